Background: an optimization exercise with open tools, aiming at a short achievable clock period and few clock cycles. Do not read the settings as production practice. Function was checked by simulation only, so behaviour that the tests miss may differ from the original. Order is by start time. A run may have started before the one above it ended, and the first run may already hold edits. Some runs may be left out. An edit can pass the tests and still lose a function that they never use.

$ cat design/flow/design.v
`default_nettype none
package CacheTypes;
    typedef enum logic [1:0] {
        CacheCommand_WriteThrough = 2'd0,
        CacheCommand_Replace      = 2'd1,
        CacheCommand_Invalidate   = 2'd2
    } CacheCommand;
    typedef enum logic [1:0] {
        CacheOp_Load  = 2'd0,
        CacheOp_Store = 2'd1,
        CacheOp_Flush = 2'd2
    } CacheOp;
endpackage
`default_nettype wire
`timescale 1ns/1ps
`default_nettype none
module DCacheArray (
    input  logic clk,
    input  logic rst,
    input  logic writeEnable,
    input  logic [3-1:0] index,
    input  logic writeValid,
    input  logic [7-1:0] writeTag,
    input  logic [((1 << 2) * 32)-1:0] writeData,
    output logic readValid,
    output logic [7-1:0] readTag,
    output logic [((1 << 2) * 32)-1:0] readData
);
    localparam int LineCount = 1 << 3;
    logic [LineCount-1:0] validBits;
    logic [7-1:0] tags [LineCount];
    logic [((1 << 2) * 32)-1:0] lines [LineCount];
    always_ff @(posedge clk) begin
        if (rst) begin
            validBits <= '0;
        end else if (writeEnable) begin
            validBits[index] <= writeValid;
        end
    end
    always_ff @(posedge clk) begin
        if (writeEnable) begin
            tags[index] <= writeTag;
            lines[index] <= writeData;
        end
    end
    assign readValid = validBits[index];
    assign readTag = tags[index];
    assign readData = lines[index];
endmodule
`default_nettype wire
`timescale 1ns/1ps
`default_nettype none
module DCacheReplacer (
    input  logic clk,
    input  logic rst,
    input  logic enable,
    input  CacheTypes::CacheCommand command,
    input  logic [(7 + 3)-1:0] commandAddr,
    output logic done,
    output logic arrayWriteEnable,
    output logic [3-1:0] arrayIndex,
    output logic arrayWriteValid,
    output logic [7-1:0] arrayWriteTag,
    output logic [((1 << 2) * 32)-1:0] arrayWriteData,
    input  logic [((1 << 2) * 32)-1:0] arrayReadData,
    output logic [(7 + 3)-1:0] memAddr,
    output logic memReadEnable,
    output logic memWriteEnable,
    output logic [((1 << 2) * 32)-1:0] memWriteValue,
    input  logic memReadDone,
    input  logic memWriteDone,
    input  logic [((1 << 2) * 32)-1:0] memReadValue
);
    typedef enum logic [2:0] {
        StateNone                 = 3'h0,
        StateReadCache            = 3'h1,
        StateWriteMemory          = 3'h2,
        StateInvalidateForReplace = 3'h3,
        StateReadMemory           = 3'h4,
        StateWriteCache           = 3'h5,
        StateInvalidate           = 3'h6
    } State;
    State state;
    State nextState;
    logic [((1 << 2) * 32)-1:0] lineReg;
    assign arrayIndex = commandAddr[3-1:0];
    assign arrayWriteTag = commandAddr[(7 + 3)-1:3];
    assign arrayWriteEnable = (state == StateInvalidate)
                           || (state == StateInvalidateForReplace)
                           || (state == StateWriteCache);
    assign arrayWriteValid = (state == StateWriteCache);
    assign arrayWriteData = lineReg;
    assign memAddr = commandAddr;
    assign memReadEnable = (state == StateReadMemory);
    assign memWriteEnable = (state == StateWriteMemory);
    assign memWriteValue = lineReg;
    assign done = ((state == StateWriteMemory) && memWriteDone)
               || (state == StateWriteCache)
               || (state == StateInvalidate);
    always_comb begin
        nextState = state;
        case (state)
            StateNone: begin
                if (enable) begin
                    case (command)
                        CacheTypes::CacheCommand_WriteThrough: nextState = StateReadCache;
                        CacheTypes::CacheCommand_Replace:      nextState = StateInvalidateForReplace;
                        CacheTypes::CacheCommand_Invalidate:   nextState = StateInvalidate;
                        default:                   nextState = StateNone;
                    endcase
                end
            end
            StateReadCache: nextState = StateWriteMemory;
            StateWriteMemory: begin
                if (memWriteDone) begin
                    nextState = StateNone;
                end
            end
            StateInvalidateForReplace: nextState = StateReadMemory;
            StateReadMemory: begin
                if (memReadDone) begin
                    nextState = StateWriteCache;
                end
            end
            StateWriteCache: nextState = StateNone;
            StateInvalidate: nextState = StateNone;
            default: nextState = StateNone;
        endcase
    end
    always_ff @(posedge clk) begin
        if (rst) begin
            state <= StateNone;
        end else begin
            state <= nextState;
        end
    end
    always_ff @(posedge clk) begin
        if (state == StateReadCache) begin
            lineReg <= arrayReadData;
        end else if ((state == StateReadMemory) && memReadDone) begin
            lineReg <= memReadValue;
        end
    end
endmodule
`default_nettype wire
`timescale 1ns/1ps
`default_nettype none
module DCacheController (
    input  logic clk,
    input  logic rst,
    input  logic reqValid,
    input  CacheTypes::CacheOp reqOp,
    input  logic [((7 + 3) + 2)-1:0] reqAddr,
    input  logic [32-1:0] reqData,
    output logic busy,
    output logic respDone,
    output logic [32-1:0] respData,
    output logic replacerEnable,
    output CacheTypes::CacheCommand replacerCommand,
    output logic [(7 + 3)-1:0] replacerAddr,
    input  logic replacerDone,
    input  logic rplWriteEnable,
    input  logic [3-1:0] rplIndex,
    input  logic rplWriteValid,
    input  logic [7-1:0] rplWriteTag,
    input  logic [((1 << 2) * 32)-1:0] rplWriteData,
    output logic arrayWriteEnable,
    output logic [3-1:0] arrayIndex,
    output logic arrayWriteValid,
    output logic [7-1:0] arrayWriteTag,
    output logic [((1 << 2) * 32)-1:0] arrayWriteData,
    input  logic arrayReadValid,
    input  logic [7-1:0] arrayReadTag,
    input  logic [((1 << 2) * 32)-1:0] arrayReadData
);
    typedef enum logic [2:0] {
        StateIdle, StateLookup, StateIssue, StateWaitReplacer, StateMerge, StateRespond
    } State;
    State state;
    State nextState;
    CacheTypes::CacheCommand cmdReg;
    CacheTypes::CacheCommand nextCmd;
    CacheTypes::CacheOp opReg;
    logic [((7 + 3) + 2)-1:0] addrReg;
    logic [32-1:0] dataReg;
    logic [2-1:0] addrOffset;
    logic [3-1:0] addrIndex;
    logic [7-1:0] addrTag;
    logic hit;
    logic replacerActive;
    logic [((1 << 2) * 32)-1:0] mergedLine;
    assign addrOffset = addrReg[2-1:0];
    assign addrIndex = addrReg[2 +: 3];
    assign addrTag = addrReg[((7 + 3) + 2)-1 -: 7];
    assign hit = arrayReadValid && (arrayReadTag == addrTag);
    assign busy = (state != StateIdle);
    assign respDone = (state == StateRespond);
    assign respData = arrayReadData[addrOffset * 32 +: 32];
    assign replacerEnable = (state == StateIssue);
    assign replacerCommand = cmdReg;
    assign replacerAddr = addrReg[((7 + 3) + 2)-1:2];
    always_comb begin
        mergedLine = arrayReadData;
        mergedLine[addrOffset * 32 +: 32] = dataReg;
    end
    assign replacerActive = (state == StateIssue) || (state == StateWaitReplacer);
    always_comb begin
        if (replacerActive) begin
            arrayWriteEnable = rplWriteEnable;
            arrayIndex = rplIndex;
            arrayWriteValid = rplWriteValid;
            arrayWriteTag = rplWriteTag;
            arrayWriteData = rplWriteData;
        end else begin
            arrayWriteEnable = (state == StateMerge);
            arrayIndex = addrIndex;
            arrayWriteValid = 1'b1;
            arrayWriteTag = addrTag;
            arrayWriteData = mergedLine;
        end
    end
    always_comb begin
        nextState = state;
        nextCmd = cmdReg;
        case (state)
            StateIdle: begin
                if (reqValid) begin
                    nextState = StateLookup;
                end
            end
            StateLookup: begin
                case (opReg)
                    CacheTypes::CacheOp_Load,
                    CacheTypes::CacheOp_Store: begin
                        if (!hit) begin
                            nextState = StateIssue;
                            nextCmd = CacheTypes::CacheCommand_Replace;
                        end else if (opReg == CacheTypes::CacheOp_Store) begin
                            nextState = StateMerge;
                        end else begin
                            nextState = StateRespond;
                        end
                    end
                    CacheTypes::CacheOp_Flush: begin
                        nextState = StateIssue;
                        nextCmd = CacheTypes::CacheCommand_Invalidate;
                    end
                    default: nextState = StateRespond;
                endcase
            end
            StateIssue: nextState = StateWaitReplacer;
            StateWaitReplacer: begin
                if (replacerDone) begin
                    if ((cmdReg == CacheTypes::CacheCommand_Replace) && (opReg == CacheTypes::CacheOp_Store)) begin
                        nextState = StateMerge;
                    end else begin
                        nextState = StateRespond;
                    end
                end
            end
            StateMerge: begin
                nextState = StateIssue;
                nextCmd = CacheTypes::CacheCommand_WriteThrough;
            end
            StateRespond: nextState = StateIdle;
            default: nextState = StateIdle;
        endcase
    end
    always_ff @(posedge clk) begin
        if (rst) begin
            state <= StateIdle;
            cmdReg <= CacheTypes::CacheCommand_WriteThrough;
        end else begin
            state <= nextState;
            cmdReg <= nextCmd;
        end
    end
    always_ff @(posedge clk) begin
        if ((state == StateIdle) && reqValid) begin
            opReg <= reqOp;
            addrReg <= reqAddr;
            dataReg <= reqData;
        end
    end
endmodule
`default_nettype wire
`timescale 1ns/1ps
`default_nettype none
module DCacheTop (
    input  logic clk,
    input  logic rst,
    input  logic reqValid,
    input  logic [1:0] reqOp,
    input  logic [((7 + 3) + 2)-1:0] reqAddr,
    input  logic [32-1:0] reqData,
    output logic busy,
    output logic respDone,
    output logic [32-1:0] respData,
    output logic [(7 + 3)-1:0] memAddr,
    output logic memReadEnable,
    output logic memWriteEnable,
    output logic [((1 << 2) * 32)-1:0] memWriteValue,
    input  logic memReadDone,
    input  logic memWriteDone,
    input  logic [((1 << 2) * 32)-1:0] memReadValue
);
    logic replacerEnable;
    CacheTypes::CacheCommand replacerCommand;
    logic [(7 + 3)-1:0] replacerAddr;
    logic replacerDone;
    logic rplWriteEnable;
    logic [3-1:0] rplIndex;
    logic rplWriteValid;
    logic [7-1:0] rplWriteTag;
    logic [((1 << 2) * 32)-1:0] rplWriteData;
    logic arrayWriteEnable;
    logic [3-1:0] arrayIndex;
    logic arrayWriteValid;
    logic [7-1:0] arrayWriteTag;
    logic [((1 << 2) * 32)-1:0] arrayWriteData;
    logic arrayReadValid;
    logic [7-1:0] arrayReadTag;
    logic [((1 << 2) * 32)-1:0] arrayReadData;
    DCacheController DCacheController_inst (
        .clk(clk), .rst(rst),
        .reqValid(reqValid), .reqOp(reqOp), .reqAddr(reqAddr), .reqData(reqData),
        .busy(busy), .respDone(respDone), .respData(respData),
        .replacerEnable(replacerEnable), .replacerCommand(replacerCommand),
        .replacerAddr(replacerAddr), .replacerDone(replacerDone),
        .rplWriteEnable(rplWriteEnable), .rplIndex(rplIndex),
        .rplWriteValid(rplWriteValid), .rplWriteTag(rplWriteTag),
        .rplWriteData(rplWriteData),
        .arrayWriteEnable(arrayWriteEnable), .arrayIndex(arrayIndex),
        .arrayWriteValid(arrayWriteValid), .arrayWriteTag(arrayWriteTag),
        .arrayWriteData(arrayWriteData),
        .arrayReadValid(arrayReadValid), .arrayReadTag(arrayReadTag),
        .arrayReadData(arrayReadData)
    );
    DCacheReplacer DCacheReplacer_inst (
        .clk(clk), .rst(rst),
        .enable(replacerEnable), .command(replacerCommand),
        .commandAddr(replacerAddr), .done(replacerDone),
        .arrayWriteEnable(rplWriteEnable), .arrayIndex(rplIndex),
        .arrayWriteValid(rplWriteValid), .arrayWriteTag(rplWriteTag),
        .arrayWriteData(rplWriteData), .arrayReadData(arrayReadData),
        .memAddr(memAddr), .memReadEnable(memReadEnable),
        .memWriteEnable(memWriteEnable), .memWriteValue(memWriteValue),
        .memReadDone(memReadDone), .memWriteDone(memWriteDone),
        .memReadValue(memReadValue)
    );
    DCacheArray DCacheArray_inst (
        .clk(clk), .rst(rst),
        .writeEnable(arrayWriteEnable), .index(arrayIndex),
        .writeValid(arrayWriteValid), .writeTag(arrayWriteTag),
        .writeData(arrayWriteData),
        .readValid(arrayReadValid), .readTag(arrayReadTag), .readData(arrayReadData)
    );
endmodule
`default_nettype wire
$ cat design/flow/run.sh
#!/bin/bash
# synth_recipe.tcl (not shown) runs the flow's synth.tcl, then flattens the netlist and writes it again
# the make line also repeats each setting of config.mk as NAME=value (left out here)
make -C /OpenROAD-flow-scripts/flow DESIGN_CONFIG=/design/flow/config.mk WORK_HOME=/design/flow/orfs CLKGATE_MAP_FILE= SYNTH_SCRIPT=/design/flow/synth_recipe.tcl finish
$ cat design/flow/constraint.sdc
create_clock -name core_clock -period 5.5 [get_ports {clk}]
set_input_delay 1.1000 -clock core_clock [delete_from_list [all_inputs] [get_ports {clk}]]
set_output_delay 1.1000 -clock core_clock [all_outputs]
set_load 0.01 [all_outputs]
$ cat design/flow/config.mk
export PLATFORM = sky130hd
export DESIGN_NAME = DCacheTop
export DESIGN_NICKNAME = DCacheTop
export VERILOG_FILES = /design/flow/design.v
export SDC_FILE = /design/flow/constraint.sdc
export NUM_CORES = 4
export LEC_CHECK = 0
export CAP_MARGIN = 20
export CORE_MARGIN = 2
export CORE_UTILIZATION = 40
export SLEW_MARGIN = 20
==> summary.txt, run 1 <==
Crit path arrival time=3.98 ns; Setup Slack @ Placement=approximately 1.2 ns; final wirelength=approximately 170000 µm; final-layout fill cell count=around 11000; slew margin rel.=0.2228; YS warnings=3; Sequential Area=roughly 0.038 mm²; crit path max-delay cell type=mux4_2; post-layout util=0.4870; PortBufs=approximately 350; Worst path max stage delay=between 0.5 and 0.6 ns; final slew viol count=0; TritonCTS clock tree=built; CP required=between 4 and 5 ns; detailed-placement wirelength estimate=approximately 110000 µm; MaxCap Viol Count=0; clock buffer depth=3; Overflow after GRT=0; area leader, netlist=edfxtp_1; Hold Vio Cnt, Final=0; largest net degree at the start of global routing=131; IO Pins=353; RSZ-0062 raised after global routing=false; Least-Margin Pin Slew=1.166 ns; outcome=timing/DRC/antenna clean; Setup Viol. Count Final=0; drt wl/cell=32.96 µm; setup bufs post-CTS=0; CORE AREA=0.1277 mm²; routed vias/inst=5.931; hold_ws=about 0.46 ns; Avg Cell Area, Syn=roughly 18 µm²; number of clock sinks=1273; Period minus WS final=between 5 and 6 ns; # nets final=between 3000 and 4000; CP delay by family, top=multiplexers; Synth Cell Area=between 0.05 and 0.06 mm²; Die Ht=approximately 360 µm; starting DRC count in detailed routing=~3900; synthesized instance count=roughly 2900; Residual DRC=0; Fmax achieved=approximately 0.20 GHz; Starting Density=0.4034; cell mode on critical path=mux4_2; Net Count, Synth=between 3000 and 4000; Synth-to-Final Area Change=20.73%; clk latency of the worst-skew pair=~0.75 ns; Post-synth EDFFs=around 1300; Hold-fix buffers, CTS=0; Synth area leaders=edfxtp_1 (73%), mux4_2 (13%), a21oi_1 (3.9%); vias in the first global route=just under 30000; Distinct cells, synth=50; Worst Path Max Fanout=21; CP startpoint kind=register; total track usage=0.2524; clock root cell=clkbuf_16; Pre-antenna DRT Iters=5; initial antenna violation count=8; final period utilization=0.9228; H-Tree Depth=4; layout cell share with drive strength beyond 1=0.1821; CTS clk-pin slew, worst paths=0.05 ns; die area=0.1317 mm²; CP Class=register to output port; Worst Setup End Kind=output port; main flop type after synthesis=edfxtp_1; RD Place Congestion=0.8210; vias=~30000; Core Rows=roughly 130; area share of the largest cell type after synthesis=0.7311; die width=between 300 and 400 µm; TritonCTS buffer count=138; global-route wire length before repair=230000 µm; count leader, synth=edfxtp_1; area of the multi-input gates=0.01268 mm²; slack of the critical path=about 0.42 ns; Worst Path Buf+Inv=4; skew final=~0.034 ns; CTS resizes=0; async set-or-reset flop fraction in the synthesized netlist=0; critical path cell sequence=buf_12 > buf_4 > mux4_2 > mux2i_1 > mux4_2 > inv_1 > clkdlybuf4s50_1; Commonest cells post-synth=edfxtp_1 (1254), nor2_1 (412), a21oi_1 (397), mux4_2 (293), mux2i_1 (152); Hold Path Class=register to register; ANT nets after route=0; register bit total from synthesis=around 1300; register area share after synthesis=0.7384
-- registers in the layout (all words and copies together), names as in the netlist, named ones only --
name,flops
DCacheArray_inst.lines,1024
DCacheReplacer_inst.lineReg,128
DCacheArray_inst.tags,56
DCacheController_inst.dataReg,32
DCacheController_inst.addrReg,12
DCacheArray_inst.validBits,8
DCacheController_inst.state,3
DCacheReplacer_inst.state,3
DCacheController_inst.cmdReg,2
DCacheController_inst.opReg,2
-- layout by cell type (no fill, tap or decap), types with 3 or more instances in the layout --
master           count
edfxtp_1          1254
clkinv_8             3
mux4_2             293
xnor2_1              4
dfxtp_1             16
nor2_1             405
and3_1               3
o31ai_1              3
mux2i_1            152
clkbuf_1            31
nand2_1             16
o21ai_0              4
a21oi_1            397
clkinv_1            28
or3_1                4
nor2b_1              5
buf_4               77
nor3b_2              3
buf_12              40
clkinv_2            20
inv_6                5
dfxtp_4              3
clkdlybuf4s50_1    352
nor2_4               7
nand3_1             10
a31oi_1              4
ha_1                10
a22oi_1              7
inv_1               45
mux4_1               3
nor3_1               7
clkbuf_16          144
nand4_1              4
bufinv_16            8
-- stage by stage --
step,TNS [ns],cells,area (µm²)
global placement,0,4823,57860
CTS,0,5066,62160
global route,0,5067,62180
detailed placement,0,4824,57880
floorplan,-151.98,2866,51550
finish,0,5068,62190
-- tightest hold or removal path, stage by stage, from the launching register on --
cell and delay, ns:
dfxtp_1 0.30, nand2_1 0.05, a21oi_1 0.05
-- cell type report --
type | instances | share of cell area
Sequential cell | 1273 | 0.6118
Multi-Input combinational cell | 1373 | 0.2038
Timing Repair Buffer | 470 | 0.07907
Clock buffer | 176 | 0.06004
Tap cell | 1662 | 0.03344
Clock inverter | 66 | 0.008893
Inverter | 47 | 0.002837
Antenna cell | 1 | 0.00004024
-- worst paths after layout --
kind | startpoint | endpoint | depth (start not counted) | slack [ns]
worst min-delay path | DCacheArray_inst.validBits[5] | DCacheArray_inst.validBits[5] | 2 | 0.46
worst max-delay path | register | respData[2] | 7 | 0.42
worst max register to register | DCacheController_inst.addrReg[0] | DCacheArray_inst.lines[4][79] | 6 | 1.92
worst min register to register | DCacheArray_inst.validBits[5] | DCacheArray_inst.validBits[5] | 2 | 0.46
-- metal layers --
metal  GRT usage  share of wire  vias up
met1      0.3473           0.39    15819
li1            -              -    12270
met4     0.07453          0.027        4
met3     0.09665           0.13      209
met5           0        0.00013        -
met2      0.3725           0.45     1754
-- logic make-up after synthesis --
kind of cell               synth area share
adders and majority gates          0.002672
AOI/OAI and AO/OA                   0.04377
muxes                                0.1594
buffers and inverters               0.01776
and+or+nand+nor                     0.03695
xor gates and xnor gates           0.001020
DFF                                  0.7384
Testbench counts, summed over its fixed seeds: cycles 62,197.
Power of run 1 is not shown: the default activity estimate is doubtful for this run.
==> inputs of run 2 (changes only) <==
==> design/flow/design.v (replaced) <==
`default_nettype none
package CacheTypes;
    typedef enum logic [1:0] {
        CacheCommand_WriteThrough = 2'd0,
        CacheCommand_Replace      = 2'd1,
        CacheCommand_Invalidate   = 2'd2
    } CacheCommand;
    typedef enum logic [1:0] {
        CacheOp_Load  = 2'd0,
        CacheOp_Store = 2'd1,
        CacheOp_Flush = 2'd2
    } CacheOp;
endpackage
`default_nettype wire
`timescale 1ns/1ps
`default_nettype none
module DCacheTop (
    input  logic clk,
    input  logic rst,
    input  logic reqValid,
    input  logic [1:0] reqOp,
    input  logic [((7 + 3) + 2)-1:0] reqAddr,
    input  logic [32-1:0] reqData,
    output logic busy,
    output logic respDone,
    output logic [32-1:0] respData,
    output logic [(7 + 3)-1:0] memAddr,
    output logic memReadEnable,
    output logic memWriteEnable,
    output logic [((1 << 2) * 32)-1:0] memWriteValue,
    input  logic memReadDone,
    input  logic memWriteDone,
    input  logic [((1 << 2) * 32)-1:0] memReadValue
);
    localparam int WW = 32;
    localparam int OW = 2;
    localparam int IW = 3;
    localparam int TW = 7;
    localparam int LW = ((1 << 2) * 32);
    localparam int AW = ((7 + 3) + 2);
    localparam int NL = 1 << IW;
    localparam int NW = 1 << OW;
    logic [NL-1:0] validBits;
    logic [TW-1:0] tags [NL];
    logic [LW-1:0] lines [NL];
    logic stResp;       
    logic stRead;       
    logic stWrite;      
    logic opStore;
    logic [AW-1:0] addrReg;
    logic [WW-1:0] dataReg;
    logic [WW-1:0] respReg;      
    logic [LW-1:0] writeLine;    
    logic [OW-1:0] offReg;
    logic [IW-1:0] idxReg;
    logic [TW-1:0] tagReg;
    assign offReg = addrReg[OW-1:0];
    assign idxReg = addrReg[OW +: IW];
    assign tagReg = addrReg[AW-1 -: TW];
    logic [OW-1:0] reqOff;
    logic [IW-1:0] reqIdx;
    logic [TW-1:0] reqTag;
    assign reqOff = reqAddr[OW-1:0];
    assign reqIdx = reqAddr[OW +: IW];
    assign reqTag = reqAddr[AW-1 -: TW];
    logic isLoad, isStore, isFlush;
    assign isLoad = (reqOp == 2'd0);
    assign isStore = (reqOp == 2'd1);
    assign isFlush = (reqOp == 2'd2);
    logic readDoneLoad;
    assign readDoneLoad = stRead && !opStore && memReadDone;
    assign busy = (stRead && (opStore || !memReadDone)) || (stWrite && !memWriteDone);
    assign respDone = stResp || readDoneLoad || (stWrite && memWriteDone);
    logic accept;
    assign accept = reqValid && !busy;
    logic fwd;
    assign fwd = stRead && (reqIdx == idxReg);
    logic lookValid;
    logic [TW-1:0] lookTag;
    logic [LW-1:0] lookLine;
    assign lookValid = fwd ? 1'b1 : validBits[reqIdx];
    assign lookTag = fwd ? tagReg : tags[reqIdx];
    assign lookLine = fwd ? memReadValue : lines[reqIdx];
    logic hit;
    assign hit = lookValid && (lookTag == reqTag);
    logic [LW-1:0] mergedLook;
    logic [LW-1:0] mergedRead;
    always_comb begin
        mergedLook = lookLine;
        mergedLook[reqOff * WW +: WW] = reqData;
        mergedRead = memReadValue;
        if (opStore) begin
            mergedRead[offReg * WW +: WW] = dataReg;
        end
    end
    assign memAddr = addrReg[AW-1:OW];
    assign memReadEnable = stRead;
    assign memWriteEnable = stWrite;
    assign memWriteValue = writeLine;
    assign respData = stRead ? memReadValue[offReg * WW +: WW] : respReg;
    always_ff @(posedge clk) begin
        if (rst) begin
            stResp <= 1'b0;
            stRead <= 1'b0;
            stWrite <= 1'b0;
        end else if (accept) begin
            stResp <= !(isLoad || isStore) || (isLoad && hit);
            stRead <= (isLoad || isStore) && !hit;
            stWrite <= isStore && hit;
        end else begin
            stResp <= 1'b0;
            stRead <= stRead && !memReadDone;
            stWrite <= (stWrite && !memWriteDone) || (stRead && opStore && memReadDone);
        end
    end
    always_ff @(posedge clk) begin
        if (!busy) begin
            opStore <= isStore;
            addrReg <= reqAddr;
            dataReg <= reqData;
        end
    end
    always_ff @(posedge clk) begin
        respReg <= lookLine[reqOff * WW +: WW];
    end
    always_ff @(posedge clk) begin
        if (stRead && opStore) begin
            writeLine <= mergedRead;
        end else if (!(stWrite && !memWriteDone)) begin
            writeLine <= mergedLook;
        end
    end
    always_ff @(posedge clk) begin
        if (rst) begin
            validBits <= '0;
        end else begin
            if (stRead && memReadDone) begin
                validBits[idxReg] <= 1'b1;
            end
            if (accept && isFlush) begin
                validBits[reqIdx] <= 1'b0;
            end
        end
    end
    always_ff @(posedge clk) begin
        if (stRead && memReadDone) begin
            tags[idxReg] <= tagReg;
        end
    end
    always_ff @(posedge clk) begin
        for (int i = 0; i < NL; i++) begin
            for (int w = 0; w < NW; w++) begin
                if (accept && isStore && (reqIdx == IW'(i)) && (reqOff == OW'(w))) begin
                    lines[i][w * WW +: WW] <= reqData;
                end else if (stRead && memReadDone && (idxReg == IW'(i))) begin
                    lines[i][w * WW +: WW] <= mergedRead[w * WW +: WW];
                end
            end
        end
    end
endmodule
`default_nettype wire
==> run 2 against run 1 <==
Synthesized cell count increased by 100%. Global-route usage increased by 8.1 points. Wire length increased by 70%. Critical path type unchanged. Critical endpoint is now respData[18].
==> summary.txt, run 2 <==
outcome=timing/DRC/antenna clean; final period utilization=0.8529; MaxCap Viol Count=0; synthesized instance count=a little under 6000; Hold-fix buffers, CTS=0; Largest regs=lines (1024), writeLine (128), tags (56); wire length on met3=47200 µm; max layer used=met5; CTS clk-pin slew, worst paths=0.06 ns; clk latency of the worst-skew pair=0.80 ns; Starting Density=0.4035; Avg Cell Area, Syn=~11 µm²; CTS resizes=0; initial antenna violation count=24; clock buffer depth=3; ANT nets after route=0; main flop type after synthesis=edfxtp_1; # nets final=6166; TritonCTS clock tree=built; Period minus WS final=around 4.7 ns; Worst Setup End Kind=output port; die width=406.7 µm; clock root cell=clkbuf_16; Worst path max stage delay=about 0.8 ns; Post-synth EDFFs=1253; skew final=around 0.025 ns; Hold Path Class=register to register; vias=approximately 55000; CP Class=register to output port; Largest Register=lines; Least-Margin Pin Slew=1.220 ns; layout cell share with drive strength beyond 1=0.1669; CP startpoint kind=register; drt wl/cell=34.30 µm; hold_ws=between 0.5 and 0.6 ns; Commonest cells post-synth=a21oi_1 (1260), nor2_1 (1257), edfxtp_1 (1253), mux2_2 (355), a22oi_1 (336); area share of the largest cell type after synthesis=0.5800; setup TNS=0 ns; die area=0.1654 mm²; PortBufs=roughly 350; Pre-antenna DRT Iters=10; Hold Vio Cnt, Final=0; Cell Count, Final, Fillers Out=8260; Overflow after GRT=0; RD Place Congestion=roughly 0.97; critical path cell sequence=buf_4 > mux4_2 > mux2_2 > clkdlybuf4s50_1; vias in the first global route=approximately 50000; Crit path arrival time=approximately 3.6 ns; async set-or-reset flop fraction in the synthesized netlist=0; final slew viol count=0; Worst Path Max Fanout=37; final wirelength=roughly 280000 µm; Synth Cell Area=0.06487 mm²; Net Count, Synth=just over 6000; setup bufs post-CTS=0; CP required=around 4.4 ns; Core Rows=~150; wl on met1=roughly 100000 µm; area leader, netlist=edfxtp_1; Fmax achieved=between 0.2 and 0.25 GHz; register area share after synthesis=0.5933; commonest non-fill, non-tap cell in the layout=a21oi_1; global-route wire length before repair=around 390000 µm; Synth area leaders=edfxtp_1 (58%), a21oi_1 (9.7%), nor2_1 (7.3%); Distinct cells, synth=57; H-Tree Depth=4; largest net degree at the start of global routing=90; Inst Count DP=around 8000; Die Ht=about 410 µm; register bit total from synthesis=approximately 1300; starting DRC count in detailed routing=~11000; met2 WL=between 100000 and 150000 µm; total track usage=0.3336; number of clock sinks=1296; count leader, synth=a21oi_1; CORE AREA=around 0.16 mm²; slew margin rel.=0.1839; commonest cells after routing, fill and taps aside=a21oi_1 (1260), edfxtp_1 (1253), nor2_1 (1252); Residual DRC=0; Synth-to-Final Area Change=16.12%; crit path max-delay cell type=buf_4; Largest register FFs=between 1000 and 1500; routed vias/inst=between 6 and 7; YS warnings=2; RSZ-0062 raised after global routing=false; Setup Viol. Count Final=0; IO Pins=353; detailed-placement wirelength estimate=about 180000 µm; TritonCTS buffer count=138
-- run 2: final cells by class --
type	instances	area [µm²]
fillers	14727	85430
flip-flops and latches	1296	38490
multi-input cells	3903	23880
repair buffers	604	5833
clock buffers	179	3669
well taps	2160	2703
clock inverters	76	618.1
inverters	24	91.34
diodes	18	45.04
-- run 2: path summary, 6_finish.rpt --
kind | from | to | slack [ns] | cells past startpoint
worst min-delay path | validBits[1] | validBits[1] | 0.53 | 2
worst max register to register | addrReg[0] | writeLine[52] | 1.63 | 5
worst max-delay path | addrReg[0] | respData[18] | 0.81 | 4
worst min register to register | validBits[1] | validBits[1] | 0.53 | 2
-- run 2: critical path, delay by kind of cell, from the launching register on --
kind                   cells  cell delay, ns
multiplexers               2            0.99
buffers and inverters      2            1.39
flip-flops                 1            0.34
-- run 2: kinds of logic after synthesis --
kind of cell               Yosys count  share of synthesized area
xor gates and xnor gates             4                  0.0005400
buffers and inverters              670                    0.04513
muxes                              411                    0.07877
DFF                               1296                     0.5933
adders and majority gates           20                   0.003858
and+or+nand+nor                   1398                    0.08325
AOI/OAI and AO/OA                 2070                     0.1952
-- run 2: per-layer routing --
layer | global-route usage | up-vias
met1 | 0.4444 | 26994
met2 | 0.4729 | 4963
met5 | 0 | -
li1 | - | 22323
met4 | 0.1621 | 30
met3 | 0.1292 | 873
-- run 2: through the flow --
stage          setup slack (ns)  utilization  cell area (µm²)
3_3_place_gp             0.7027       0.4413            70940
5_1_grt                  0.8207       0.4684            75290
3_5_place_dp             0.7193       0.4413            70940
2_1_floorplan            0.6494            -            64870
4_1_cts                  0.8755       0.4680            75230
6_report                 0.8089       0.4686            75320
Testbench counts for the RTL of run 2, summed over its fixed seeds: cycles 24,267.
Power of run 2 is not shown: the default activity estimate is doubtful for this run.
==> inputs of run 3 (changes only) <==
==> design/flow/design.v (replaced) <==
`default_nettype none
package CacheTypes;
    typedef enum logic [1:0] {
        CacheCommand_WriteThrough = 2'd0,
        CacheCommand_Replace      = 2'd1,
        CacheCommand_Invalidate   = 2'd2
    } CacheCommand;
    typedef enum logic [1:0] {
        CacheOp_Load  = 2'd0,
        CacheOp_Store = 2'd1,
        CacheOp_Flush = 2'd2
    } CacheOp;
endpackage
`default_nettype wire
`timescale 1ns/1ps
`default_nettype none
module DCacheAoi22 (
    input  logic a1,
    input  logic a2,
    input  logic b1,
    input  logic b2,
    output logic y
);
    assign y = !((a1 && a2) || (b1 && b2));
endmodule
module DCacheNand3 (
    input  logic a,
    input  logic b,
    input  logic c,
    output logic y
);
    assign y = !(a && b && c);
endmodule
module DCacheNand3B (
    input  logic an,
    input  logic b,
    input  logic c,
    output logic y
);
    assign y = !(!an && b && c);
endmodule
module DCacheNor3 (
    input  logic a,
    input  logic b,
    input  logic c,
    output logic y
);
    assign y = !(a || b || c);
endmodule
module DCacheOr2 (
    input  logic a,
    input  logic b,
    output logic y
);
    assign y = a || b;
endmodule
module DCacheNand2 (
    input  logic a,
    input  logic b,
    output logic y
);
    assign y = !(a && b);
endmodule
module DCacheNand2B (
    input  logic an,
    input  logic b,
    output logic y
);
    assign y = !(!an && b);
endmodule
`default_nettype wire
`timescale 1ns/1ps
`default_nettype none
module DCacheTop (
    input  logic clk,
    input  logic rst,
    input  logic reqValid,
    input  logic [1:0] reqOp,
    input  logic [((7 + 3) + 2)-1:0] reqAddr,
    input  logic [32-1:0] reqData,
    output logic busy,
    output logic respDone,
    output logic [32-1:0] respData,
    output logic [(7 + 3)-1:0] memAddr,
    output logic memReadEnable,
    output logic memWriteEnable,
    output logic [((1 << 2) * 32)-1:0] memWriteValue,
    input  logic memReadDone,
    input  logic memWriteDone,
    input  logic [((1 << 2) * 32)-1:0] memReadValue
);
    localparam int WW = 32;
    localparam int OW = 2;
    localparam int IW = 3;
    localparam int TW = 7;
    localparam int LW = ((1 << 2) * 32);
    localparam int AW = ((7 + 3) + 2);
    localparam int MW = (7 + 3);
    localparam int NL = 1 << IW;
    localparam int NW = 1 << OW;
    logic [NL-1:0] validBits;
    logic [TW-1:0] tags [NL];
    logic [LW-1:0] lines [NL];
    logic stResp;       
    logic rdLoad;       
    logic rdStore;      
    logic stWrite;      
    logic stReadReg;    
    logic hitResp;      
    logic [NW-1:0] respSel;      
    logic hitRespHi;
    logic [NW-1:0] respSelHi;
    logic [NL-1:0] fwdLine;      
    logic [NW-1:0] storeWord;    
    logic [NW-1:0] storeOther;   
    logic storeHitWrite;         
    logic [NW-1:0] dataWord;     
    logic [NL-1:0] idxRegHot;    
    logic [NL-1:0] lookBlock;    
    logic lookData;              
    logic [AW-1:0] addrReg;
    logic [WW-1:0] dataReg;
    logic [MW-1:0] memAddrReg;
    logic [WW-1:0] respReg;      
    logic [LW-1:0] writeLine;    
    logic [IW-1:0] idxReg;
    logic [TW-1:0] tagReg;
    assign idxReg = addrReg[OW +: IW];
    assign tagReg = addrReg[AW-1 -: TW];
    logic [OW-1:0] reqOff;
    logic [IW-1:0] reqIdx;
    logic [TW-1:0] reqTag;
    assign reqOff = reqAddr[OW-1:0];
    assign reqIdx = reqAddr[OW +: IW];
    assign reqTag = reqAddr[AW-1 -: TW];
    logic isLoad, isStore, isFlush;
    assign isLoad = (reqOp == 2'd0);
    assign isStore = (reqOp == 2'd1);
    assign isFlush = (reqOp == 2'd2);
    logic busyRd, busyWr, doneRd, doneWr;
    DCacheNand2B u_busyRd (.an(memReadDone), .b(rdLoad), .y(busyRd));
    DCacheNand2B u_busyWr (.an(memWriteDone), .b(stWrite), .y(busyWr));
    DCacheNand3B u_busy (.an(rdStore), .b(busyRd), .c(busyWr), .y(busy));
    DCacheNand2 u_doneRd (.a(rdLoad), .b(memReadDone), .y(doneRd));
    DCacheNand2 u_doneWr (.a(stWrite), .b(memWriteDone), .y(doneWr));
    DCacheNand3B u_done (.an(stResp), .b(doneRd), .c(doneWr), .y(respDone));
    logic accept;
    assign accept = reqValid && !busy;
    logic [NL-1:0] idxDec;       
    logic [NL-1:0] idxHot;       
    logic [NW-1:0] offHot;       
    logic fwd;
    always_comb begin
        fwd = 1'b0;
        for (int i = 0; i < NL; i++) begin
            idxDec[i] = (reqIdx == IW'(i));
            idxHot[i] = idxDec[i] && !fwdLine[i];
            fwd = fwd || (idxDec[i] && fwdLine[i]);
        end
        for (int w = 0; w < NW; w++) begin
            offHot[w] = (reqOff == OW'(w));
        end
    end
    logic hit;
    always_comb begin
        hit = fwd && (tagReg == reqTag);
        for (int i = 0; i < NL; i++) begin
            hit = hit || (idxHot[i] && validBits[i] && (tags[i] == reqTag));
        end
    end
    logic [NL-1:0][NW-1:0] lookSel;
    logic [NW-1:0] fwdSel;
    always_comb begin
        for (int w = 0; w < NW; w++) begin
            for (int i = 0; i < NL; i++) begin
                lookSel[i][w] = idxHot[i] && offHot[w];
            end
            fwdSel[w] = fwd && offHot[w];
        end
    end
    logic [WW-1:0] lookWord;
    for (genvar b = 0; b < WW; b++) begin : g_look
        logic [35:0] sel, dat;
        logic [17:0] pairN;
        logic [5:0] six;
        logic [1:0] eighteenN;
        for (genvar w = 0; w < NW; w++) begin : g_w
            for (genvar i = 0; i < NL; i++) begin : g_i
                assign sel[w * NL + i] = lookSel[i][w];
                assign dat[w * NL + i] = lines[i][w * WW + b];
            end
            assign sel[32 + w] = fwdSel[w];
            assign dat[32 + w] = memReadValue[w * WW + b];
        end
        for (genvar k = 0; k < 18; k++) begin : g_pair
            DCacheAoi22 u (.a1(sel[2 * k]), .a2(dat[2 * k]),
                           .b1(sel[2 * k + 1]), .b2(dat[2 * k + 1]), .y(pairN[k]));
        end
        for (genvar k = 0; k < 6; k++) begin : g_six
            DCacheNand3 u (.a(pairN[3 * k]), .b(pairN[3 * k + 1]), .c(pairN[3 * k + 2]), .y(six[k]));
        end
        for (genvar k = 0; k < 2; k++) begin : g_eighteen
            DCacheNor3 u (.a(six[3 * k]), .b(six[3 * k + 1]), .c(six[3 * k + 2]), .y(eighteenN[k]));
        end
        DCacheNand2 u_out (.a(eighteenN[0]), .b(eighteenN[1]), .y(lookWord[b]));
    end
    logic [NL-1:0] idxHotW;
    always_comb begin
        for (int i = 0; i < NL; i++) begin
            idxHotW[i] = idxDec[i] && !lookBlock[i];
        end
    end
    logic [LW-1:0] nextWriteLine;
    for (genvar w = 0; w < NW; w++) begin : g_wl
        logic [NL-1:0] lineSel;
        logic reqSel, memSel;
        for (genvar i = 0; i < NL; i++) begin : g_sel
            assign lineSel[i] = idxHotW[i] && !offHot[w];
        end
        assign reqSel = lookData && offHot[w];
        assign memSel = storeOther[w] || (fwd && !offHot[w]);
        for (genvar b = 0; b < WW; b++) begin : g_b
            logic [5:0] pairN;
            logic [1:0] six;
            DCacheAoi22 u_p0 (.a1(storeWord[w]), .a2(dataReg[b]),
                              .b1(reqSel), .b2(reqData[b]), .y(pairN[0]));
            DCacheAoi22 u_p1 (.a1(memSel), .a2(memReadValue[w * WW + b]),
                              .b1(lineSel[0]), .b2(lines[0][w * WW + b]), .y(pairN[1]));
            DCacheAoi22 u_p2 (.a1(lineSel[1]), .a2(lines[1][w * WW + b]),
                              .b1(lineSel[2]), .b2(lines[2][w * WW + b]), .y(pairN[2]));
            DCacheAoi22 u_p3 (.a1(lineSel[3]), .a2(lines[3][w * WW + b]),
                              .b1(lineSel[4]), .b2(lines[4][w * WW + b]), .y(pairN[3]));
            DCacheAoi22 u_p4 (.a1(lineSel[5]), .a2(lines[5][w * WW + b]),
                              .b1(lineSel[6]), .b2(lines[6][w * WW + b]), .y(pairN[4]));
            DCacheNand2 u_p5 (.a(lineSel[7]), .b(lines[7][w * WW + b]), .y(pairN[5]));
            DCacheNand3 u_s0 (.a(pairN[0]), .b(pairN[1]), .c(pairN[2]), .y(six[0]));
            DCacheNand3 u_s1 (.a(pairN[3]), .b(pairN[4]), .c(pairN[5]), .y(six[1]));
            DCacheOr2 u_out (.a(six[0]), .b(six[1]), .y(nextWriteLine[w * WW + b]));
        end
    end
    assign memAddr = memAddrReg;
    assign memReadEnable = stReadReg;
    assign memWriteEnable = stWrite;
    assign memWriteValue = writeLine;
    for (genvar b = 0; b < WW; b++) begin : g_resp
        logic lo, hi, hitTerm;
        logic [NW-1:0] sel;
        logic hs;
        assign sel = (b < WW / 2) ? respSel : respSelHi;
        assign hs = (b < WW / 2) ? hitResp : hitRespHi;
        DCacheAoi22 u_lo (
            .a1(sel[0]), .a2(memReadValue[0 * WW + b]),
            .b1(sel[1]), .b2(memReadValue[1 * WW + b]), .y(lo));
        DCacheAoi22 u_hi (
            .a1(sel[2]), .a2(memReadValue[2 * WW + b]),
            .b1(sel[3]), .b2(memReadValue[3 * WW + b]), .y(hi));
        DCacheNand2 u_hit (.a(hs), .b(respReg[b]), .y(hitTerm));
        DCacheNand3 u_out (.a(lo), .b(hi), .c(hitTerm), .y(respData[b]));
    end
    logic refill;
    assign refill = (isLoad || isStore) && !hit;
    always_ff @(posedge clk) begin
        if (rst) begin
            stResp <= 1'b0;
            rdLoad <= 1'b0;
            rdStore <= 1'b0;
            stWrite <= 1'b0;
            stReadReg <= 1'b0;
            hitResp <= 1'b0;
            respSel <= '0;
            fwdLine <= '0;
            storeWord <= '0;
            storeOther <= '0;
            storeHitWrite <= 1'b0;
            lookBlock <= '0;
            lookData <= 1'b1;
        end else if (accept) begin
            stResp <= !(isLoad || isStore) || (isLoad && hit);
            rdLoad <= isLoad && !hit;
            rdStore <= isStore && !hit;
            stWrite <= isStore && hit;
            stReadReg <= refill;
            hitResp <= isLoad && hit;
            storeHitWrite <= isStore && hit;
            lookData <= !(isStore && !hit);
            for (int w = 0; w < NW; w++) begin
                respSel[w] <= isLoad && !hit && offHot[w];
                storeWord[w] <= isStore && !hit && offHot[w];
                storeOther[w] <= isStore && !hit && !offHot[w];
            end
            for (int i = 0; i < NL; i++) begin
                fwdLine[i] <= isLoad && !hit && idxDec[i];
                lookBlock[i] <= (isLoad && !hit && idxDec[i]) || (isStore && !hit);
            end
        end else begin
            stResp <= 1'b0;
            rdLoad <= rdLoad && !memReadDone;
            rdStore <= rdStore && !memReadDone;
            stWrite <= (stWrite && !memWriteDone) || (rdStore && memReadDone);
            stReadReg <= stReadReg && !memReadDone;
            hitResp <= 1'b0;
            respSel <= memReadDone ? '0 : respSel;
            fwdLine <= memReadDone ? '0 : fwdLine;
            storeWord <= memReadDone ? '0 : storeWord;
            storeOther <= memReadDone ? '0 : storeOther;
            storeHitWrite <= 1'b0;
            lookBlock <= memReadDone ? '0 : lookBlock;
            lookData <= lookData || memReadDone;
        end
    end
    always_ff @(posedge clk) begin
        if (accept) begin
            hitRespHi <= isLoad && hit;
            for (int w = 0; w < NW; w++) begin
                respSelHi[w] <= isLoad && !hit && offHot[w];
            end
        end else begin
            hitRespHi <= 1'b0;
            respSelHi <= memReadDone ? '0 : respSelHi;
        end
    end
    always_ff @(posedge clk) begin
        if (!busy) begin
            addrReg <= reqAddr;
            dataReg <= reqData;
            idxRegHot <= idxDec;
            dataWord <= isStore ? offHot : '0;
        end
    end
    always_ff @(posedge clk) begin
        if (accept) begin
            memAddrReg <= reqAddr[AW-1:OW];
        end
    end
    always_ff @(posedge clk) begin
        respReg <= lookWord;
    end
    always_ff @(posedge clk) begin
        if (!(stWrite && !memWriteDone)) begin
            writeLine <= nextWriteLine;
        end
    end
    logic install;
    assign install = stReadReg && memReadDone;
    always_ff @(posedge clk) begin
        if (rst) begin
            validBits <= '0;
        end else begin
            if (install) begin
                validBits[idxReg] <= 1'b1;
            end
            if (accept && isFlush) begin
                validBits[reqIdx] <= 1'b0;
            end
        end
    end
    always_ff @(posedge clk) begin
        if (install) begin
            tags[idxReg] <= tagReg;
        end
    end
    always_ff @(posedge clk) begin
        for (int i = 0; i < NL; i++) begin
            for (int w = 0; w < NW; w++) begin
                if ((install || (storeHitWrite && dataWord[w])) && idxRegHot[i]) begin
                    lines[i][w * WW +: WW] <= dataWord[w] ? dataReg : memReadValue[w * WW +: WW];
                end
            end
        end
    end
endmodule
`default_nettype wire
==> design/flow/flow/run.sh (new file) <==
#!/bin/bash
# The standard layout (standard.sh), except that the port buffers that
# buffer_ports inserts are sky130 buf_4 cells rather than the delay-cell
# buffers it picks on its own; repair may still resize them.
# The whole make output goes to standard_flow.log, ORFS's per-step logs stay
# under orfs/logs.
set -euo pipefail
bash standard.sh "BUFFER_PORTS_ARGS=-buffer_cell sky130_fd_sc_hd__buf_4" finish > standard_flow.log 2>&1
==> design/flow/standard.sh (new file) <==
#!/bin/bash
# synth_recipe.tcl (not shown) runs the flow's synth.tcl, then flattens the netlist and writes it again
# the make line also repeats each setting of config.mk as NAME=value (left out here)
make -C /OpenROAD-flow-scripts/flow DESIGN_CONFIG=/design/flow/config.mk WORK_HOME=/design/flow/orfs CLKGATE_MAP_FILE= SYNTH_SCRIPT=/design/flow/synth_recipe.tcl "${@:-finish}"
--- a/design/flow/config.mk
+++ b/design/flow/config.mk
@@ -7,5 +7,10 @@
 export LEC_CHECK = 0
-export CAP_MARGIN = 20
+export CAP_MARGIN = 50
 export CORE_MARGIN = 2
 export CORE_UTILIZATION = 40
-export SLEW_MARGIN = 20
+export CTS_CLUSTER_DIAMETER = 100
+export CTS_CLUSTER_SIZE = 24
+export SETUP_SLACK_MARGIN = 2.7
+export SLEW_MARGIN = 75
+export SYNTH_HIERARCHICAL = 1
+export TNS_END_PERCENT = 5
removed: design/flow/run.sh
==> run 3 against run 2 <==
Still clean. Global-route usage grew 0.10 points. Via count down 13%. Synthesized cell count fell by 31%. Die area fell by 0.44%. Critical path type is now primary input to register. Critical endpoint is now writeLine[120]. Largest cell class unchanged.
==> summary.txt, run 3 <==
largest net degree at the start of global routing=33; die width=just over 400 µm; slack of the critical path=about 2.1 ns; r2r endpoint=respReg[17]; CTS clk-pin slew, worst paths=roughly 0.10 ns; worst hold start=lookBlock[1]; synthesized instance count=4058; routed vias/inst=6.617; Post-synth EDFFs=about 1300; TritonCTS clock tree=built; Setup Slack @ Placement=~0.95 ns; setup TNS=0 ns; register bit total from synthesis=1353; register area share after synthesis=0.6172; # nets final=~5200; Distinct cells, synth=53; drt wl/cell=just under 40 µm; Setup Viol. Count Final=0; routing usage on met2=0.4982; Synth-to-Final Area Change=23.07%; CP startpoint kind=primary input; path depth of the worst reg2reg path=16; IO Pins=353; met1 GRT Util=0.4434; RSZ-0062 raised after global routing=true; Min-Delay Endpoint=lookBlock[1]; die area=roughly 0.16 mm²; Pre-antenna DRT Iters=6; R2R Path Start=fwdLine[3]; PortBufs=~350; RD Place Congestion=around 0.93; Period minus WS final=between 3 and 4 ns; ANT nets after route=0; final slew viol count=0; Hold Vio Cnt, Final=0; Overflow after GRT=0; Hold-fix buffers, CTS=0; CP required=between 5 and 6 ns; Avg Cell Area, Syn=approximately 16 µm²; final-layout fill cell count=approximately 14000; number of clock sinks=~1400; Worst Path Max Fanout=17; area of the multi-input gates=between 0.02 and 0.03 mm²; count leader, synth=a22oi_2; Worst Setup End Kind=register; Largest Register=lines; CORE AREA=~0.16 mm²; TritonCTS buffer count=between 60 and 70; worst hold path stage count=2; Post-DP Area=0.07646 mm²; initial antenna violation count=14; detailed-placement wirelength estimate=212800 µm; slew margin rel.=0.7231; area leader, netlist=edfxtp_1; main flop type after synthesis=edfxtp_1; final period utilization=0.6134; MaxCap Viol Count=0; GRT Max-Usage Layer=met2; outcome=timing/DRC/antenna clean; final wirelength=282200 µm; vias=roughly 48000; Final Instance Area=around 0.08 mm²; met3 Use GR=0.08960; Core Rows=about 150; Largest regs=lines (1024), writeLine (128), tags (56); starting DRC count in detailed routing=6344; Starting Density=0.4027; skew final=approximately 0.055 ns; Synth area leaders=edfxtp_1 (59%), a22oi_2 (25%), nand3_1 (3.7%); Residual DRC=0; clock root cell=clkbuf_16; H-Tree Depth=3; Sequential Area=~0.040 mm²; commonest non-fill, non-tap cell in the layout=a22oi_2; commonest cells after routing, fill and taps aside=a22oi_2 (1280), edfxtp_1 (1276), buf_4 (591); Commonest cells post-synth=a22oi_2 (1280), edfxtp_1 (1276), nand3_1 (482), nand2_1 (215); area share of the largest cell type after synthesis=0.5933; clock buffer depth=3; async set-or-reset flop fraction in the synthesized netlist=0; Net Count, Synth=around 4200; Largest register FFs=~1000; YS warnings=9; Die Ht=405.8 µm; global-route wire length before repair=roughly 380000 µm; CP Class=primary input to register; Hold Path Class=register to register; clk latency of the worst-skew pair=~0.74 ns; Crit path arrival time=3.78 ns; Least-Margin Pin Slew=roughly 0.42 ns; R2R setup slack=2.63 ns; vias in the first global route=~46000; Synth Cell Area=roughly 0.065 mm²; Fmax achieved=0.2964 GHz; layout cell share with drive strength beyond 1=0.5284; total track usage=0.3346
[run 3: kinds of logic (layout without fill, tap and decap cells)]
| logic type | count (synthesis) | in the layout | share of synthesized area |
|---|---|---|---|
| flops | 1353 | 1353 | 0.6172 |
| compound gates | 1345 | 1345 | 0.2561 |
| simple gates | 1098 | 1098 | 0.08966 |
| mux | 128 | 128 | 0.02232 |
| xor+xnor | 65 | 65 | 0.008815 |
| buf+inv | 59 | 1073 | 0.004010 |
| fa+ha+maj | 10 | 10 | 0.001937 |
| other cells | 0 | 8 | 0 |
[run 3: how the worst max path moves through the flow]
stage / cells after the start / startpoint / to / slack, ns
finish: 15 / reqAddr[3] / writeLine[120] / 2.13
global route: 15 / reqAddr[3] / writeLine[120] / 2.20
CTS: 20 / reqAddr[3] / respReg[17] / 2.25
global placement: 13 / reqAddr[2] / respReg[26] / 1.08
detailed placement: 17 / reqAddr[2] / writeLine[65] / 0.95
floorplan: 10 / memWriteDone / rdLoad / 1.91
[run 3: modules after synthesis, one instance, submodules excluded]
module,cell area (µm²),flip-flops and latches,times used
DCacheAoi22,12.51,0,1280
DCacheNand2,3.754,0,194
DCacheNand2B,6.256,0,2
DCacheNand3,5.005,0,480
DCacheNand3B,7.507,0,2
DCacheNor3,10.01,0,64
DCacheOr2,6.256,0,128
DCacheTop,43970,1353,1
[run 3: repair_timing]
action | in CTS | in global routing
setup endpoints to repair | 177 | 200
gates cloned | 1 | 1
gates resized for setup | 49 | 35
hold endpoints to repair | 0 | 0
setup buffers | 26 | 32
pin swaps | 23 | 17
[run 3: area by class of cell]
class | instances | area share
Timing Repair Buffer | 942 | 0.1136
Antenna cell | 8 | 0.0002519
Clock buffer | 110 | 0.02393
Sequential cell | 1353 | 0.5017
Clock inverter | 7 | 0.001275
Inverter | 14 | 0.001070
Multi-Input combinational cell | 2646 | 0.3242
Tap cell | 2160 | 0.03400
[run 3: through the flow]
stage / utilization / hold slack, ns / std cells
6_report: 0.4956 / 0.4735 / 7240
5_1_grt: 0.4955 / 0.5025 / 7234
4_1_cts: 0.4921 / 0.4769 / 7189
3_5_place_dp: 0.4768 / 0.4460 / 7045
3_3_place_gp: 0.4500 / 0.4303 / 6693
2_1_floorplan: - / 0.4163 / 4058
[run 3: per-layer routing]
metal / part of all wire / routed length (µm)
met1: 0.38 / 108100
met5: 0.00033 / 94
met4: 0.065 / 18410
met3: 0.12 / 33240
met2: 0.43 / 122300
[run 3: critical path, stage by stage]
cell      delay, ns
buf_12         0.11
inv_12         0.03
ha_4           0.16
ha_4           0.16
buf_4          0.15
nand2b_2       0.29
nor2_4         0.04
buf_4          0.19
buf_4          0.19
buf_4          0.19
buf_4          0.19
buf_6          0.22
a22oi_2        0.17
nand3_1        0.14
or2_1          0.40
Testbench counts for the RTL of run 3, summed over its fixed seeds: cycles 24,267.
Power of run 3 is not shown: the default activity estimate is doubtful for this run.
==> inputs of run 4 (changes only) <==
--- a/design/flow/config.mk
+++ b/design/flow/config.mk
@@ -9,5 +9,6 @@
 export CORE_MARGIN = 2
-export CORE_UTILIZATION = 40
+export CORE_UTILIZATION = 55
 export CTS_CLUSTER_DIAMETER = 100
 export CTS_CLUSTER_SIZE = 24
+export PLACE_DENSITY = 0.72
 export SETUP_SLACK_MARGIN = 2.7
==> run 4 against run 3 <==
Utilization rose by 18 points. Count of clock-buffer cells in the layout rose by 7. Flip-flop and latch count did not move. Wire length fell by 3.3%. First-iteration DRC count rose by 26%. Global-route usage rose by 11 points. Area after synthesis did not move. Cell area fell by 0.69%. Hold slack got worse by 0.0037 ns. Final cell count fell by 8.4%. Critical endpoint is now respData[28]. Critical path depth fell by 11. Largest cell class unchanged. Still clean on timing, DRC and antenna. Sequential share of layout area rose by 0.35 points.
==> summary.txt, run 4 <==
final period utilization=0.5769; MaxCap Viol Count=0; register bit total from synthesis=1353; Fmax achieved=between 0.3 and 0.4 GHz; worst hold start=lookBlock[4]; Synth Cell Area=approximately 0.065 mm²; final slew viol count=0; worst hold path stage count=2; path depth of the worst reg2reg path=11; # nets final=5239; IO Pins=around 350; main flop type after synthesis=edfxtp_1; clk latency of the worst-skew pair=just over 0.7 ns; Overflow after GRT=0; R2R setup slack=about 2.7 ns; RSZ-0062 raised after global routing=true; Residual DRC=0; slew margin rel.=0.7235; Worst Path Max Fanout=5; Hold Vio Cnt, Final=0; global-route wire length before repair=368700 µm; clock root cell=clkbuf_16; Post-synth EDFFs=~1300; routed vias/inst=~7.5; H-Tree Depth=3; CORE AREA=between 0.1 and 0.15 mm²; CP required=roughly 4.4 ns; setup TNS=0 ns; Die Ht=between 300 and 400 µm; Distinct cells, synth=53; CTS clk-pin slew, worst paths=~0.10 ns; R2R Path Start=stWrite; Cell Count, Final, Fillers Out=between 6000 and 7000; total track usage=0.4401; ANT nets after route=0; register area share after synthesis=0.6172; Hold Path Class=register to register; vias in the first global route=around 48000; Largest Register=lines; Core Rows=around 130; Synth area leaders=edfxtp_1 (59%), a22oi_2 (25%), nand3_1 (3.7%); Commonest cells post-synth=a22oi_2 (1280), edfxtp_1 (1276), nand3_1 (482), nand2_1 (215); count leader, synth=a22oi_2; vias=49926; TritonCTS clock tree=built; async set-or-reset flop fraction in the synthesized netlist=0; Inst Count DP=~6400; Synth-to-Final Area Change=22.21%; starting DRC count in detailed routing=between 7000 and 8000; outcome=timing/DRC/antenna clean; Pre-antenna DRT Iters=7; Starting Density=0.5550; YS warnings=9; CP startpoint kind=register; detailed-placement wirelength estimate=slightly below 200000 µm; PortBufs=around 350; Period minus WS final=about 3.2 ns; critical path cell sequence=buf_12 > a22oi_2 > nand3_4 > buf_6; Least-Margin Pin Slew=0.4148 ns; Worst Setup End Kind=output port; die area=roughly 0.12 mm²; skew final=0.03834 ns; Setup Viol. Count Final=0; Worst path max stage delay=0.49 ns; commonest cells after routing, fill and taps aside=a22oi_2 (1280), edfxtp_1 (1276), buf_4 (664); clock buffer depth=3; Avg Cell Area, Syn=15.91 µm²; area leader, netlist=edfxtp_1; synthesized instance count=4058; post-layout util=0.6783; commonest non-fill, non-tap cell in the layout=a22oi_2; Largest regs=lines (1024), writeLine (128), tags (56); Min-Delay Endpoint=lookBlock[4]; final wirelength=between 200000 and 300000 µm; layout cell share with drive strength beyond 1=0.5277; drt wl/cell=around 41 µm; area share of the largest cell type after synthesis=0.5933; RD Place Congestion=approximately 1; CP Class=register to output port; r2r endpoint=lookBlock[5]; largest net degree at the start of global routing=33; number of clock sinks=about 1400; Largest register FFs=just over 1000; TritonCTS buffer count=66; initial antenna violation count=8; crit path max-delay cell type=edfxtp_1; die width=346.7 µm; Net Count, Synth=4247; Crit path arrival time=2.07 ns
## run 4: through the flow
step / setup WS [ns] / area, µm² / hold slack (ns)
6_report: 2.327 / 78930 / 0.4698
5_1_grt: 2.290 / 78920 / 0.5017
4_1_cts: 2.393 / 78180 / 0.4627
3_5_place_dp: 1.149 / 75750 / 0.4372
3_3_place_gp: 1.213 / 71580 / 0.4267
2_1_floorplan: 1.912 / 65070 / 0.4163
## run 4: repair_timing
action | 4_1_cts | 5_1_grt
cloned | 2 | 4
setup endpoints to repair | 182 | 212
setup buffers | 24 | 25
pin swaps | 27 | 16
hold buffers | 0 | 0
gates resized for setup | 47 | 21
## run 4: worst max-delay path: cells and delay by family (launching register included)
kind            cells  cell delay [ns]
simple gates        1             0.21
flops               1             0.49
compound gates      1             0.28
buf+inv             2             0.39
## run 4: cells by family (layout without fill, tap and decap cells)
| logic type | count (synthesis) | in the layout | synth area share |
|---|---|---|---|
| flops | 1353 | 1353 | 0.6172 |
| compound gates | 1345 | 1345 | 0.2561 |
| simple gates | 1098 | 1098 | 0.08966 |
| mux | 128 | 128 | 0.02232 |
| xor+xnor | 65 | 65 | 0.008815 |
| buf+inv | 59 | 1102 | 0.004010 |
| fa+ha+maj | 10 | 10 | 0.001937 |
| other cells | 0 | 5 | 0 |
## run 4: how the worst max path moves through the flow
stage          slack, ns       endpoint         start  cells past startpoint
3_3_place_gp        1.21  writeLine[41]    reqAddr[3]                     10
3_5_place_dp        1.15  writeLine[18]    reqAddr[3]                     17
4_1_cts             2.39  writeLine[47]    reqAddr[2]                     17
2_1_floorplan       1.91         rdLoad  memWriteDone                     10
6_report            2.33   respData[28]  respSelHi[2]                      4
5_1_grt             2.29   respData[28]  respSelHi[0]                      5
## run 4: per-module statistics from Yosys, one instance, submodules excluded
module	copies in the design	area, µm²
DCacheNand2B	2	6.256
DCacheNand2	194	3.754
DCacheNand3B	2	7.507
DCacheAoi22	1280	12.51
DCacheNand3	480	5.005
DCacheTop	1	43970
DCacheOr2	128	6.256
DCacheNor3	64	10.01
## run 4: cell type report
cell class,count,area (µm²)
diodes,5,12.51
clock inverters,2,20.02
flip-flops and latches,1353,39880
multi-input cells,2646,25670
well taps,1524,1907
inverters,14,82.58
repair buffers,969,9389
clock buffers,117,1969
fillers,7875,37430
## run 4: layer usage
layer / wire length [µm] / share of wire / vias up / global-route usage
li1: - / - / 19005 / -
met1: 92620 / 0.34 / 24872 / 0.5546
met2: 114400 / 0.42 / 4868 / 0.6318
met3: 42800 / 0.16 / 1163 / 0.1710
met4: 22580 / 0.083 / 18 / 0.2860
met5: 423 / 0.0016 / - / 0.01281
Power of run 4 is not shown: the default activity estimate is doubtful for this run.
==> inputs of run 5 (changes only) <==
--- a/design/flow/config.mk
+++ b/design/flow/config.mk
@@ -9,3 +9,3 @@
 export CORE_MARGIN = 2
-export CORE_UTILIZATION = 55
+export CORE_UTILIZATION = 40
 export CTS_CLUSTER_DIAMETER = 100
==> run 5 against run 4 <==
Clock skew grew 0.0027 ns. Register-to-register slack is essentially flat. First-iteration DRC count shrank 4.8%. Flip-flop and latch count is the same. Via count shrank 1.0%. Utilization shrank 18 points. Non-clock buffer count shrank 32. Global-route usage shrank 11 points. Area after synthesis is the same. Critical path depth grew 11. Critical endpoint is now writeLine[108]. Setup slack gained 0.054 ns. Sequential share of layout area shrank 0.27 points.
==> summary.txt, run 5 <==
Pre-antenna DRT Iters=6; Net Count, Synth=roughly 4200; register bit total from synthesis=between 1000 and 1500; routed vias/inst=roughly 6.8; drt wl/cell=~38 µm; Hold Vio Cnt, Final=0; total track usage=0.3281; skew final=0.04104 ns; vias in the first global route=approximately 48000; CP required=6.07 ns; Die Ht=around 410 µm; XOR/XNOR Fraction of Synth Area=0.008815; async set-or-reset flop fraction in the synthesized netlist=0; post-layout util=0.4947; post-synthesis adder-cell area fraction=0.001937; clock buffer depth=3; Post-synth EDFFs=1276; Least-Margin Pin Slew=0.4307 ns; hold_ws=roughly 0.48 ns; clock root cell=clkbuf_16; Synth area leaders=edfxtp_1 (59%), a22oi_2 (25%), nand3_1 (3.7%); TritonCTS buffer count=67; Largest Register=lines; RD Place Congestion=0.9846; CTS clk-pin slew, worst paths=around 0.10 ns; Largest regs=lines (1024), writeLine (128), tags (56); largest family of logic cells by synthesized area=compound AO/OA/AOI/OAI gates; commonest non-fill, non-tap cell in the layout=a22oi_2; multiplexer area fraction after synthesis=0.02232; PortBufs=352; Commonest cells post-synth=a22oi_2 (1280), edfxtp_1 (1276), nand3_1 (482), nand2_1 (215); Worst Path Max Fanout=5; register area share after synthesis=0.6172; H-Tree Depth=3; Setup Viol. Count Final=0; Distinct cells, synth=between 50 and 60; die width=~400 µm; area leader, netlist=edfxtp_1; MaxCap Viol Count=0; number of clock sinks=roughly 1400; CORE AREA=between 0.15 and 0.2 mm²; initial antenna violation count=13; # nets final=5208; setup TNS=0 ns; layout cell share with drive strength beyond 1=0.5299; count leader, synth=a22oi_2; ANT nets after route=0; Synth Cell Area=0.06458 mm²; Overflow after GRT=0; simple-gate area share of the yosys netlist=0.08966; YS warnings=9; starting DRC count in detailed routing=~7600; Period minus WS final=just over 3 ns; Avg Cell Area, Syn=between 15 and 20 µm²; clk latency of the worst-skew pair=0.74 ns; Fmax achieved=0.3206 GHz; Synth-to-Final Area Change=22.87%; final wirelength=between 200000 and 300000 µm; commonest cells after routing, fill and taps aside=a22oi_2 (1280), edfxtp_1 (1276), buf_4 (626); final period utilization=0.5671; global-route wire length before repair=between 300000 and 400000 µm; IO Pins=approximately 350; largest net degree at the start of global routing=34; main flop type after synthesis=edfxtp_1; RSZ-0062 raised after global routing=true; die area=roughly 0.16 mm²; detailed-placement wirelength estimate=around 200000 µm; Worst Setup End Kind=register; synthesized instance count=around 4100; area share of the largest cell type after synthesis=0.5933; Hold Path Class=register to register; CP Class=primary input to register; TritonCTS clock tree=built; Largest register FFs=around 1000; path depth of the worst reg2reg path=9; Compound-Gate Fraction of Synth Area=0.2561; slew margin rel.=0.7119; outcome=timing/DRC/antenna clean; CP startpoint kind=primary input; Core Rows=147; Crit path arrival time=about 3.7 ns; final slew viol count=0; Starting Density=0.4027; vias=between 40000 and 50000; worst hold path stage count=2; Residual DRC=0
==> run 5: cell types whose count changed in the layout (fill, tap and decap cells not counted), moves of 5 or more <==
cell       change
nand3_1       -13
buf_4         -38
clkbuf_16      -6
buf_8          -6
buf_2         +17
nor3_2         -9
buf_6         +16
inv_6          +5
nand3_2       +11
or2_4          +5
nor3_4         +9
buf_16         -8
==> run 5: timing repair <==
item | 4_1_cts | 5_1_grt
resized for setup | 61 | 21
gates cloned | 1 | 1
pin swaps | 26 | 21
hold buffers | 0 | 0
setup buffers | 26 | 26
setup endpoints to repair | 229 | 201
==> run 5: critical path, stage by stage <==
cell     delay (ns)
buf_12         0.12
inv_12         0.05
ha_2           0.24
nand2_2        0.22
nor3_4         0.40
buf_1          0.12
buf_2          0.19
buf_2          0.20
buf_4          0.18
buf_2          0.19
buf_2          0.19
buf_4          0.19
a22oi_2        0.07
nand3_1        0.09
or2_1          0.12
==> run 5: logic make-up (layout without fill, tap and decap cells) <==
family / after synthesis / count (layout)
adders and majority gates: 10 / 10
buffers and inverters: 59 / 1072
and+or+nand+nor: 1098 / 1098
xor gates and xnor gates: 65 / 65
DFF: 1353 / 1353
muxes: 128 / 128
other: 0 / 6
AOI/OAI and AO/OA: 1345 / 1345
==> run 5: layer usage <==
| metal | vias up | wire [µm] | global-route usage |
|---|---|---|---|
| li1 | 18956 | - | - |
| met1 | 24678 | 94990 | 0.4171 |
| met2 | 4634 | 114300 | 0.4673 |
| met3 | 1124 | 44520 | 0.1206 |
| met4 | 12 | 23020 | 0.2171 |
| met5 | - | 68 | 0 |
==> run 5: final timing paths <==
kind,slack (ns),from,to
hold reg to reg,0.48,lookBlock[1],lookBlock[1]
setup / recovery,2.38,reqAddr[2],writeLine[108]
setup reg to reg,2.73,stReadReg,lines[6][32]
hold / removal,0.48,lookBlock[1],lookBlock[1]
==> run 5: layout make-up <==
| class | count | area [µm²] |
|---|---|---|
| flip-flops and latches | 1353 | 39870 |
| well taps | 2160 | 2703 |
| repair buffers | 937 | 8853 |
| clock inverters | 9 | 101.3 |
| fillers | 13275 | 81040 |
| inverters | 14 | 85.08 |
| clock buffers | 112 | 1887 |
| multi-input cells | 2646 | 25830 |
| diodes | 6 | 15.01 |
==> run 5: per-module statistics from Yosys, one instance, submodules excluded <==
module,flops+latches,cells inside
DCacheAoi22,0,1
DCacheNand2,0,1
DCacheNand2B,0,1
DCacheNand3,0,1
DCacheNand3B,0,1
DCacheNor3,0,1
DCacheOr2,0,1
DCacheTop,1353,1908
==> run 5: per-stage QoR <==
step                worst slack (ns)  instances  cell area [µm²]
finish                         2.381       7237            79350
global route                   2.358       7234            79340
CTS                            2.419       7183            78790
detailed placement             1.220       7035            76290
global placement               1.294       6692            72140
floorplan                      1.912       4058            65070
Power of run 5 is not shown: the default activity estimate is doubtful for this run.
==> inputs of run 6 (changes only) <==
--- a/design/flow/config.mk
+++ b/design/flow/config.mk
@@ -7,3 +7,3 @@
 export LEC_CHECK = 0
-export CAP_MARGIN = 50
+export CAP_MARGIN = 40
 export CORE_MARGIN = 2
@@ -14,3 +14,3 @@
 export SETUP_SLACK_MARGIN = 2.7
-export SLEW_MARGIN = 75
+export SLEW_MARGIN = 60
 export SYNTH_HIERARCHICAL = 1
==> run 6 against run 5 <==
Clock skew grew 0.022 ns. Setup slack gained 0.016 ns. Count of clock-buffer cells in the layout shrank 1. Global-route usage shrank 0.16 points. Maximum frequency grew 0.53%. First-iteration DRC count shrank 4.8%. Final cell count shrank 3.5%. Non-clock buffer count shrank 248. Register-to-register slack is essentially flat. Die area is the same. Cell area shrank 3.0%. Flip-flop and latch count is the same.
==> summary.txt, run 6 <==
Worst Path Max Fanout=7; starting DRC count in detailed routing=slightly above 7000; final slew viol count=0; Commonest cells post-synth=a22oi_2 (1280), edfxtp_1 (1276), nand3_1 (482), nand2_1 (215); final wirelength=between 200000 and 300000 µm; clock root cell=clkbuf_16; async set-or-reset flop fraction in the synthesized netlist=0; largest net degree at the start of global routing=69; skew final=0.06279 ns; final period utilization=0.5641; Distinct cells, synth=between 50 and 60; Hold-fix buffers, CTS=0; count leader, synth=a22oi_2; initial antenna violation count=24; synthesized instance count=a little over 4000; clock buffer depth=3; RD Place Congestion=between 0.9 and 1; Avg Cell Area, Syn=between 15 and 20 µm²; met2 WL=114700 µm; Period minus WS final=just over 3 ns; Crit path arrival time=roughly 3.7 ns; register area share after synthesis=0.6172; Fmax achieved=between 0.3 and 0.4 GHz; Hold Vio Cnt, Final=0; CP required=slightly above 6 ns; wire length on met3=about 43000 µm; CORE AREA=about 0.16 mm²; layout cell share with drive strength beyond 1=0.5032; IO Pins=between 300 and 400; path depth of the worst reg2reg path=11; global-route wire length before repair=372200 µm; CP startpoint kind=primary input; TritonCTS clock tree=built; Worst Path Buf+Inv=5; PortBufs=352; Setup Viol. Count Final=0; # nets final=4961; Worst Setup End Kind=register; Largest Register=lines; die area=between 0.15 and 0.2 mm²; worst hold path stage count=2; Hold Path Class=register to register; crit path max-delay cell type=a22oi_2; final-layout fill cell count=~14000; area leader, netlist=edfxtp_1; vias=just under 50000; max layer used=met5; register bit total from synthesis=1353; Worst path max stage delay=0.35 ns; R2R setup slack=around 2.7 ns; Net Count, Synth=about 4200; critical path cell sequence=buf_12 > inv_12 > ha_4 > ha_4 > a22o_1 > a221o_1 > nor2_4 > buf_4 > buf_6 > nor2_4 > buf_12 > a22oi_2 > nand3_1 > nor3_2 > nand2_1; H-Tree Depth=3; Residual DRC=0; Pre-antenna DRT Iters=5; CP delay by family, top=compound AO/OA/AOI/OAI gates; RSZ-0062 raised after global routing=true; setup TNS=0 ns; total track usage=0.3265; Final Instance Area=0.07697 mm²; Post-DP Area=between 0.07 and 0.08 mm²; R2R Path Start=fwdLine[3]; ANT nets after route=0; Overflow after GRT=0; Die Ht=405.8 µm; vias in the first global route=46798; drt wl/cell=~40 µm; Largest regs=lines (1024), writeLine (128), tags (56); MaxCap Viol Count=0; Starting Density=0.4027; routed vias/inst=roughly 7; die width=405.8 µm; commonest non-fill, non-tap cell in the layout=a22oi_2; Synth Cell Area=around 0.065 mm²; slew margin rel.=0.5633; hold_ws=roughly 0.47 ns; CTS clk-pin slew, worst paths=roughly 0.10 ns; Post-synth EDFFs=1276; YS warnings=9; number of clock sinks=roughly 1400; CP Class=primary input to register; commonest cells after routing, fill and taps aside=a22oi_2 (1280), edfxtp_1 (1276), buf_4 (491); Synth area leaders=edfxtp_1 (59%), a22oi_2 (25%), nand3_1 (3.7%); main flop type after synthesis=edfxtp_1; clk latency of the worst-skew pair=0.73 ns; Largest register FFs=roughly 1000; area share of the largest cell type after synthesis=0.5933; worst hold start=lookBlock[4]; wl on met1=~95000 µm; TritonCTS buffer count=roughly 70; detailed-placement wirelength estimate=between 150000 and 200000 µm; r2r endpoint=respReg[23]; Min-Delay Endpoint=lookBlock[4]; Least-Margin Pin Slew=about 0.66 ns; Core Rows=approximately 150; outcome=timing/DRC/antenna clean; Synth-to-Final Area Change=19.18%
-- run 6: cell counts after synthesis --
Identical to the previous run, type by type.
-- run 6: stage by stage --
step                      setup WS (ns)  instances  utilization
after detailed placement          1.381       6811       0.4603
after global routing              2.372       6982       0.4798
after global placement            1.294       6692       0.4498
final                             2.397       6985       0.4799
after floorplan                   1.912       4058            -
after CTS                         2.442       6970       0.4779
-- run 6: layer usage --
metal / global-route usage / vias to the layer above
li1: - / 18454
met1: 0.4081 / 24154
met2: 0.4684 / 4391
met3: 0.1306 / 1086
met4: 0.2063 / 36
met5: 0.01160 / -
-- run 6: timing repair --
item,4_1_cts,5_1_grt
setup buffers,36,2
setup endpoints to repair,227,225
cloned,6,1
resized for setup,73,32
pin swaps,29,9
-- run 6: worst max-delay path by stage --
stage | from | cells after the start | to | slack, ns
floorplan | memWriteDone | 10 | rdLoad | 1.91
global placement | reqAddr[2] | 14 | respReg[0] | 1.29
detailed placement | reqAddr[2] | 14 | respReg[0] | 1.38
CTS | respSelHi[0] | 4 | respData[28] | 2.44
global route | respSelHi[2] | 4 | respData[24] | 2.37
finish | reqAddr[2] | 15 | respReg[23] | 2.40
-- run 6: final cells by class --
type	instances	area, µm²	share of cell area
sequential	1353	39860	0.5179
timing repair buffer	689	6486	0.08427
clock inverter	6	77.57	0.001008
multi-input combinational	2646	25790	0.3351
clock buffer	111	1947	0.02530
antenna	6	15.01	0.0001951
inverter	14	85.08	0.001105
tap	2160	2703	0.03511
-- run 6: cells by family after synthesis --
kind of cell	Yosys count	synth area share
AO/OA/AOI/OAI	1345	0.2561
multiplexers	128	0.02232
AND/OR/NAND/NOR	1098	0.08966
buffers and inverters	59	0.004010
adder cells (fa/ha/maj)	10	0.001937
XOR/XNOR	65	0.008815
flip-flops	1353	0.6172
-- run 6: tightest hold or removal path: cells and delay by family (launching register included) --
kind	cells	cell delay [ns]
AND/OR/NAND/NOR	1	0.04
flip-flops	1	0.33
AO/OA/AOI/OAI	1	0.06
-- run 6: Yosys stat by module, one instance, submodules excluded --
module        flops+latches  cells  copies in the design  cell area [µm²]
DCacheOr2                 0      1                   128            6.256
DCacheNor3                0      1                    64            10.01
DCacheNand3               0      1                   480            5.005
DCacheNand2B              0      1                     2            6.256
DCacheNand3B              0      1                     2            7.507
DCacheTop              1353   1908                     1            43970
DCacheAoi22               0      1                  1280            12.51
DCacheNand2               0      1                   194            3.754
Power of run 6 is not shown: the default activity estimate is doubtful for this run.
==> inputs of run 7 (changes only) <==
--- a/design/flow/config.mk
+++ b/design/flow/config.mk
@@ -7,3 +7,3 @@
 export LEC_CHECK = 0
-export CAP_MARGIN = 40
+export CAP_MARGIN = 50
 export CORE_MARGIN = 2
@@ -14,4 +14,4 @@
 export SETUP_SLACK_MARGIN = 2.7
-export SLEW_MARGIN = 60
+export SLEW_MARGIN = 75
 export SYNTH_HIERARCHICAL = 1
-export TNS_END_PERCENT = 5
+export TNS_END_PERCENT = 100
==> run 7 against run 6 <==
Cell area rose by 5.1%. Utilization rose by 2.4 points. Wire length rose by 0.46%. First-iteration DRC count rose by 3.7%. Die area did not move. Synthesized cell count did not move. Area after synthesis did not move. Clock skew fell by 0.028 ns. Maximum frequency fell by 4.7%. Non-clock buffer count rose by 302. Flip-flop and latch count did not move. Final cell count rose by 4.6%. Critical endpoint unchanged.
==> summary.txt, run 7 <==
outcome=timing/DRC/antenna clean; critical path cell sequence=buf_12 > inv_12 > ha_4 > ha_4 > a22o_1 > a221o_1 > nor2_4 > buf_6 > buf_8 > buf_8 > nor2_4 > buf_8 > buf_12 > buf_6 > a22oi_2 > nand3_2 > nor3_4 > nand2_1; Largest regs=lines (1024), writeLine (128), tags (56); ANT nets after route=0; CORE AREA=between 0.15 and 0.2 mm²; Post-synth EDFFs=between 1000 and 1500; YS warnings=9; Final Instance Area=approximately 0.08 mm²; Fmax achieved=just over 0.3 GHz; Worst Path Max Fanout=7; die area=between 0.15 and 0.2 mm²; Setup Slack @ Placement=about 1 ns; # nets final=5262; Pre-antenna DRT Iters=6; Worst path max stage delay=between 0.3 and 0.4 ns; TritonCTS buffer count=67; initial antenna violation count=28; R2R Path Start=fwdLine[3]; Post-DP Area=between 0.07 and 0.08 mm²; largest net degree at the start of global routing=33; commonest non-fill, non-tap cell in the layout=a22oi_2; clock root cell=clkbuf_16; H-Tree Depth=3; Least-Margin Pin Slew=around 0.44 ns; area of the multi-input gates=0.02618 mm²; clk latency of the worst-skew pair=between 0.7 and 0.8 ns; Residual DRC=0; main flop type after synthesis=edfxtp_1; synthesized instance count=between 4000 and 5000; die width=around 400 µm; Crit path arrival time=between 3 and 4 ns; Commonest cells post-synth=a22oi_2 (1280), edfxtp_1 (1276), nand3_1 (482), nand2_1 (215); Die Ht=405.8 µm; Starting Density=0.4027; Avg Cell Area, Syn=around 16 µm²; async set-or-reset flop fraction in the synthesized netlist=0; Hold-fix buffers, CTS=0; Hold Vio Cnt, Final=0; vias=between 40000 and 50000; hold_ws=about 0.46 ns; Net Count, Synth=between 4000 and 5000; Hold Path Class=register to register; Synth-to-Final Area Change=25.25%; Synth Cell Area=roughly 0.065 mm²; Overflow after GRT=0; crit path max-delay cell type=nor3_4; global-route wire length before repair=371900 µm; Crit. Startpoint=reqAddr[3]; CP required=6.12 ns; vias in the first global route=about 48000; Worst Setup End Kind=register; setup TNS=0 ns; Setup Viol. Count Final=0; cell mode on critical path=buf_8; routed vias/inst=6.788; final period utilization=0.5918; drt wl/cell=~38 µm; skew final=between 0.03 and 0.04 ns; number of clock sinks=~1400; count leader, synth=a22oi_2; area share of the largest cell type after synthesis=0.5933; Period minus WS final=between 3 and 4 ns; RD Place Congestion=slightly below 1; Synth area leaders=edfxtp_1 (59%), a22oi_2 (25%), nand3_1 (3.7%); TritonCTS clock tree=built; worst hold start=lookBlock[4]; total track usage=0.3245; commonest cells after routing, fill and taps aside=a22oi_2 (1280), edfxtp_1 (1276), buf_4 (603); CP Class=primary input to register; detailed-placement wirelength estimate=between 150000 and 200000 µm; register area share after synthesis=0.6172; final-layout fill cell count=between 10000 and 15000; clock buffer depth=3; Largest Register=lines; area leader, netlist=edfxtp_1; Core Rows=147; Distinct cells, synth=between 50 and 60; starting DRC count in detailed routing=7509; Sequential Area=roughly 0.040 mm²; slew margin rel.=0.7075; final wirelength=276400 µm; PortBufs=~350; IO Pins=about 350; final slew viol count=0; layout cell share with drive strength beyond 1=0.5449; CTS clk-pin slew, worst paths=between 0.1 and 0.15 ns; slack of the critical path=2.245 ns; register bit total from synthesis=1353; RSZ-0062 raised after global routing=true; MaxCap Viol Count=0; Largest register FFs=around 1000; CP startpoint kind=primary input
run 7: cell counts after synthesis:
No cell type changed its count.
run 7: worst max-delay path: cells and delay by family:
family	cells	cell delay [ns]
buffers and inverters	8	0.94
and+or+nand+nor	5	0.71
AOI/OAI and AO/OA	3	0.79
adders and majority gates	2	0.33
run 7: modules after synthesis (local to each module, per instance):
module / times used / cell area (µm²) / flops+latches / cells inside
DCacheTop: 1 / 43970 / 1353 / 1908
DCacheAoi22: 1280 / 12.51 / 0 / 1
DCacheNor3: 64 / 10.01 / 0 / 1
DCacheNand3B: 2 / 7.507 / 0 / 1
DCacheNand2B: 2 / 6.256 / 0 / 1
DCacheOr2: 128 / 6.256 / 0 / 1
DCacheNand3: 480 / 5.005 / 0 / 1
DCacheNand2: 194 / 3.754 / 0 / 1
run 7: cell families after synthesis:
logic type / after synthesis / share of synthesized area
AND/OR/NAND/NOR: 1098 / 0.08966
buffers and inverters: 59 / 0.004010
flip-flops: 1353 / 0.6172
adder cells (fa/ha/maj): 10 / 0.001937
XOR/XNOR: 65 / 0.008815
AO/OA/AOI/OAI: 1345 / 0.2561
multiplexers: 128 / 0.02232
run 7: per-layer routing:
layer | routed length (µm) | part of all wire | global-route usage
met2 | 119700 | 0.43 | 0.4873
met3 | 41520 | 0.15 | 0.1202
met5 | 203 | 0.00073 | 0
met1 | 91960 | 0.33 | 0.3925
met4 | 22990 | 0.083 | 0.2091
run 7: worst paths after layout:
path | to | slack [ns] | cells after the start
setup reg to reg | respReg[23] | 2.58 | 14
setup / recovery | respReg[23] | 2.25 | 18
hold / removal | lookBlock[4] | 0.46 | 2
hold reg to reg | lookBlock[4] | 0.46 | 2
run 7: layout make-up:
class,count,area share
Inverter,14,0.001005
Antenna cell,19,0.0005878
Tap cell,2160,0.03341
Timing Repair Buffer,991,0.1235
Clock buffer,112,0.02334
Multi-Input combinational cell,2646,0.3236
Clock inverter,10,0.001299
Sequential cell,1353,0.4932
run 7: what timing repair did:
item                       in CTS  in global routing
cloned                         15                  2
gates resized for setup       199                 51
pin swaps                     119                 99
setup buffers                  65                 37
setup endpoints to repair     187                232
run 7: stage by stage:
stage / util / cells
floorplan: - / 4058
global placement: 0.4493 / 6683
detailed placement: 0.4754 / 7023
CTS: 0.4993 / 7225
global route: 0.5042 / 7295
finish: 0.5044 / 7305
Power of run 7 is not shown: the default activity estimate is doubtful for this run.
==> inputs of run 8 (changes only) <==
--- a/design/flow/config.mk
+++ b/design/flow/config.mk
@@ -7,3 +7,3 @@
 export LEC_CHECK = 0
-export CAP_MARGIN = 50
+export CAP_MARGIN = 30
 export CORE_MARGIN = 2
@@ -14,4 +14,4 @@
 export SETUP_SLACK_MARGIN = 2.7
-export SLEW_MARGIN = 75
+export SLEW_MARGIN = 50
 export SYNTH_HIERARCHICAL = 1
-export TNS_END_PERCENT = 100
+export TNS_END_PERCENT = 5
==> run 8 against run 7 <==
Flip-flop and latch count unchanged. Global-route usage up 0.20 points. Utilization down 2.7 points. Cell area down 5.3%. Die area unchanged. Setup slack better by 0.13 ns. Sequential share of layout area up 2.7 points. Non-clock buffer count down 343. Synthesized cell count unchanged. First-iteration DRC count down 5.3%. Area after synthesis unchanged. Wire length down 0.16%. Critical path type is now register to output port. Critical endpoint is now respData[24]. Largest cell class unchanged. Highest routed layer unchanged.
==> summary.txt, run 8 <==
outcome=timing/DRC/antenna clean; Inst Count DP=between 6000 and 7000; vias in the first global route=46330; total track usage=0.3265; commonest cells after routing, fill and taps aside=a22oi_2 (1280), edfxtp_1 (1276), buf_4 (496); CP delay by family, top=buffers and inverters; TritonCTS clock tree=built; multiplexer area fraction after synthesis=0.02232; number of clock sinks=between 1000 and 1500; synthesized instance count=4058; Fmax achieved=between 0.3 and 0.4 GHz; Hold Path Class=register to register; Worst Setup End Kind=output port; Largest Register=lines; crit path max-delay cell type=edfxtp_1; setup TNS=0 ns; YS warnings=9; RSZ-0062 raised after global routing=true; starting DRC count in detailed routing=just over 7000; Worst Path Max Fanout=16; Die Ht=a little over 400 µm; Synth-to-Final Area Change=18.59%; largest family of logic cells by synthesized area=compound AO/OA/AOI/OAI gates; Overflow after GRT=0; Hold-fix buffers, CTS=0; Pre-antenna DRT Iters=6; Setup Slack @ Placement=around 1.4 ns; MaxCap Viol Count=0; Net Count, Synth=about 4200; Core Rows=147; detailed-placement wirelength estimate=approximately 190000 µm; final period utilization=0.5688; TritonCTS buffer count=68; Avg Cell Area, Syn=about 16 µm²; Starting Density=0.4027; Cell Count, Final, Fillers Out=6947; layout cell share with drive strength beyond 1=0.4976; Largest regs=lines (1024), writeLine (128), tags (56); clock root cell=clkbuf_16; routed vias/inst=between 6 and 7; Residual DRC=0; main flop type after synthesis=edfxtp_1; XOR/XNOR Fraction of Synth Area=0.008815; Hold Vio Cnt, Final=0; slack of the critical path=around 2.4 ns; die area=approximately 0.16 mm²; Synth Cell Area=around 0.065 mm²; Compound-Gate Fraction of Synth Area=0.2561; clk latency of the worst-skew pair=0.74 ns; ANT nets after route=0; CORE AREA=0.1604 mm²; RD Place Congestion=between 0.9 and 1; area share of the largest cell type after synthesis=0.5933; # nets final=4920; count leader, synth=a22oi_2; skew final=0.05944 ns; IO Pins=roughly 350; CTS clk-pin slew, worst paths=0.10 ns; CP Class=register to output port; Setup Viol. Count Final=0; Period minus WS final=3.129 ns; Distinct cells, synth=between 50 and 60; Crit path arrival time=around 2 ns; initial antenna violation count=17; commonest non-fill, non-tap cell in the layout=a22oi_2; drt wl/cell=39.72 µm; die width=just over 400 µm; critical path cell sequence=buf_6 > a22oi_2 > nand3_4 > buf_4; slew margin rel.=0.4839; Worst path max stage delay=roughly 0.4 ns; Synth area leaders=edfxtp_1 (59%), a22oi_2 (25%), nand3_1 (3.7%); CP startpoint kind=register; global-route wire length before repair=between 300000 and 400000 µm; Post-synth EDFFs=between 1000 and 1500; post-synthesis adder-cell area fraction=0.001937; Least-Margin Pin Slew=0.7742 ns; PortBufs=roughly 350; H-Tree Depth=3; Worst Path Buf+Inv=2; CP required=approximately 4.4 ns; final wirelength=276000 µm; register area share after synthesis=0.6172; clock buffer depth=3; largest net degree at the start of global routing=a little under 70; Largest register FFs=between 1000 and 1500; area leader, netlist=edfxtp_1; Commonest cells post-synth=a22oi_2 (1280), edfxtp_1 (1276), nand3_1 (482), nand2_1 (215); vias=between 40000 and 50000; simple-gate area share of the yosys netlist=0.08966; final slew viol count=0; register bit total from synthesis=roughly 1400; async set-or-reset flop fraction in the synthesized netlist=0
run 8: repair_timing:
action / 4_1_cts / 5_1_grt
endpoints found under the setup margin: 232 / 310
setup buffers: 48 / 1
pin swaps: 35 / 22
gates resized for setup: 71 / 34
gates cloned: 8 / 1
run 8: cells by family after synthesis:
family                     count (synthesis)
AOI/OAI and AO/OA                       1345
xor gates and xnor gates                  65
adders and majority gates                 10
buffers and inverters                     59
DFF                                     1353
muxes                                    128
and+or+nand+nor                         1098
run 8: stage by stage:
step	hold slack [ns]	util	area [µm²]
2_1_floorplan	0.4163	-	65070
3_3_place_gp	0.4280	0.4498	72140
3_5_place_dp	0.4388	0.4576	73390
4_1_cts	0.4626	0.4762	76380
5_1_grt	0.4979	0.4775	76580
6_report	0.4629	0.4775	76590
run 8: path summary, 6_finish.rpt:
check	startpoint	to	slack [ns]	depth (start not counted)
min reg2reg	lookBlock[0]	lookBlock[0]	0.46	2
min	lookBlock[0]	lookBlock[0]	0.46	2
max reg2reg	stReadReg	lines[6][45]	2.62	5
max	respSelHi[3]	respData[24]	2.37	4
run 8: final cells by class:
cell class / count / area [µm²]
clock buffer: 114 / 1938
tap: 2160 / 2703
inverter: 14 / 81.33
antenna: 6 / 15.01
sequential: 1353 / 39870
fill: 13603 / 83790
timing repair buffer: 648 / 6203
clock inverter: 6 / 82.58
multi-input combinational: 2646 / 25700
run 8: metal layers:
layer | track usage | wire [µm] | vias to the layer above
met5 | 0.01160 | 298 | -
met4 | 0.1916 | 20700 | 28
met3 | 0.1350 | 43780 | 1045
met2 | 0.4737 | 115400 | 4392
met1 | 0.4065 | 95820 | 24329
li1 | - | - | 18376
run 8: worst reg2reg max path, delay by kind of cell (launching register included):
kind / cells / cell delay [ns]
compound gates: 1 / 0.26
buf+inv: 2 / 0.63
flops: 1 / 0.44
simple gates: 2 / 1.20
run 8: Yosys stat by module, one instance, submodules excluded:
module        cells  area (µm²)
DCacheOr2         1       6.256
DCacheNand3B      1       7.507
DCacheNand2       1       3.754
DCacheNand2B      1       6.256
DCacheTop      1908       43970
DCacheNor3        1       10.01
DCacheNand3       1       5.005
DCacheAoi22       1       12.51
Power of run 8 is not shown: the default activity estimate is doubtful for this run.

[separate check: timing with driven ports]
No port has a modelled driver above. Below, the same layouts with a new extraction and two added sets of constraints. Step 1 (the two cells are an assumption about what drives the block):
set clk [get_ports {clk}]
set_driving_cell -lib_cell sky130_fd_sc_hd__clkbuf_16 $clk
set_driving_cell -lib_cell sky130_fd_sc_hd__buf_2 [delete_from_list [all_inputs] $clk]
Step 2 times the ports against the registers' clock, not the clock port: input delays grow and output delays shrink by t, the midpoint of the rising clock arrivals with the driver on. a / b / c = no drivers / after step 1 / after step 2; a / b = the first two.
run | t, ns | slack for setup (ns) | worst setup path after step 2 | clock arrival spread, ns | cell pins on the clock port's net
run 1 | 0.818 | 0.425 / 0.343 / 1.161 | register to output | 0.042 / 0.042 | 1
run 2 | 0.881 | 0.809 / 0.720 / 0.279 | input to register | 0.031 / 0.031 | 1
run 3 | 0.795 | 2.126 / 2.145 / 1.350 | input to register | 0.055 / 0.055 | 1
run 4 | 0.786 | 2.327 / 2.244 / 1.592 | input to register | 0.039 / 0.039 | 1
run 5 | 0.803 | 2.381 / 2.313 / 1.613 | input to register | 0.041 / 0.041 | 1
run 6 | 0.780 | 2.397 / 2.318 / 1.631 | input to register | 0.064 / 0.065 | 1
run 7 | 0.803 | 2.245 / 2.191 / 1.452 | input to register | 0.036 / 0.036 | 1
run 8 | 0.790 | 2.371 / 2.287 / 1.640 | input to register | 0.062 / 0.061 | 1
After both steps every run listed still meets setup and hold. The setup slack of run 7, which loses most, moves by -0.054 ns with the drivers and by -0.793 ns with both steps.
